Source: an optimization exercise on an open RTL-to-GDS flow (aim: small area, a short achievable clock period and few clock cycles per item). Production flows keep margins and buffers that such runs may drop.
Where RTL was checked, it was by simulation tests only, not by an equivalence proof against the original.
The runs stand in the order in which they began. Some may have run side by side, so a run need not build on the results above it, and the first need not be the original design.
Not every run is shown, and edits may drop behaviour that the tests do not exercise.
No functional check of the RTL was part of runs 2 and 3.
Power figures rest on the tool's default switching activity, not on a simulated workload.

$ cat flow/config.mk
export PLATFORM = sky130hd
export DESIGN_NAME = alu_top
export DESIGN_NICKNAME = alu_top
export VERILOG_FILES = /design/flow/design.v
export SDC_FILE = /design/flow/constraint.sdc
export NUM_CORES = 4
export LEC_CHECK = 0
export CAP_MARGIN = 20
export CORE_MARGIN = 2
export CORE_UTILIZATION = 40
export SLEW_MARGIN = 20
$ cat flow/constraint.sdc
create_clock -name core_clock -period 11.0 [get_ports {clk}]
set_input_delay 2.2000 -clock core_clock [delete_from_list [all_inputs] [get_ports {clk}]]
set_output_delay 2.2000 -clock core_clock [all_outputs]
set_load 0.01 [all_outputs]
$ cat flow/design.v
package alu_pkg;
    localparam int opcode_width = 6;   
    localparam int xlen_default = 32;  
    localparam int mul_lanes    = 8;   
    localparam int mul_steps    = xlen_default / mul_lanes;  
    typedef enum logic [opcode_width-1:0] {
        alu_add    = 6'd0,
        alu_sub    = 6'd1,
        alu_slt    = 6'd2,
        alu_sltu   = 6'd3,
        alu_xor    = 6'd4,
        alu_or     = 6'd5,
        alu_and    = 6'd6,
        alu_sll    = 6'd7,
        alu_srl    = 6'd8,
        alu_sra    = 6'd9,
        alu_mul    = 6'd10,
        alu_mulh   = 6'd11,
        alu_mulhsu = 6'd12,
        alu_mulhu  = 6'd13,
        alu_div    = 6'd14,
        alu_divu   = 6'd15,
        alu_rem    = 6'd16,
        alu_remu   = 6'd17,
        alu_lui    = 6'd18
    } alu_op_e;
    typedef enum logic [1:0] {
        mul_idle,        
        mul_accumulate,  
        mul_reduce,      
        mul_done         
    } mul_phase_e;
    typedef enum logic [1:0] {
        div_idle,
        div_iterate,  
        div_done
    } div_phase_e;
    function automatic logic is_mul_op(alu_op_e op);
        is_mul_op = (op >= 6'd10) && (op <= 6'd13);  
    endfunction
    function automatic logic is_div_op(alu_op_e op);
        is_div_op = (op >= 6'd14) && (op <= 6'd17);  
    endfunction
endpackage
`timescale 1ns/1ps
module int_alu #(
    parameter int xlen = alu_pkg::xlen_default
) (
    input  alu_pkg::alu_op_e  alucode,
    input  logic [xlen-1:0]   a,
    input  logic [xlen-1:0]   b,
    output logic [xlen-1:0]   result
);
    localparam int shamt_w = $clog2(xlen);  
    logic [shamt_w-1:0] shamt;
    logic [xlen-1:0]    sum;
    logic [xlen-1:0]    addend;
    assign shamt = b[shamt_w-1:0];  
    assign addend = (alucode == alu_pkg::alu_sub) ? (~b + 1'b1) : b;
    assign sum    = a + addend;
    always_comb begin
        case (alucode)
            alu_pkg::alu_add,
            alu_pkg::alu_sub:  result = sum;
            alu_pkg::alu_slt: begin
                result = ($signed(a) < $signed(b)) ? xlen'(1) : '0;
            end
            alu_pkg::alu_sltu: begin
                result = (a < b) ? xlen'(1) : '0;
            end
            alu_pkg::alu_xor:  result = a ^ b;
            alu_pkg::alu_or:   result = a | b;
            alu_pkg::alu_and:  result = a & b;
            alu_pkg::alu_sll:  result = a << shamt;
            alu_pkg::alu_srl:  result = a >> shamt;
            alu_pkg::alu_sra:  result = $signed(a) >>> shamt;  
            alu_pkg::alu_lui:  result = b;  
            default:           result = '0;  
        endcase
    end
endmodule
`timescale 1ns/1ps
module multiplier #(
    parameter int xlen = alu_pkg::xlen_default
) (
    input  logic              clk,
    input  logic              reset,
    input  logic              valid,
    input  alu_pkg::alu_op_e  alucode,
    input  logic [xlen-1:0]   a,
    input  logic [xlen-1:0]   b,
    output logic [xlen-1:0]   result,
    output logic              busy
);
    localparam int step_w        = $clog2(alu_pkg::mul_steps);
    localparam int reduce_rounds = $clog2(alu_pkg::mul_lanes);  
    localparam int busy_len      = 1 + alu_pkg::mul_steps + reduce_rounds;  
    alu_pkg::mul_phase_e phase;
    logic [step_w-1:0]   step;  
    logic [xlen-1:0]     op_a;    
    logic [xlen-1:0]     op_b;
    logic                negate;  
    logic [2*xlen-1:0]   lane [alu_pkg::mul_lanes];
    logic [2*xlen-1:0]   pp   [alu_pkg::mul_lanes];
    logic [2*xlen-1:0]   product;
    logic                req;
    assign req  = valid & alu_pkg::is_mul_op(alucode);
    assign busy = req & (phase != alu_pkg::mul_done);
    for (genvar k = 0; k < alu_pkg::mul_lanes; k++) begin : g_pp
        assign pp[k] = op_b[step * alu_pkg::mul_lanes + k]
                     ? ({{xlen{1'b0}}, op_a} << (step * alu_pkg::mul_lanes + k))
                     : '0;
    end
    always_ff @(posedge clk or negedge reset) begin
        if (!reset) begin
            phase <= alu_pkg::mul_idle;
            step  <= '0;
        end else if (req) begin  
            case (phase)
                alu_pkg::mul_idle: begin
                    phase <= alu_pkg::mul_accumulate;
                    step  <= '0;
                end
                alu_pkg::mul_accumulate: begin
                    if (step == step_w'(alu_pkg::mul_steps - 1)) begin
                        phase <= alu_pkg::mul_reduce;
                        step  <= '0;
                    end else begin
                        step <= step + 1'b1;
                    end
                end
                alu_pkg::mul_reduce: begin
                    if (step == step_w'(reduce_rounds - 1))
                        phase <= alu_pkg::mul_done;
                    else
                        step <= step + 1'b1;
                end
                default: phase <= alu_pkg::mul_idle;  
            endcase
        end
    end
    always_ff @(posedge clk) begin
        if (req) begin
            case (phase)
                alu_pkg::mul_idle: begin
                    for (int i = 0; i < alu_pkg::mul_lanes; i++)
                        lane[i] <= '0;
                    case (alucode)
                        alu_pkg::alu_mulh: begin
                            op_a   <= a[xlen-1] ? -a : a;
                            op_b   <= b[xlen-1] ? -b : b;
                            negate <= a[xlen-1] ^ b[xlen-1];
                        end
                        alu_pkg::alu_mulhsu: begin  
                            op_a   <= a[xlen-1] ? -a : a;
                            op_b   <= b;
                            negate <= a[xlen-1];
                        end
                        default: begin  
                            op_a   <= a;
                            op_b   <= b;
                            negate <= 1'b0;
                        end
                    endcase
                end
                alu_pkg::mul_accumulate: begin
                    for (int i = 0; i < alu_pkg::mul_lanes; i++)
                        lane[i] <= lane[i] + pp[i];
                end
                alu_pkg::mul_reduce: begin
                    for (int i = 0; i < alu_pkg::mul_lanes / 2; i++)
                        lane[i] <= lane[2*i] + lane[2*i+1];
                end
                default: ;
            endcase
        end
    end
    assign product = negate ? -lane[0] : lane[0];
    assign result  = (alucode == alu_pkg::alu_mul) ? product[xlen-1:0]
                                                   : product[2*xlen-1:xlen];
endmodule
`timescale 1ns/1ps
module divider #(
    parameter int xlen = alu_pkg::xlen_default
) (
    input  logic              clk,
    input  logic              reset,
    input  logic              valid,
    input  alu_pkg::alu_op_e  alucode,
    input  logic [xlen-1:0]   a,
    input  logic [xlen-1:0]   b,
    output logic [xlen-1:0]   result,
    output logic              busy
);
    localparam int cnt_w = $clog2(xlen);
    alu_pkg::div_phase_e phase;
    logic [cnt_w-1:0]    count;  
    logic [xlen-1:0]     rem;   
    logic [xlen-1:0]     dvsr;  
    logic [xlen-1:0]     quo;
    logic                neg_q;
    logic                neg_r;  
    logic [2*xlen-1:0]   diff;
    logic                q_bit;
    logic                req;
    logic                signed_op;
    logic                is_quot;  
    logic                div_zero;
    logic                overflow;
    logic                exc;
    assign req       = valid & alu_pkg::is_div_op(alucode);
    assign signed_op = (alucode == alu_pkg::alu_div) || (alucode == alu_pkg::alu_rem);
    assign is_quot   = (alucode == alu_pkg::alu_div) || (alucode == alu_pkg::alu_divu);
    assign div_zero = (b == '0);
    assign overflow = signed_op & (a == {1'b1, {(xlen-1){1'b0}}}) & (b == '1);
    assign exc      = div_zero | overflow;
    assign busy = req & ~exc & (phase != alu_pkg::div_done);
    assign diff  = {{xlen{1'b0}}, rem} - ({{xlen{1'b0}}, dvsr} << count);
    assign q_bit = ~diff[2*xlen-1];
    always_ff @(posedge clk or negedge reset) begin
        if (!reset) begin
            phase <= alu_pkg::div_idle;
            count <= '0;
        end else if (req) begin
            case (phase)
                alu_pkg::div_idle: begin
                    if (!exc) begin  
                        phase <= alu_pkg::div_iterate;
                        count <= cnt_w'(xlen - 1);
                    end
                end
                alu_pkg::div_iterate: begin
                    if (count == '0)
                        phase <= alu_pkg::div_done;
                    else
                        count <= count - 1'b1;
                end
                default: phase <= alu_pkg::div_idle;  
            endcase
        end
    end
    always_ff @(posedge clk) begin
        if (req) begin
            case (phase)
                alu_pkg::div_idle: begin
                    rem   <= (signed_op & a[xlen-1]) ? -a : a;
                    dvsr  <= (signed_op & b[xlen-1]) ? -b : b;
                    neg_q <= signed_op & (a[xlen-1] ^ b[xlen-1]);
                    neg_r <= signed_op & a[xlen-1];
                    quo   <= '0;
                end
                alu_pkg::div_iterate: begin
                    if (q_bit)
                        rem <= diff[xlen-1:0];
                    quo[count] <= q_bit;
                end
                default: ;
            endcase
        end
    end
    always_comb begin
        if (div_zero)
            result = is_quot ? '1 : a;  
        else if (overflow)
            result = is_quot ? {1'b1, {(xlen-1){1'b0}}} : '0;
        else if (is_quot)
            result = neg_q ? -quo : quo;
        else
            result = neg_r ? -rem : rem;
    end
endmodule
`timescale 1ns/1ps
module alu_top #(
    parameter int xlen = alu_pkg::xlen_default
) (
    input  logic              clk,
    input  logic              reset,
    input  logic              valid,
    input  alu_pkg::alu_op_e  alucode,
    input  logic [xlen-1:0]   a,
    input  logic [xlen-1:0]   b,
    output logic [xlen-1:0]   result,
    output logic              busy
);
    logic [xlen-1:0] alu_result;  
    logic [xlen-1:0] mul_result;
    logic [xlen-1:0] div_result;
    logic            mul_busy;
    logic            div_busy;
    int_alu #(
        .xlen    (xlen)
    ) u_int_alu (
        .alucode (alucode),
        .a       (a),
        .b       (b),
        .result  (alu_result)
    );
    multiplier #(
        .xlen    (xlen)
    ) u_multiplier (
        .clk     (clk),
        .reset   (reset),
        .valid   (valid),
        .alucode (alucode),
        .a       (a),
        .b       (b),
        .result  (mul_result),
        .busy    (mul_busy)
    );
    divider #(
        .xlen    (xlen)
    ) u_divider (
        .clk     (clk),
        .reset   (reset),
        .valid   (valid),
        .alucode (alucode),
        .a       (a),
        .b       (b),
        .result  (div_result),
        .busy    (div_busy)
    );
    assign busy = mul_busy | div_busy;
    assign result = alu_pkg::is_mul_op(alucode) ? mul_result
                  : alu_pkg::is_div_op(alucode) ? div_result
                  : alu_result;
endmodule
$ cat flow/run.sh
#!/bin/bash
# synth_recipe.tcl (not shown) runs the flow's synth.tcl, then flattens the netlist and writes it again
# the make line also repeats each setting of config.mk as NAME=value (left out here)
make -C /OpenROAD-flow-scripts/flow DESIGN_CONFIG=/design/flow/config.mk WORK_HOME=/design/flow/orfs CLKGATE_MAP_FILE= SYNTH_SCRIPT=/design/flow/synth_recipe.tcl finish
==> results of run 1 <==
[Yosys cell counts (all sizes together) (98+ instances only)]
| master | n |
|---|---|
| nor3 | 159 |
| a21o | 412 |
| and3 | 100 |
| o21a | 104 |
| clkbuf | 457 |
| edfxtp | 653 |
| nand4 | 112 |
| inv | 274 |
| o31ai | 176 |
| xnor2 | 544 |
| o21bai | 131 |
| a21oi | 814 |
| xor2 | 315 |
| nand2 | 850 |
| nor2 | 1294 |
| o21ai | 608 |
| ha | 814 |
| nand2b | 147 |
| mux2i | 166 |
| a31oi | 98 |
| a22oi | 123 |
| nand3 | 212 |
[flip-flops by register name, indices dropped and copies added, names as in the netlist, 5 cells and up]
register,cells
u_divider.count,5
u_divider.dvsr,32
u_divider.quo,32
u_divider.rem,32
u_multiplier.lane,490
u_multiplier.op_a,32
u_multiplier.op_b,32
[layout make-up]
class                           count  area, sq um  area share [%]
Multi-Input combinational cell   8495        57700            65.5
Clock buffer                      116         2390            2.71
Inverter                          285         1080            1.22
Timing Repair Buffer              374         3110            3.52
Clock inverter                     56          598           0.679
Antenna cell                       10         25.0          0.0284
Sequential cell                   664        19900            22.6
Tap cell                         2656         3320            3.77
[metal layers]
layer,GRT usage [%],vias up
li1,-,37000
met1,49.0,39200
met5,0,-
met4,10.7,12
met2,46.6,3982
met3,9.33,584
[worst max-delay path: stages]
cell and delay, ns:
sky130_fd_sc_hd__clkdlybuf4s50_1 0.46, sky130_fd_sc_hd__inv_2 0.08, sky130_fd_sc_hd__ha_1 0.15, sky130_fd_sc_hd__nor3b_1 0.28, sky130_fd_sc_hd__and3_1 0.30, sky130_fd_sc_hd__nand4_1 0.18
sky130_fd_sc_hd__or3_1 0.41, sky130_fd_sc_hd__nor3_1 0.21, sky130_fd_sc_hd__nor2_1 0.10, sky130_fd_sc_hd__xnor2_1 0.14, sky130_fd_sc_hd__ha_1 0.31, sky130_fd_sc_hd__buf_4 0.17
sky130_fd_sc_hd__nand2_1 0.09, sky130_fd_sc_hd__a2bb2oi_1 0.26, sky130_fd_sc_hd__a21oi_1 0.12, sky130_fd_sc_hd__or3_1 0.33, sky130_fd_sc_hd__o221ai_2 0.25, sky130_fd_sc_hd__a22oi_1 0.15
sky130_fd_sc_hd__a41oi_1 0.32, sky130_fd_sc_hd__o2bb2ai_1 0.17, sky130_fd_sc_hd__o21ai_0 0.15, sky130_fd_sc_hd__or4_1 0.51, sky130_fd_sc_hd__a32oi_2 0.42, sky130_fd_sc_hd__buf_4 0.19
sky130_fd_sc_hd__clkdlybuf4s50_1 0.53
[cells by family (layout without fill, tap and decap cells)]
group           count (synthesis)  after routing
compound gates               3225           3225
xor+xnor                      859            859
fa+ha+maj                     825            825
buf+inv                       793            831
flops                         664            664
mux                           248            248
other cells                     1             13
simple gates                 3335           3335
[power by group through the flow]
stage,Combinational [mW],Sequential [mW],Clock [mW]
after floorplan,5.51,3.21,0
after global placement,7.84,3.24,0
after detailed placement,7.91,3.24,0
after CTS,7.96,3.19,3.15
after global routing,8.82,3.20,3.24
final,8.16,3.19,3.10
[worst paths after layout]
kind	from	to	slack (ns)	depth (start not counted)
max in group asynchronous	reset	u_multiplier.step[1]	8.69	1
min in group asynchronous	reset	u_divider.count[3]	1.85	1
worst max-delay path	b[1]	result[31]	0.33	25
worst min-delay path	u_multiplier.lane[1][0]	u_multiplier.lane[1][0]	0.59	1
worst max register to register	u_multiplier.step[0]	u_multiplier.lane[4][52]	3.46	19
worst min register to register	u_multiplier.lane[1][0]	u_multiplier.lane[1][0]	0.59	1
[stage by stage]
stage	util [%]	power, mW	area, sq um
2_1_floorplan	-	8.72	80400
3_3_place_gp	42.6	11.1	85000
3_5_place_dp	42.6	11.2	85000
4_1_cts	44.1	14.3	88000
5_1_grt	44.1	15.3	88100
6_report	44.1	14.5	88100
==> summary.txt, run 1 <==
- Class of the tightest hold or removal check: flip-flop to flip-flop
- Proportion of netlist area held by the largest area contributor: between 20 and 25%
- Slew Limit Headroom: approximately an eighth
- DP Wirelength: roughly 280000 um
- Number of enable flip-flop cells after synthesis: approximately 650
- Main combinational cell family by area after synthesis: compound AO/OA/AOI/OAI gates
- Worst-skew pair later-pin latency: between 0.7 and 0.8 ns
- Number of setup violations in the final report: 0
- Via density per instance: 6.38
- Startpoint class of the critical path: primary input
- Worst Setup Path Type: primary input to output pin
- Fraction of layout cells with a size suffix above 1: between 6 and 7%
- Minimum hold slack: slightly below 0.6 ns
- Residual overflow from global routing: 0
- Std-Cell Core Area: approximately 0.20 sq mm
- Slew @ Worst Pin: 1.30 ns
- Final setup TNS: 0 ns
- Via count: slightly above 80000
- Die width: 452 um
- Number of antenna violations at the first check in global routing: 36
- Part of the power in the clock network: a little over a fifth
- Mapped Cells: between 9000 and 10000
- Commonest non-fill, non-tap cell in the layout: sky130_fd_sc_hd__nor2_1
- Number of placement rows: around 160
- # port buffers: roughly 110
- Crit Path Max Fanout: 6
- Switching share of power: 46.8%
- Most area-hungry cell type in the Yosys netlist: sky130_fd_sc_hd__edfxtp_1
- Layout Cells excl Fill: 12700
- All-layer global routing usage: ~33%
- Ratio of total power to cell area: between 150 and 200 mW/mm^2
- Number of post-CTS setup repair buffers: 0
- Total length of routed met3 wires: between 30000 and 40000 um
- Capturing element type of the critical path: output pin
- Average instance area after synthesis: 8.07 sq um
- Worst EP arrival: roughly 8.5 ns
- Multiplexer share of the synthesized area: ~3.8%
- Vertical die dimension: roughly 450 um
- Met2 layer wire length in the routed design: around 140000 um
- Internal: 7.70 mW
- Cts hold-fix bufs: 0
- Area fraction in compound gates after synthesis: roughly a quarter
- Status: complete, no violations
- Mapped Area: roughly 0.08 sq mm
- Static Leakage: 36.2 nW
- Die ar.: 0.204 sq mm
- Count of cell types in the netlist: approximately 100
- Maximum ir drop on the vdd rail: roughly 0.00018 V
- Sequential fraction of the synthesis area: 24.8%
- Top layer reached by signal wires: met5
- Placed cells: 12500
- Unrepaired setup endpoints after global routing: false
- Area growth from synthesis to layout: 9.70%
- Required @ worst endpoint: 8.80 ns
- Min Tclk post-route: around 11 ns
- Final Hold Viols: 0
- Fraction of power consumed by sequential logic: about 22%
- Top cells by area in the synthesized netlist: sky130_fd_sc_hd__edfxtp_1 24%, sky130_fd_sc_hd__ha_1 13%, sky130_fd_sc_hd__nor2_1 6.0%, sky130_fd_sc_hd__xnor2_1 5.9%, sky130_fd_sc_hd__a21oi_1 5.1%
- Total count of max-transition violations in the final report: 0
- Number of warning messages in the yosys log: 6
- Max_cap viols: 0
- Final antenna-violating net count: 0
- Post-Place Setup Slack: roughly 0.13 ns
- Adder and majority gate portion of the synthesized area: between 10% and 20%
- Post-synthesis share of cell area spent on and, or, nand and nor gates: a little under a fifth
- Buffer type at the clock tree root: sky130_fd_sc_hd__clkbuf_16
- Count of TritonRoute iterations in the first routing pass: 8
- Seq cells post-synth: 664
- Fin nets: between 10000 and 15000
- Total I/O pin count: between 100 and 150
- Pin count of the biggest net entering global routing: between 100 and 150
- DRT met1 WL: around 160000 um
- Part of the cycle the worst path needs: between 90% and 100%
- Asr flop ratio synth: 1.66%
- Total number of clock tree sinks: around 660
- Initial DRC Count: around 11000
- Number of inserted filler cells in the final layout: just under 20000
- Leading cell types in the layout, fill and taps excluded: 1288 x sky130_fd_sc_hd__nor2_1, 848 x sky130_fd_sc_hd__nand2_1, 812 x sky130_fd_sc_hd__ha_1, 811 x sky130_fd_sc_hd__a21oi_1, 653 x sky130_fd_sc_hd__edfxtp_1
- Number of design rule violations left after detail routing: 0
- Maximum buffer depth of the clock tree: 3
- Effective utilization at floorplan: slightly above 40%
- Clock transition at the registers of the reported paths: 0.06 ns
- Number of global-route vias before repair: approximately 73000
- Switching power total: 6.76 mW
- Fraction of power consumed by combinational cells: roughly 56%
- Min setup slack post-route: ~0.33 ns
- H-tree depth reported by CTS: 3
- Cells resized by post-CTS repair: 0
- Final routed wire length divided by cell count: roughly 28 um
- Global-route wire length before repair: roughly 500000 um
- Dominant synthesized flop cell: sky130_fd_sc_hd__edfxtp_1
- Max Clk Rate: between 90 and 100 MHz
- Xor/xnor share of the synthesized area: about a tenth
- Total clock buffers created by CTS: approximately 90
- Total Wirelength: around 360000 um
- Clock tree from TritonCTS: built
- Worst Skew: around 0.037 ns
- Routability congestion estimate: roughly 1.1
Testbench counts, summed over its fixed seeds: cycles 238,108, ops 24,000.
==> run 2: changes to the inputs <==
==> flow/design.v (replaced) <==
package alu_pkg;
    localparam int opcode_width = 6;   
    localparam int xlen_default = 32;  
    localparam logic [opcode_width-1:0] alu_add    = 6'd0;
    localparam logic [opcode_width-1:0] alu_sub    = 6'd1;
    localparam logic [opcode_width-1:0] alu_slt    = 6'd2;
    localparam logic [opcode_width-1:0] alu_sltu   = 6'd3;
    localparam logic [opcode_width-1:0] alu_xor    = 6'd4;
    localparam logic [opcode_width-1:0] alu_or     = 6'd5;
    localparam logic [opcode_width-1:0] alu_and    = 6'd6;
    localparam logic [opcode_width-1:0] alu_sll    = 6'd7;
    localparam logic [opcode_width-1:0] alu_srl    = 6'd8;
    localparam logic [opcode_width-1:0] alu_sra    = 6'd9;
    localparam logic [opcode_width-1:0] alu_mul    = 6'd10;
    localparam logic [opcode_width-1:0] alu_mulh   = 6'd11;
    localparam logic [opcode_width-1:0] alu_mulhsu = 6'd12;
    localparam logic [opcode_width-1:0] alu_mulhu  = 6'd13;
    localparam logic [opcode_width-1:0] alu_div    = 6'd14;
    localparam logic [opcode_width-1:0] alu_divu   = 6'd15;
    localparam logic [opcode_width-1:0] alu_rem    = 6'd16;
    localparam logic [opcode_width-1:0] alu_remu   = 6'd17;
    localparam logic [opcode_width-1:0] alu_lui    = 6'd18;
    localparam int mul_k = 4;
endpackage
`timescale 1ns/1ps
module int_alu (
    input  logic [5:0]  alucode,
    input  logic [31:0] a,
    input  logic [31:0] b,
    input  logic        norm,      
    input  logic [31:0] norm_src,
    input  logic [4:0]  norm_amt,
    output logic [31:0] result,
    output logic [31:0] sh_out
);
    function automatic logic [31:0] rev32(input logic [31:0] v);
        for (int i = 0; i < 32; i++) rev32[i] = v[31-i];
    endfunction
    logic        is_sll, is_sra, left, fill, sub;
    logic [31:0] src, rin, rsh;
    logic [4:0]  amt;
    logic [32:0] sum;
    logic        ltu, lt;
    assign is_sll = (alucode == alu_pkg::alu_sll);
    assign is_sra = (alucode == alu_pkg::alu_sra);
    assign left   = norm | is_sll;
    assign src    = norm ? norm_src : a;
    assign amt    = norm ? norm_amt : b[4:0];
    assign fill   = ~norm & is_sra & a[31];
    assign rin    = left ? rev32(src) : src;
    assign rsh    = 32'($signed({fill, rin}) >>> amt);
    assign sh_out = left ? rev32(rsh) : rsh;
    assign sub = (alucode == alu_pkg::alu_sub) | (alucode == alu_pkg::alu_slt)
               | (alucode == alu_pkg::alu_sltu);
    assign sum = {1'b0, a} + {1'b0, b ^ {32{sub}}} + {32'd0, sub};
    assign ltu = ~sum[32];
    assign lt  = (a[31] == b[31]) ? sum[31] : a[31];
    always_comb begin
        case (alucode)
            alu_pkg::alu_add,
            alu_pkg::alu_sub:  result = sum[31:0];
            alu_pkg::alu_slt:  result = {31'd0, lt};
            alu_pkg::alu_sltu: result = {31'd0, ltu};
            alu_pkg::alu_xor:  result = a ^ b;
            alu_pkg::alu_or:   result = a | b;
            alu_pkg::alu_and:  result = a & b;
            alu_pkg::alu_sll,
            alu_pkg::alu_srl,
            alu_pkg::alu_sra:  result = sh_out;
            default:           result = b;  
        endcase
    end
endmodule
`timescale 1ns/1ps
module multiplier #(
    parameter int k = alu_pkg::mul_k
) (
    input  logic [32:0]  x,        
    input  logic [33:0]  acc_in,   
    input  logic [k-1:0] dig,      
    input  logic         negtop,   
    output logic [33+k:0] sum
);
    logic [33+k:0] rows [k];
    for (genvar i = 0; i < k; i++) begin : g_row
        if (i == k - 1) begin : g_top
            assign rows[i] = ((dig[i] ? {{(k+1){x[32]}}, x} : '0) ^ {(34+k){negtop}}) << i;
        end else begin : g_mid
            assign rows[i] = (dig[i] ? {{(k+1){x[32]}}, x} : '0) << i;
        end
    end
    always_comb begin
        sum = {{k{acc_in[33]}}, acc_in} + ((34+k)'(negtop) << (k - 1));
        for (int i = 0; i < k; i++)
            sum = sum + rows[i];
    end
endmodule
`timescale 1ns/1ps
module divider (
    input  logic [31:0] rem_in,
    input  logic [32:0] dvsr_in,
    output logic [31:0] rem_out,
    output logic [1:0]  q
);
    logic [33:0] t1, t2;
    logic [31:0] r1;
    logic [32:0] d1;
    assign t1 = {2'b0, rem_in} - {1'b0, dvsr_in};
    assign q[1] = ~t1[33];
    assign r1 = q[1] ? t1[31:0] : rem_in;
    assign d1 = dvsr_in >> 1;
    assign t2 = {2'b0, r1} - {1'b0, d1};
    assign q[0] = ~t2[33];
    assign rem_out = q[0] ? t2[31:0] : r1;
endmodule
module clz32 (
    input  logic [31:0] v,
    output logic [5:0]  n
);
    always_comb begin
        n = 6'd32;
        for (int i = 0; i < 32; i++)
            if (v[i]) n = 6'(31 - i);
    end
endmodule
`timescale 1ns/1ps
module alu_top #(
    parameter int xlen = alu_pkg::xlen_default
) (
    input  logic              clk,
    input  logic              reset,
    input  logic              valid,
    input  logic [5:0]        alucode,
    input  logic [xlen-1:0]   a,
    input  logic [xlen-1:0]   b,
    output logic [xlen-1:0]   result,
    output logic              busy
);
    localparam int k      = alu_pkg::mul_k;
    localparam int nsteps = 32 / k;
    typedef enum logic [2:0] {
        s_idle = 3'd0,  
        s_norm = 3'd1,  
        s_div  = 3'd2,
        s_mul  = 3'd3,
        s_done = 3'd4   
    } state_e;
    state_e      st;
    logic [3:0]  cnt;
    logic [33:0] r;     
    logic [31:0] q;     
    logic [32:0] d;     
    logic        neg;   
    logic        sel_r;
    logic is_mul, is_div, signed_div, is_quot, sa, sb, b_zero;
    assign is_mul     = (alucode >= 6'd10) && (alucode <= 6'd13);
    assign is_div     = (alucode >= 6'd14) && (alucode <= 6'd17);
    assign signed_div = (alucode == alu_pkg::alu_div) || (alucode == alu_pkg::alu_rem);
    assign is_quot    = (alucode == alu_pkg::alu_div) || (alucode == alu_pkg::alu_divu);
    assign sa         = (alucode == alu_pkg::alu_mulh) || (alucode == alu_pkg::alu_mulhsu);
    assign sb         = (alucode == alu_pkg::alu_mulh);
    assign b_zero     = (b == '0);
    logic [31:0] alu_res, sh_out;
    logic [5:0]  za, zb;
    logic [5:0]  sdiff;
    logic        qzero;
    clz32 u_clz_a (.v(r[31:0]), .n(za));
    clz32 u_clz_b (.v(d[31:0]), .n(zb));
    assign sdiff = zb - za;
    assign qzero = zb < za;
    int_alu u_int_alu (
        .alucode  (alucode),
        .a        (a),
        .b        (b),
        .norm     (st == s_norm),
        .norm_src (d[31:0]),
        .norm_amt (sdiff[4:0]),
        .result   (alu_res),
        .sh_out   (sh_out)
    );
    logic          first;
    logic [33:0]   m_acc;
    logic [31:0]   m_q;
    logic [33+k:0] m_sum;
    logic          m_last;
    assign first  = (st == s_idle);
    assign m_acc  = first ? '0 : r;
    assign m_q    = first ? b : q;
    assign m_last = (nsteps == 1) ? 1'b1 : ((st == s_mul) && (cnt == '0));
    multiplier #(.k(k)) u_multiplier (
        .x      ({sa & a[31], a}),
        .acc_in (m_acc),
        .dig    (m_q[k-1:0]),
        .negtop (m_last & sb & m_q[k-1]),
        .sum    (m_sum)
    );
    logic [31:0] d_rem;
    logic [1:0]  d_q;
    divider u_divider (
        .rem_in  (r[31:0]),
        .dvsr_in (d),
        .rem_out (d_rem),
        .q       (d_q)
    );
    logic [31:0] a_mag, b_mag;
    assign a_mag = (signed_div & a[31]) ? -a : a;
    assign b_mag = (signed_div & b[31]) ? -b : b;
    always_ff @(posedge clk or negedge reset) begin
        if (!reset) begin
            st  <= s_idle;
            cnt <= '0;
        end else begin
            case (st)
                s_idle: if (valid) begin
                    if (is_mul) begin
                        st  <= (nsteps == 1) ? s_done : s_mul;
                        cnt <= 4'(nsteps - 2);
                    end else if (is_div & ~b_zero) begin
                        st <= s_norm;
                    end else begin
                        st <= s_done;
                    end
                end
                s_norm: begin
                    st  <= qzero ? s_done : s_div;
                    cnt <= 4'(sdiff[4:1]);
                end
                s_div, s_mul: begin
                    if (cnt == '0) st <= s_done;
                    cnt <= cnt - 1'b1;
                end
                default: st <= s_idle;  
            endcase
        end
    end
    always_ff @(posedge clk) begin
        case (st)
            s_idle: if (valid) begin
                if (is_mul) begin
                    r     <= m_sum[33+k:k];
                    q     <= {m_sum[k-1:0], b[31:k]};
                    neg   <= 1'b0;
                    sel_r <= (alucode != alu_pkg::alu_mul);
                end else if (is_div) begin
                    r     <= b_zero ? {2'b0, a} : {2'b0, a_mag};
                    d     <= {1'b0, b_mag};
                    q     <= b_zero ? '1 : '0;
                    neg   <= ~b_zero & signed_div & (is_quot ? (a[31] ^ b[31]) : a[31]);
                    sel_r <= ~is_quot;
                end else begin
                    q     <= alu_res;
                    neg   <= 1'b0;
                    sel_r <= 1'b0;
                end
            end
            s_norm: d <= sdiff[0] ? {1'b0, sh_out} : {sh_out, 1'b0};
            s_div: begin
                r <= {2'b0, d_rem};
                d <= d >> 2;
                q <= {q[29:0], d_q};
            end
            s_mul: begin
                r <= m_sum[33+k:k];
                q <= {m_sum[k-1:0], q[31:k]};
            end
            default: ;
        endcase
    end
    logic [31:0] out_raw;
    assign out_raw = sel_r ? r[31:0] : q;
    assign result  = neg ? -out_raw : out_raw;
    assign busy    = valid & (st != s_done);
endmodule
==> run 2 against run 1 <==
Compared with the run above: still clean on timing, DRC and antenna; cell area is 68% lower; sequential power down 71%; wire length down 64%; synthesized area decreased by 68%; setup slack improved by 0.79 ns; final cell count shrank 67%; global-route usage grew 3.7 points; critical path type is now primary input to flip-flop; largest cell class unchanged; largest power group unchanged.
==> summary.txt, run 2 <==
- Multiplexer share of the synthesized area: under 10%
- Final setup TNS: 0 ns
- Largest delay share family, worst path: simple AND/OR/NAND/NOR gates
- Status: complete, no violations
- Footprint of the multi-input gates: 0.0213 sq mm
- Cell with the most instances after synthesis: sky130_fd_sc_hd__nor2_1
- Logic depth of the worst setup path including buffers: 27
- Cts hold-fix bufs: 0
- Total count of max-transition violations in the final report: 0
- Part of the cycle the worst path needs: around nine tenths
- Number of flip-flops in the largest register: 34
- Clock transition at the registers of the reported paths: about 0.10 ns
- Count of cell types in the netlist: 88
- Worst Setup Path Type: primary input to flip-flop
- Maximum ir drop on the vdd rail: ~0.00028 V
- Number of inserted filler cells in the final layout: about 6700
- Area growth from synthesis to layout: 9.31%
- Maximum buffer depth of the clock tree: 2
- Sequential cell area: ~0.0032 sq mm
- Routability congestion estimate: 1.07
- Critical path startpoint: alucode[3]
- Adder and majority gate portion of the synthesized area: a little under a fifth
- Post-synthesis share of cell area spent on and, or, nand and nor gates: 18.1%
- Initial DRC Count: ~4600
- Unrepaired setup endpoints after global routing: false
- Xor/xnor share of the synthesized area: 9.49%
- Layout Cells excl Fill: about 4200
- Placed cells: 4213
- Static Leakage: ~11 nW
- End-of-flow core utilization: roughly 44%
- Most area-hungry cell type in the Yosys netlist: sky130_fd_sc_hd__edfxtp_1
- Clock tree from TritonCTS: built
- DP Wirelength: ~100000 um
- Most flops, register: r
- Leading cell types in the layout, fill and taps excluded: 363 x sky130_fd_sc_hd__nor2_1, 242 x sky130_fd_sc_hd__o21ai_0, 240 x sky130_fd_sc_hd__a21oi_1, 228 x sky130_fd_sc_hd__nand2_1
- Fin nets: roughly 3800
- Worst-case reg-to-reg path depth: 26
- Required @ worst endpoint: approximately 11 ns
- H-tree depth reported by CTS: 3
- Die width: around 260 um
- Slew Limit Headroom: about 14%
- All-layer global routing usage: around 37%
- Final routed wire length divided by cell count: around 30 um
- Capturing element type of the critical path: flip-flop
- Seq cells post-synth: ~110
- Die ar.: 0.0667 sq mm
- Vertical die dimension: 258 um
- Number of design rule violations left after detail routing: 0
- Area fraction in compound gates after synthesis: between 20 and 30%
- Worst EP arrival: between 10 and 15 ns
- Mapped Area: between 0.02 and 0.03 sq mm
- Total I/O pin count: around 110
- Max Clk Rate: approximately 100 MHz
- Residual overflow from global routing: 0
- Number of placement rows: 93
- Cells resized by post-CTS repair: 0
- Final Hold Viols: 0
- Critical R2R Launch: st[0]
- Total Wirelength: around 130000 um
- Number of enable flip-flop cells after synthesis: between 100 and 150
- Class of the tightest hold or removal check: flip-flop to flip-flop
- Mapped Cells: about 3400
- Number of antenna violations at the first check in global routing: 4
- Flop-to-flop setup slack: between 2 and 2.5 ns
- Total number of clock tree sinks: 108
- Capture instance of the worst register-to-register path: r[28]
- Buf+Inv Stages, Crit Path: 2
- Effective utilization at floorplan: between 40% and 50%
- Number of setup violations in the final report: 0
- Worst-skew pair later-pin latency: ~0.4 ns
- Via density per instance: around 6.8
- Post-Place Setup Slack: 0.877 ns
- Max_cap viols: 0
- Number of post-CTS setup repair buffers: 0
- Top cells by area in the synthesized netlist: sky130_fd_sc_hd__edfxtp_1 12%, sky130_fd_sc_hd__ha_1 10%, sky130_fd_sc_hd__fa_1 8.4%, sky130_fd_sc_hd__xnor2_1 7.1%, sky130_fd_sc_hd__nor2_1 5.3%
- Std-Cell Core Area: about 0.064 sq mm
- Number of warning messages in the yosys log: 5
- Startpoint class of the critical path: primary input
- Min Tclk post-route: just under 10 ns
- Worst Skew: about 0.027 ns
- Final Power: 8.50 mW
- Min setup slack post-route: 1.12 ns
- Average instance area after synthesis: ~7.7 sq um
- Slowest stage cell, crit path: sky130_fd_sc_hd__a2111oi_0
- Via count: about 29000
- Asr flop ratio synth: 6.48%
- Slew @ Worst Pin: about 1.3 ns
- Buffer type at the clock tree root: sky130_fd_sc_hd__clkbuf_16
- Number of global-route vias before repair: around 26000
- Sequential fraction of the synthesis area: about an eighth
- Crit Path Max Fanout: 10
- Dominant synthesized flop cell: sky130_fd_sc_hd__edfxtp_1
- Highest cell delay on the worst timing path: approximately 0.72 ns
- Proportion of netlist area held by the largest area contributor: between 10% and 20%
- Most used standard cells in the synthesized netlist: 367 x sky130_fd_sc_hd__nor2_1, 245 x sky130_fd_sc_hd__a21oi_1, 242 x sky130_fd_sc_hd__o21ai_0
- Critical path destination: r[28]
- Fraction of layout cells with a size suffix above 1: 6.01%
- # port buffers: ~110
- Total clock buffers created by CTS: 9
- Commonest non-fill, non-tap cell in the layout: sky130_fd_sc_hd__nor2_1
- Main combinational cell family by area after synthesis: compound AO/OA/AOI/OAI gates
- Count of TritonRoute iterations in the first routing pass: 9
- Biggest registers after layout: r (34), d (33), q (32)
- Global-route wire length before repair: ~180000 um
- Ratio of total power to cell area: between 300 and 400 mW/mm^2
- Pin count of the biggest net entering global routing: 80
- Final antenna-violating net count: 0
## run 2: worst min-delay path, cell delays in order (launching register included)
cell and delay, ns:
sky130_fd_sc_hd__dfrtp_1 0.38, sky130_fd_sc_hd__nand2_1 0.06, sky130_fd_sc_hd__nand3_1 0.07
## run 2: worst min path at each step
| stage | depth (start not counted) | startpoint | to | slack, ns |
|---|---|---|---|---|
| after floorplan | 2 | cnt[3] | cnt[3] | 0.48 |
| after global placement | 2 | cnt[3] | cnt[3] | 0.51 |
| after detailed placement | 2 | cnt[3] | cnt[3] | 0.52 |
| after CTS | 2 | cnt[3] | cnt[3] | 0.54 |
| after global routing | 2 | cnt[3] | cnt[3] | 0.57 |
| final | 2 | cnt[3] | cnt[3] | 0.54 |
## run 2: layer usage
metal / global-route usage [%] / up-vias / share of wire, %
met5: 0 / - / 0.034
met4: 22.9 / 6 / 7.7
met3: 12.1 / 383 / 15
met2: 48.1 / 2102 / 37
met1: 52.2 / 13700 / 40
li1: - / 12600 / -
## run 2: cells by family after synthesis
family                   after synthesis
buffers and inverters                366
multiplexers                         182
AO/OA/AOI/OAI                       1119
XOR/XNOR                             280
adder cells (fa/ha/maj)              318
AND/OR/NAND/NOR                     1003
flip-flops                           108
## run 2: cell type report
| type | count | area share (%) |
|---|---|---|
| flip-flops and latches | 108 | 11.4 |
| inverters | 149 | 1.98 |
| clock inverters | 7 | 0.359 |
| clock buffers | 9 | 0.797 |
| multi-input cells | 2902 | 75.5 |
| diodes | 1 | 0.00886 |
| well taps | 855 | 3.79 |
| repair buffers | 200 | 6.25 |
## run 2: power breakdown
group | total (mW) | switching (mW) | internal, mW
sequential | 0.935 | 0.316 | 0.619
combinational | 7.18 | 4.39 | 2.78
clock | 0.387 | 0.201 | 0.186
total | 8.50 | 4.91 | 3.59
## run 2: stage by stage
| step | hold WS, ns | area [sq um] |
|---|---|---|
| after floorplan | 0.484 | 25800 |
| after global placement | 0.515 | 27900 |
| after detailed placement | 0.517 | 27900 |
| after CTS | 0.541 | 28200 |
| after global routing | 0.570 | 28200 |
| final | 0.541 | 28300 |
==> run 3: changes to the inputs <==
==> flow/design.v (replaced) <==
package alu_pkg;
    localparam int opcode_width = 6;   
    localparam int xlen_default = 32;  
    localparam logic [opcode_width-1:0] alu_add    = 6'd0;
    localparam logic [opcode_width-1:0] alu_sub    = 6'd1;
    localparam logic [opcode_width-1:0] alu_slt    = 6'd2;
    localparam logic [opcode_width-1:0] alu_sltu   = 6'd3;
    localparam logic [opcode_width-1:0] alu_xor    = 6'd4;
    localparam logic [opcode_width-1:0] alu_or     = 6'd5;
    localparam logic [opcode_width-1:0] alu_and    = 6'd6;
    localparam logic [opcode_width-1:0] alu_sll    = 6'd7;
    localparam logic [opcode_width-1:0] alu_srl    = 6'd8;
    localparam logic [opcode_width-1:0] alu_sra    = 6'd9;
    localparam logic [opcode_width-1:0] alu_mul    = 6'd10;
    localparam logic [opcode_width-1:0] alu_mulh   = 6'd11;
    localparam logic [opcode_width-1:0] alu_mulhsu = 6'd12;
    localparam logic [opcode_width-1:0] alu_mulhu  = 6'd13;
    localparam logic [opcode_width-1:0] alu_div    = 6'd14;
    localparam logic [opcode_width-1:0] alu_divu   = 6'd15;
    localparam logic [opcode_width-1:0] alu_rem    = 6'd16;
    localparam logic [opcode_width-1:0] alu_remu   = 6'd17;
    localparam logic [opcode_width-1:0] alu_lui    = 6'd18;
    localparam int mul_nb = 5;  
endpackage
`timescale 1ns/1ps
module int_alu (
    input  logic [5:0]  alucode,
    input  logic [31:0] a,
    input  logic [31:0] b,
    input  logic [31:0] sum,       
    input  logic        borrow,    
    input  logic        norm,      
    input  logic [31:0] norm_src,
    input  logic [4:0]  norm_amt,
    output logic [31:0] result,
    output logic [31:0] sh_out
);
    function automatic logic [31:0] rev32(input logic [31:0] v);
        for (int i = 0; i < 32; i++) rev32[i] = v[31-i];
    endfunction
    logic        left, fill, lt;
    logic [31:0] src, rin, rsh;
    logic [4:0]  amt;
    assign left   = norm | (alucode == alu_pkg::alu_sll);
    assign src    = norm ? norm_src : a;
    assign amt    = norm ? norm_amt : b[4:0];
    assign fill   = ~norm & (alucode == alu_pkg::alu_sra) & a[31];
    assign rin    = left ? rev32(src) : src;
    assign rsh    = 32'($signed({fill, rin}) >>> amt);
    assign sh_out = left ? rev32(rsh) : rsh;
    assign lt = (a[31] == b[31]) ? sum[31] : a[31];
    always_comb begin
        case (alucode)
            alu_pkg::alu_slt:  result = {31'd0, lt};
            alu_pkg::alu_sltu: result = {31'd0, borrow};
            alu_pkg::alu_xor:  result = a ^ b;
            alu_pkg::alu_or:   result = a | b;
            alu_pkg::alu_and:  result = a & b;
            alu_pkg::alu_sll,
            alu_pkg::alu_srl,
            alu_pkg::alu_sra:  result = sh_out;
            alu_pkg::alu_lui:  result = b;
            default:           result = sum;  
        endcase
    end
endmodule
`timescale 1ns/1ps
module multiplier #(
    parameter int nb = alu_pkg::mul_nb,
    parameter int sw = 35 + 2 * nb    
) (
    input  logic [32:0]     x,        
    input  logic [33:0]     acc_in,   
    input  logic [2*nb-1:0] y,        
    input  logic            y_prev,   
    output logic [sw-1:0]   sum
);
    logic [2*nb:0] yy;
    assign yy = {y, y_prev};
    logic [sw-1:0] row [nb];
    logic [nb-1:0] neg;
    for (genvar i = 0; i < nb; i++) begin : g_row
        logic one, two;
        logic [33:0] mag;
        logic [sw-1:0] body;
        assign one    = yy[2*i+1] ^ yy[2*i];
        assign two    = (yy[2*i+2] & ~yy[2*i+1] & ~yy[2*i])
                      | (~yy[2*i+2] & yy[2*i+1] & yy[2*i]);
        assign neg[i] = yy[2*i+2];
        assign mag    = one ? {x[32], x} : (two ? {x, 1'b0} : 34'd0);
        assign body   = sw'({{(sw-34){mag[33] ^ neg[i]}}, mag ^ {34{neg[i]}}}) << (2 * i);
        if (i == 0) begin : g_first
            assign row[i] = body;
        end else begin : g_next
            assign row[i] = body | (sw'(neg[i-1]) << (2 * i - 2));
        end
    end
    function automatic logic [2*sw-1:0] csa(input logic [sw-1:0] p,
                                            input logic [sw-1:0] q,
                                            input logic [sw-1:0] r);
        csa = {((p & q) | (p & r) | (q & r)) << 1, p ^ q ^ r};
    endfunction
    logic [sw-1:0] acc, last;
    logic [2*sw-1:0] l1a, l1b, l2, l3, l4;
    assign acc  = {{(sw-34){acc_in[33]}}, acc_in};
    assign last = sw'(neg[nb-1]) << (2 * nb - 2);
    if (nb == 5) begin : g_tree5
        assign l1a = csa(row[0], row[1], row[2]);
        assign l1b = csa(row[3], row[4], acc);
        assign l2  = csa(l1a[sw-1:0], l1a[2*sw-1:sw], l1b[sw-1:0]);
        assign l3  = csa(l2[sw-1:0], l2[2*sw-1:sw], l1b[2*sw-1:sw]);
        assign l4  = csa(l3[sw-1:0], l3[2*sw-1:sw], last);
    end else begin : g_tree4
        assign l1a = csa(row[0], row[1], row[2]);
        assign l1b = csa(row[3], acc, last);
        assign l2  = csa(l1a[sw-1:0], l1a[2*sw-1:sw], l1b[sw-1:0]);
        assign l3  = '0;
        assign l4  = csa(l2[sw-1:0], l2[2*sw-1:sw], l1b[2*sw-1:sw]);
    end
    assign sum = l4[sw-1:0] + l4[2*sw-1:sw];
endmodule
`timescale 1ns/1ps
module clz32 (
    input  logic [31:0] v,
    output logic [5:0]  n
);
    always_comb begin
        n = 6'd32;
        for (int i = 0; i < 32; i++)
            if (v[i]) n = 6'(31 - i);
    end
endmodule
`timescale 1ns/1ps
module alu_top #(
    parameter int xlen = alu_pkg::xlen_default
) (
    input  logic              clk,
    input  logic              reset,
    input  logic              valid,
    input  logic [5:0]        alucode,
    input  logic [xlen-1:0]   a,
    input  logic [xlen-1:0]   b,
    output logic [xlen-1:0]   result,
    output logic              busy
);
    localparam int nb     = alu_pkg::mul_nb;
    localparam int sw     = 35 + 2 * nb;
    localparam int msteps = (34 + 2 * nb - 1) / (2 * nb);  
    localparam int mtail  = 32 - 2 * nb * (msteps - 1);    
    typedef enum logic [2:0] {
        s_idle = 3'd0,  
        s_norm = 3'd1,  
        s_div  = 3'd2,
        s_mul  = 3'd3,
        s_fix  = 3'd4,  
        s_done = 3'd5   
    } state_e;
    state_e      st;
    logic [3:0]  cnt;
    logic [33:0] r;       
    logic [31:0] q;       
    logic [32:0] d;       
    logic        neg;     
    logic        sel_r;   
    logic        y_prev;  
    logic        y_sgn;   
    logic is_mul, is_div, signed_div, is_quot, sa, sb, b_zero, sub, alu_op;
    assign is_mul     = (alucode >= 6'd10) && (alucode <= 6'd13);
    assign is_div     = (alucode >= 6'd14) && (alucode <= 6'd17);
    assign alu_op     = ~is_mul & ~is_div;
    assign signed_div = (alucode == alu_pkg::alu_div) || (alucode == alu_pkg::alu_rem);
    assign is_quot    = (alucode == alu_pkg::alu_div) || (alucode == alu_pkg::alu_divu);
    assign sa         = (alucode == alu_pkg::alu_mulh) || (alucode == alu_pkg::alu_mulhsu);
    assign sb         = (alucode == alu_pkg::alu_mulh);
    assign sub        = (alucode == alu_pkg::alu_sub) || (alucode == alu_pkg::alu_slt)
                     || (alucode == alu_pkg::alu_sltu);
    assign b_zero     = (b == '0);
    logic idle, in_div, in_fix;
    assign idle   = (st == s_idle);
    assign in_div = (st == s_div);
    assign in_fix = (st == s_fix);
    logic [33:0] x1, y1, t1, x2, y2, t2;
    logic        inv1;
    logic        q1, q2;
    logic [31:0] r1;
    always_comb begin
        x1   = '0;
        y1   = {2'b0, q};
        inv1 = 1'b1;
        if (idle) begin
            x1   = alu_op ? {2'b0, a} : '0;
            y1   = {2'b0, alu_op ? b : a};
            inv1 = ~alu_op | sub;
        end else if (in_div) begin
            x1 = {2'b0, r[31:0]};
            y1 = {1'b0, d};
        end
    end
    assign t1 = x1 + (y1 ^ {34{inv1}}) + {33'd0, inv1};
    assign q1 = ~t1[33];
    assign r1 = q1 ? t1[31:0] : r[31:0];
    assign x2 = in_div ? {2'b0, r1} : '0;
    assign y2 = idle ? {2'b0, b} : (in_div ? {2'b0, d[32:1]} : r);
    assign t2 = x2 - y2;
    assign q2 = ~t2[33];
    logic [31:0] alu_res, sh_out;
    logic [5:0]  za, zb, sdiff;
    logic        qzero;
    clz32 u_clz_a (.v(r[31:0]), .n(za));
    clz32 u_clz_b (.v(d[31:0]), .n(zb));
    assign sdiff = zb - za;
    assign qzero = zb < za;
    int_alu u_int_alu (
        .alucode  (alucode),
        .a        (a),
        .b        (b),
        .sum      (t1[31:0]),
        .borrow   (t1[33]),
        .norm     (st == s_norm),
        .norm_src (d[31:0]),
        .norm_amt (sdiff[4:0]),
        .result   (alu_res),
        .sh_out   (sh_out)
    );
    logic          m_last;
    logic [2*nb-1:0] m_y;
    logic [sw-1:0] m_sum;
    assign m_last = (cnt == '0);
    always_comb begin
        m_y = q[2*nb-1:0];
        if (m_last)
            m_y = {{(2*nb-mtail){y_sgn}}, q[mtail-1:0]} | '0;
    end
    multiplier #(.nb(nb), .sw(sw)) u_multiplier (
        .x      (d),
        .acc_in (r),
        .y      (m_y),
        .y_prev (y_prev),
        .sum    (m_sum)
    );
    always_ff @(posedge clk or negedge reset) begin
        if (!reset) begin
            st  <= s_idle;
            cnt <= '0;
        end else begin
            case (st)
                s_idle: if (valid) begin
                    cnt <= 4'(msteps - 1);
                    if (is_mul)
                        st <= s_mul;
                    else if (is_div & ~b_zero)
                        st <= s_norm;
                    else
                        st <= s_done;
                end
                s_norm: begin
                    st  <= qzero ? (neg ? s_fix : s_done) : s_div;
                    cnt <= 4'(sdiff[4:1]);
                end
                s_div: begin
                    if (cnt == '0) st <= neg ? s_fix : s_done;
                    cnt <= cnt - 1'b1;
                end
                s_mul: begin
                    if (cnt == '0) st <= s_done;
                    cnt <= cnt - 1'b1;
                end
                s_fix:   st <= s_done;
                default: st <= s_idle;  
            endcase
        end
    end
    always_ff @(posedge clk) begin
        case (st)
            s_idle: if (valid) begin
                neg    <= is_div & ~b_zero & signed_div
                        & (is_quot ? (a[31] ^ b[31]) : a[31]);
                sel_r  <= (is_mul & (alucode != alu_pkg::alu_mul)) | (is_div & ~is_quot);
                y_prev <= 1'b0;
                y_sgn  <= sb & b[31];
                if (is_mul) begin
                    r <= '0;
                    d <= {sa & a[31], a};
                    q <= b;
                end else if (is_div) begin
                    r <= (signed_div & a[31] & ~b_zero) ? {2'b0, t1[31:0]} : {2'b0, a};
                    d <= (signed_div & b[31]) ? {1'b0, t2[31:0]} : {1'b0, b};
                    q <= b_zero ? '1 : '0;
                end else begin
                    q <= alu_res;
                end
            end
            s_norm: d <= sdiff[0] ? {1'b0, sh_out} : {sh_out, 1'b0};
            s_div: begin
                r <= {2'b0, q2 ? t2[31:0] : r1};
                d <= d >> 2;
                q <= {q[29:0], q1, q2};
            end
            s_mul: begin
                y_prev <= q[2*nb-1];
                if (m_last) begin
                    r <= m_sum[33+mtail:mtail];
                    q <= 32'({m_sum[mtail-1:0], q} >> mtail);
                end else begin
                    r <= m_sum[33+2*nb:2*nb];
                    q <= {m_sum[2*nb-1:0], q[31:2*nb]};
                end
            end
            s_fix: begin
                q <= t1[31:0];
                r <= t2;
            end
            default: ;
        endcase
    end
    assign result = sel_r ? r[31:0] : q;
    assign busy   = valid & (st != s_done);
endmodule
--- a/flow/config.mk
+++ b/flow/config.mk
@@ -6,6 +6,9 @@
 export NUM_CORES = 4
 export LEC_CHECK = 0
+export ABC_CLOCK_PERIOD_IN_PS = 5000
 export CAP_MARGIN = 20
 export CORE_MARGIN = 2
 export CORE_UTILIZATION = 40
+export SETUP_SLACK_MARGIN = 5
 export SLEW_MARGIN = 20
+export TNS_END_PERCENT = 100
==> run 3 against run 2 <==
Compared with the run above: the flow now stops in 5_1_grt; synthesized area rose by 22%; synthesized cell count rose by 32%.
==> summary.txt, run 3 <==
- Number of placement rows: ~100
- Number of warning messages in the yosys log: 5
- Routability congestion estimate: 1.08
- Residual overflow from global routing: 1
- Average instance area after synthesis: roughly 7.1 sq um
- Number of enable flip-flop cells after synthesis: around 100
- Halt Stage: 5_1_grt
- Placed cells: about 5500
- Die width: about 290 um
- Vertical die dimension: about 290 um
- Cell with the most instances after synthesis: sky130_fd_sc_hd__nand2_1
- Total number of clock tree sinks: 110
- Total clock buffers created by CTS: 9
- Mapped Cells: 4470
- H-tree depth reported by CTS: 3
- Run-stopping error: [ERROR GRT-0232] Routing congestion too high. Check the congestion heatmap in the GUI.
- DP Wirelength: between 100000 and 150000 um
- Total I/O pin count: ~110
- Post-Place Setup Slack: between 0.2 and 0.3 ns
- Area after DPL: 0.0345 sq mm
- # port buffers: 105
- Seq cells post-synth: 110
- Effective utilization at floorplan: roughly two fifths
- Count of cell types in the netlist: 100
- Asr flop ratio synth: approximately 6.4%
- Buffer type at the clock tree root: sky130_fd_sc_hd__clkbuf_16
- Most area-hungry cell type in the Yosys netlist: sky130_fd_sc_hd__edfxtp_1
- All-layer global routing usage: between 40 and 50%
- Mapped Area: between 0.03 and 0.04 sq mm
- Proportion of netlist area held by the largest area contributor: around a tenth
- Dominant synthesized flop cell: sky130_fd_sc_hd__edfxtp_1
- Status: stopped before the end
- Top cells by area in the synthesized netlist: sky130_fd_sc_hd__edfxtp_1 9.8%, sky130_fd_sc_hd__fa_1 9.5%, sky130_fd_sc_hd__ha_1 8.9%, sky130_fd_sc_hd__nand2_1 6.9%, sky130_fd_sc_hd__a21oi_1 6.6%
- Cts hold-fix bufs: 0
- Maximum buffer depth of the clock tree: 2
- Most used standard cells in the synthesized netlist: 584 x sky130_fd_sc_hd__nand2_1, 417 x sky130_fd_sc_hd__a21oi_1, 353 x sky130_fd_sc_hd__nor2_1
- Sequential fraction of the synthesis area: between 10% and 20%
- Pin count of the biggest net entering global routing: between 80 and 90
run 3: layer usage:
layer | global-route usage, % | overflow
met1 | 56.6 | 1
met2 | 64.5 | 0
met3 | 18.9 | 0
met4 | 39.6 | 0
met5 | 0.0581 | 0
run 3: cell families after synthesis:
group	Yosys count	synth area share (%)
AOI/OAI and AO/OA	1537	31.4
and+or+nand+nor	1331	18.5
buffers and inverters	696	8.44
adders and majority gates	409	19.5
xor gates and xnor gates	195	5.40
muxes	192	6.55
DFF	110	10.3
run 3: per-stage QoR:
step / util (%) / hold slack [ns]
after floorplan: - / 0.501
after global placement: 43.9 / 0.531
after detailed placement: 43.9 / 0.539
after CTS: 48.0 / 0.551
run 3: how the worst min path moves through the flow:
stage               depth (start not counted)    from      to  slack, ns
floorplan                                   2  cnt[1]  cnt[1]       0.50
global placement                            2  cnt[1]  cnt[1]       0.53
detailed placement                          2  cnt[1]  cnt[1]       0.54
CTS                                         2  cnt[1]  cnt[1]       0.55
run 3: timing repair:
| action | 4_1_cts |
|---|---|
| pin swaps | 151 |
| gates resized for setup | 346 |
| setup buffers | 149 |
| setup endpoints to repair | 99 |
| gates cloned | 9 |
==> run 4: changes to the inputs <==
==> flow/design.v (replaced) <==
package alu_pkg;
    localparam int opcode_width = 6;   
    localparam int xlen_default = 32;  
    localparam logic [opcode_width-1:0] alu_add    = 6'd0;
    localparam logic [opcode_width-1:0] alu_sub    = 6'd1;
    localparam logic [opcode_width-1:0] alu_slt    = 6'd2;
    localparam logic [opcode_width-1:0] alu_sltu   = 6'd3;
    localparam logic [opcode_width-1:0] alu_xor    = 6'd4;
    localparam logic [opcode_width-1:0] alu_or     = 6'd5;
    localparam logic [opcode_width-1:0] alu_and    = 6'd6;
    localparam logic [opcode_width-1:0] alu_sll    = 6'd7;
    localparam logic [opcode_width-1:0] alu_srl    = 6'd8;
    localparam logic [opcode_width-1:0] alu_sra    = 6'd9;
    localparam logic [opcode_width-1:0] alu_mul    = 6'd10;
    localparam logic [opcode_width-1:0] alu_mulh   = 6'd11;
    localparam logic [opcode_width-1:0] alu_mulhsu = 6'd12;
    localparam logic [opcode_width-1:0] alu_mulhu  = 6'd13;
    localparam logic [opcode_width-1:0] alu_div    = 6'd14;
    localparam logic [opcode_width-1:0] alu_divu   = 6'd15;
    localparam logic [opcode_width-1:0] alu_rem    = 6'd16;
    localparam logic [opcode_width-1:0] alu_remu   = 6'd17;
    localparam logic [opcode_width-1:0] alu_lui    = 6'd18;
endpackage
`timescale 1ns/1ps
module int_alu (
    input  logic [5:0]  alucode,
    input  logic [31:0] a,
    input  logic [31:0] b,
    input  logic        norm,      
    input  logic [31:0] norm_src,
    input  logic [4:0]  norm_amt,
    output logic [31:0] result,
    output logic [31:0] sh_out
);
    function automatic logic [31:0] rev32(input logic [31:0] v);
        for (int i = 0; i < 32; i++) rev32[i] = v[31-i];
    endfunction
    logic        is_sll, is_sra, left, fill, sub;
    logic [31:0] src, rin, rsh;
    logic [4:0]  amt;
    logic [32:0] sum;
    logic        ltu, lt;
    assign is_sll = (alucode == alu_pkg::alu_sll);
    assign is_sra = (alucode == alu_pkg::alu_sra);
    assign left   = norm | is_sll;
    assign src    = norm ? norm_src : a;
    assign amt    = norm ? norm_amt : b[4:0];
    assign fill   = ~norm & is_sra & a[31];
    assign rin    = left ? rev32(src) : src;
    assign rsh    = 32'($signed({fill, rin}) >>> amt);
    assign sh_out = left ? rev32(rsh) : rsh;
    assign sub = (alucode == alu_pkg::alu_sub) | (alucode == alu_pkg::alu_slt)
               | (alucode == alu_pkg::alu_sltu);
    assign sum = {1'b0, a} + {1'b0, b ^ {32{sub}}} + {32'd0, sub};
    assign ltu = ~sum[32];
    assign lt  = (a[31] == b[31]) ? sum[31] : a[31];
    always_comb begin
        case (alucode)
            alu_pkg::alu_add,
            alu_pkg::alu_sub:  result = sum[31:0];
            alu_pkg::alu_slt:  result = {31'd0, lt};
            alu_pkg::alu_sltu: result = {31'd0, ltu};
            alu_pkg::alu_xor:  result = a ^ b;
            alu_pkg::alu_or:   result = a | b;
            alu_pkg::alu_and:  result = a & b;
            alu_pkg::alu_sll,
            alu_pkg::alu_srl,
            alu_pkg::alu_sra:  result = sh_out;
            default:           result = b;  
        endcase
    end
endmodule
`timescale 1ns/1ps
module multiplier #(
    parameter int sw = 43    
) (
    input  logic [32:0]   x,        
    input  logic [33:0]   acc_in,   
    input  logic [7:0]    y,        
    input  logic          y_prev,   
    output logic [sw-1:0] sum
);
    logic [8:0] yy;
    assign yy = {y, y_prev};
    logic [sw-1:0] row [4];
    logic [3:0]    neg;
    for (genvar i = 0; i < 4; i++) begin : g_row
        logic one, two;
        logic [33:0] mag;
        logic [sw-1:0] body;
        assign one    = yy[2*i+1] ^ yy[2*i];
        assign two    = (yy[2*i+2] & ~yy[2*i+1] & ~yy[2*i])
                      | (~yy[2*i+2] & yy[2*i+1] & yy[2*i]);
        assign neg[i] = yy[2*i+2];
        assign mag    = one ? {x[32], x} : (two ? {x, 1'b0} : 34'd0);
        assign body   = sw'({{(sw-34){mag[33] ^ neg[i]}}, mag ^ {34{neg[i]}}}) << (2 * i);
        if (i == 0) begin : g_first
            assign row[i] = body;
        end else begin : g_next
            assign row[i] = body | (sw'(neg[i-1]) << (2 * i - 2));
        end
    end
    function automatic logic [2*sw-1:0] csa(input logic [sw-1:0] p,
                                            input logic [sw-1:0] q,
                                            input logic [sw-1:0] r);
        csa = {((p & q) | (p & r) | (q & r)) << 1, p ^ q ^ r};
    endfunction
    logic [sw-1:0]   acc, last;
    logic [2*sw-1:0] l1a, l1b, l2, l3;
    assign acc  = {{(sw-34){acc_in[33]}}, acc_in};
    assign last = sw'(neg[3]) << 6;
    assign l1a = csa(row[0], row[1], row[2]);
    assign l1b = csa(row[3], acc, last);
    assign l2  = csa(l1a[sw-1:0], l1a[2*sw-1:sw], l1b[sw-1:0]);
    assign l3  = csa(l2[sw-1:0], l2[2*sw-1:sw], l1b[2*sw-1:sw]);
    assign sum = l3[sw-1:0] + l3[2*sw-1:sw];
endmodule
`timescale 1ns/1ps
module mag_clz (
    input  logic [31:0] v,
    input  logic        neg,    
    output logic [5:0]  n       
);
    logic [31:0] w;
    logic [5:0]  z;
    logic        pow2;
    assign w = neg ? ~v : v;
    always_comb begin
        z = 6'd32;
        for (int i = 0; i < 32; i++)
            if (w[i]) z = 6'(31 - i);
    end
    always_comb begin
        pow2 = 1'b1;
        for (int i = 0; i < 31; i++)
            pow2 = pow2 & (~v[i] | v[i+1]);
    end
    assign n = z - {5'd0, neg & pow2};
endmodule
`timescale 1ns/1ps
module alu_top #(
    parameter int xlen = alu_pkg::xlen_default
) (
    input  logic              clk,
    input  logic              reset,
    input  logic              valid,
    input  logic [5:0]        alucode,
    input  logic [xlen-1:0]   a,
    input  logic [xlen-1:0]   b,
    output logic [xlen-1:0]   result,
    output logic              busy
);
    localparam int sw = 43;
    typedef enum logic [2:0] {
        s_idle = 3'd0,  
        s_norm = 3'd1,  
        s_div  = 3'd2,
        s_mul  = 3'd3,
        s_fix  = 3'd4,  
        s_corr = 3'd5,  
        s_done = 3'd6   
    } state_e;
    state_e      st;
    logic [3:0]  cnt;
    logic [33:0] r;       
    logic [31:0] q;       
    logic [33:0] d;       
    logic        neg;     
    logic        neg_a;   
    logic        neg_b;   
    logic        corr;    
    logic        sel_r;   
    logic        y_prev;  
    logic is_mul, is_div, signed_div, is_quot, sa, b_zero;
    assign is_mul     = (alucode >= 6'd10) && (alucode <= 6'd13);
    assign is_div     = (alucode >= 6'd14) && (alucode <= 6'd17);
    assign signed_div = (alucode == alu_pkg::alu_div) || (alucode == alu_pkg::alu_rem);
    assign is_quot    = (alucode == alu_pkg::alu_div) || (alucode == alu_pkg::alu_divu);
    assign sa         = (alucode == alu_pkg::alu_mulh) || (alucode == alu_pkg::alu_mulhsu);
    assign b_zero     = (b == '0);
    logic in_norm, in_div, in_fix, in_corr;
    assign in_norm = (st == s_norm);
    assign in_div  = (st == s_div);
    assign in_fix  = (st == s_fix);
    assign in_corr = (st == s_corr);
    logic [35:0] x1, y1, t1, x2, y2, t2;
    logic        inv1, inv2, q1, q2;
    logic [31:0] r1;
    assign x1   = (in_div | in_corr) ? {{2{r[33]}}, r} : '0;
    assign y1   = (in_div | in_corr) ? {{2{d[33]}}, d}
                : (in_fix ? {4'd0, q} : {{2{r[33]}}, r});
    assign inv1 = in_div ? ~neg_b : ~in_corr;
    assign t1   = x1 + (y1 ^ {36{inv1}}) + {35'd0, inv1};
    assign q1   = ~t1[35];
    assign r1   = q1 ? t1[31:0] : r[31:0];
    assign x2   = in_div ? {4'd0, r1} : '0;
    assign y2   = in_div ? {{3{d[33]}}, d[33:1]} : {{2{r[33]}}, r};
    assign inv2 = ~(in_div & neg_b);
    assign t2   = x2 + (y2 ^ {36{inv2}}) + {35'd0, inv2};
    assign q2   = ~t2[35];
    logic [5:0] za, zb, sdiff;
    logic       qzero;
    mag_clz u_clz_a (.v(r[31:0]), .neg(neg_a), .n(za));
    mag_clz u_clz_b (.v(d[31:0]), .neg(neg_b), .n(zb));
    assign sdiff = zb - za;
    assign qzero = zb < za;
    logic [31:0] alu_res, sh_out;
    logic [32:0] d_al;
    int_alu u_int_alu (
        .alucode  (alucode),
        .a        (a),
        .b        (b),
        .norm     (in_norm),
        .norm_src (d[31:0]),
        .norm_amt (sdiff[4:0]),
        .result   (alu_res),
        .sh_out   (sh_out)
    );
    assign d_al = {neg_b, sh_out};  
    logic [sw-1:0] m_sum;
    multiplier #(.sw(sw)) u_multiplier (
        .x      (d[32:0]),
        .acc_in (r),
        .y      (q[7:0]),
        .y_prev (y_prev),
        .sum    (m_sum)
    );
    always_ff @(posedge clk or negedge reset) begin
        if (!reset) begin
            st  <= s_idle;
            cnt <= '0;
        end else begin
            case (st)
                s_idle: if (valid) begin
                    cnt <= 4'd3;
                    if (is_mul)
                        st <= s_mul;
                    else if (is_div & ~b_zero)
                        st <= s_norm;
                    else
                        st <= s_done;
                end
                s_norm: begin
                    st  <= qzero ? (neg ? s_fix : s_done) : s_div;
                    cnt <= 4'(sdiff[4:1]);
                end
                s_div: begin
                    if (cnt == '0) st <= neg ? s_fix : s_done;
                    cnt <= cnt - 1'b1;
                end
                s_mul: begin
                    if (cnt == '0) st <= corr ? s_corr : s_done;
                    cnt <= cnt - 1'b1;
                end
                s_fix, s_corr: st <= s_done;
                default:       st <= s_idle;  
            endcase
        end
    end
    always_ff @(posedge clk) begin
        case (st)
            s_idle: if (valid) begin
                neg    <= is_div & ~b_zero & signed_div
                        & (is_quot ? (a[31] ^ b[31]) : a[31]);
                neg_a  <= signed_div & a[31];
                neg_b  <= signed_div & b[31];
                corr   <= ((alucode == alu_pkg::alu_mulhu) || (alucode == alu_pkg::alu_mulhsu))
                        & b[31];
                sel_r  <= (is_mul & (alucode != alu_pkg::alu_mul)) | (is_div & ~is_quot);
                y_prev <= 1'b0;
                if (is_mul) begin
                    r <= '0;
                    d <= {{2{sa & a[31]}}, a};
                    q <= b;
                end else if (is_div) begin
                    r <= {{2{signed_div & a[31] & ~b_zero}}, a};
                    d <= {{2{signed_div & b[31]}}, b};
                    q <= b_zero ? '1 : '0;
                end else begin
                    q <= alu_res;
                end
            end
            s_norm: begin
                if (neg_a) r <= t1[33:0];
                d <= sdiff[0] ? {d_al[32], d_al} : {d_al, 1'b0};
            end
            s_div: begin
                r <= {2'b0, q2 ? t2[31:0] : r1};
                d <= {{2{d[33]}}, d[33:2]};
                q <= {q[29:0], q1, q2};
            end
            s_mul: begin
                y_prev <= q[7];
                r      <= m_sum[41:8];
                q      <= {m_sum[7:0], q[31:8]};
            end
            s_fix: begin
                q <= t1[31:0];
                r <= t2[33:0];
            end
            s_corr: r <= t1[33:0];
            default: ;
        endcase
    end
    assign result = sel_r ? r[31:0] : q;
    assign busy   = valid & (st != s_done);
endmodule
--- a/flow/config.mk
+++ b/flow/config.mk
@@ -6,8 +6,8 @@
 export NUM_CORES = 4
 export LEC_CHECK = 0
-export ABC_CLOCK_PERIOD_IN_PS = 5000
+export ABC_CLOCK_PERIOD_IN_PS = 4000
 export CAP_MARGIN = 20
 export CORE_MARGIN = 2
-export CORE_UTILIZATION = 40
+export CORE_UTILIZATION = 30
 export SETUP_SLACK_MARGIN = 5
 export SLEW_MARGIN = 20
==> run 4 against run 3 <==
Compared with the run above: synthesized area increased by 1.8%; now clean on timing, DRC and antenna; synthesized cell count increased by 3.8%.
==> summary.txt, run 4 <==
- Status: complete, no violations
- Worst EP arrival: between 7 and 8 ns
- Number of global-route vias before repair: between 30000 and 40000
- Via count: ~40000
- Slew @ Worst Pin: 1.20 ns
- Vertical die dimension: between 300 and 400 um
- DP Wirelength: approximately 140000 um
- Biggest registers after layout: d (34), r (34), q (32)
- Number of setup violations in the final report: 0
- Number of warning messages in the yosys log: 5
- Crit Path Max Fanout: 8
- Area fraction in compound gates after synthesis: between 30% and 40%
- Number of placement rows: between 100 and 150
- Unrepaired setup endpoints after global routing: true
- Count of TritonRoute iterations in the first routing pass: 8
- Effective utilization at floorplan: a little under a third
- Highest cell delay on the worst timing path: 0.54 ns
- Adder and majority gate portion of the synthesized area: 16.7%
- Total clock buffers created by CTS: 17
- Class of the tightest hold or removal check: flip-flop to flip-flop
- Fraction of layout cells with a size suffix above 1: between 20% and 30%
- Worst Setup Path Type: flip-flop to flip-flop
- Proportion of netlist area held by the largest area contributor: about 9.9%
- Main combinational cell family by area after synthesis: compound AO/OA/AOI/OAI gates
- Asr flop ratio synth: 6.19%
- Required @ worst endpoint: approximately 11 ns
- Die ar.: between 0.1 and 0.15 sq mm
- Residual overflow from global routing: 0
- Part of the cycle the worst path needs: between 60% and 70%
- Minimum hold slack: about 0.54 ns
- Most area-hungry cell type in the Yosys netlist: sky130_fd_sc_hd__edfxtp_1
- Worst-skew pair later-pin latency: between 0.4 and 0.5 ns
- Final Hold Viols: 0
- Total count of max-transition violations in the final report: 0
- Total Wirelength: around 190000 um
- Area growth from synthesis to layout: 29.0%
- All-layer global routing usage: about a third
- Total I/O pin count: ~110
- Capturing element type of the critical path: flip-flop
- Mapped Area: 0.0322 sq mm
- Min Tclk post-route: ~7.5 ns
- Seq cells post-synth: 113
- Count of cell types in the netlist: 97
- Slowest stage cell, crit path: sky130_fd_sc_hd__dfrtp_4
- Xor/xnor share of the synthesized area: under 10%
- Cell with the most instances after synthesis: sky130_fd_sc_hd__nor2_1
- Std-Cell Core Area: about 0.11 sq mm
- Max Clk Rate: between 100 and 150 MHz
- Buffer type at the clock tree root: sky130_fd_sc_hd__clkbuf_16
- Leading cell types in the layout, fill and taps excluded: 521 x sky130_fd_sc_hd__nor2_1, 440 x sky130_fd_sc_hd__nand2_1, 417 x sky130_fd_sc_hd__a21oi_1, 357 x sky130_fd_sc_hd__inv_1, 310 x sky130_fd_sc_hd__buf_4
- Top cells by area in the synthesized netlist: sky130_fd_sc_hd__edfxtp_1 9.9%, sky130_fd_sc_hd__ha_1 9.8%, sky130_fd_sc_hd__a21oi_1 7.8%, sky130_fd_sc_hd__fa_1 7.0%, sky130_fd_sc_hd__nor2_1 6.6%
- Commonest non-fill, non-tap cell in the layout: sky130_fd_sc_hd__nor2_1
- Number of inserted filler cells in the final layout: between 10000 and 15000
- Layout Cell Area excl Fill: between 0.04 and 0.05 sq mm
- Post-synthesis share of cell area spent on and, or, nand and nor gates: 18.6%
- Maximum buffer depth of the clock tree: 2
- Most numerous cell on the critical path: sky130_fd_sc_hd__a21o_1
- Sequential fraction of the synthesis area: between 10% and 20%
- Pin count of the biggest net entering global routing: 77
- # port buffers: ~110
- Slew Limit Headroom: around a fifth
- Number of enable flip-flop cells after synthesis: 106
- Routability congestion estimate: 1.06
- Final antenna-violating net count: 0
- Dominant synthesized flop cell: sky130_fd_sc_hd__edfxtp_1
- Total number of clock tree sinks: 113
- Mapped Cells: ~4600
- Number of antenna violations at the first check in global routing: 7
- Number of design rule violations left after detail routing: 0
- Die width: 332 um
- Global-route wire length before repair: around 270000 um
- Fin nets: approximately 5200
- Startpoint class of the critical path: flip-flop
- Via density per instance: 6.39
- Most used standard cells in the synthesized netlist: 565 x sky130_fd_sc_hd__nor2_1, 501 x sky130_fd_sc_hd__a21oi_1, 459 x sky130_fd_sc_hd__nand2_1
- Clock transition at the registers of the reported paths: approximately 0.06 ns
- Area after DPL: between 0.03 and 0.04 sq mm
- H-tree depth reported by CTS: 4
- Final routed wire length divided by cell count: 30.9 um
- Average instance area after synthesis: approximately 6.9 sq um
- Initial DRC Count: between 5000 and 6000
- Worst Skew: about 0.022 ns
- Final setup TNS: 0 ns
- Max_cap viols: 0
- Clock tree from TritonCTS: built
- Multiplexer share of the synthesized area: 6.91%
==> run 4: logic make-up (layout without fill, tap and decap cells) <==
kind of cell    count (synthesis)  after routing
compound gates               1559           1559
simple gates                 1379           1386
flops                         113            113
fa+ha+maj                     364            364
mux                           213            214
xor+xnor                      226            226
buf+inv                       784            938
other cells                     0              1
==> run 4: timing repair <==
action,in CTS,in global routing
gates cloned,12,2
pin swaps,163,188
resized for setup,464,254
hold buffers,0,0
setup buffers,176,102
endpoints found under the setup margin,99,98
==> run 4: layer usage <==
| metal | vias to the layer above | wire, um | part of all wire, % | global-route usage, % |
|---|---|---|---|---|
| met3 | 743 | 24000 | 13 | 8.68 |
| met1 | 19100 | 73300 | 38 | 42.4 |
| met5 | - | 54 | 0.028 | 0 |
| met4 | 8 | 17000 | 8.9 | 23.1 |
| li1 | 16900 | - | - | - |
| met2 | 2849 | 77300 | 40 | 47.3 |
==> run 4: worst paths after layout <==
path                       startpoint     end  cells after the start  slack [ns]
setup / recovery                st[2]   r[17]                     33        3.53
hold / removal                 cnt[1]  cnt[1]                      2        0.54
setup reg to reg                st[2]   r[17]                     33        3.53
hold reg to reg                cnt[1]  cnt[1]                      2        0.54
max in group asynchronous       reset   st[0]                      1        8.48
min in group asynchronous       reset   st[1]                      1        2.11
==> run 4: layout make-up <==
class	count	area, sq um	area share [%]
repair buffers	538	5190	12.5
inverters	368	1400	3.36
diodes	1	2.50	0.00602
clock buffers	17	425	1.02
flip-flops and latches	113	3370	8.10
multi-input cells	3749	29300	70.4
well taps	1403	1760	4.22
clock inverters	15	160	0.385
==> run 4: stage by stage <==
stage                     setup WS [ns]  util, %  std cells
after floorplan                    4.07        -       4638
after global placement             2.07     32.7       5878
final                              3.53     38.9       6204
after global routing               3.34     38.9       6204
after CTS                          3.72     36.9       6099
after detailed placement           1.90     32.7       5879
==> run 4: critical path, delay by kind of cell, from the launching register on <==
kind,cells,cell delay (ns)
buffers and inverters,2,0.37
xor gates and xnor gates,1,0.13
DFF,1,0.54
and+or+nand+nor,5,1.12
muxes,1,0.30
adders and majority gates,2,0.55
AOI/OAI and AO/OA,22,4.14
Testbench counts for the RTL of run 4, summed over its fixed seeds: cycles 111,914, ops 24,000.
Power of run 4 is not shown: default switching activity piles up to over one toggle a cycle in this logic, so the estimate is an artifact.
==> run 5: changes to the inputs <==
--- a/flow/design.v
+++ b/flow/design.v
@@ -57,15 +57,10 @@
     always_comb begin
         case (alucode)
-            alu_pkg::alu_add,
-            alu_pkg::alu_sub:  result = sum[31:0];
             alu_pkg::alu_slt:  result = {31'd0, lt};
             alu_pkg::alu_sltu: result = {31'd0, ltu};
-            alu_pkg::alu_xor:  result = a ^ b;
-            alu_pkg::alu_or:   result = a | b;
-            alu_pkg::alu_and:  result = a & b;
             alu_pkg::alu_sll,
             alu_pkg::alu_srl,
             alu_pkg::alu_sra:  result = sh_out;
-            default:           result = b;  
+            default:           result = sum[31:0];  
         endcase
     end
@@ -152,19 +147,20 @@
 );
     localparam int sw = 43;
-    typedef enum logic [2:0] {
-        s_idle = 3'd0,  
-        s_norm = 3'd1,  
-        s_div  = 3'd2,
-        s_mul  = 3'd3,
-        s_fix  = 3'd4,  
-        s_corr = 3'd5,  
-        s_done = 3'd6   
-    } state_e;
-    state_e      st;
+    localparam int s_idle = 0;  
+    localparam int s_norm = 1;  
+    localparam int s_div  = 2;
+    localparam int s_mul  = 3;
+    localparam int s_done = 4;  
+    logic [4:0]  st;
+    logic [4:0]  sh_amt;  
     logic [3:0]  cnt;
     logic [33:0] r;       
     logic [31:0] q;       
     logic [33:0] d;       
-    logic        neg;     
+    logic        negq;    
+    logic        negr;    
+    logic [31:0] qm;      
+    logic        use_d;   
+    logic        dinv;    
     logic        neg_a;   
     logic        neg_b;   
@@ -172,37 +168,38 @@
     logic        sel_r;   
     logic        y_prev;  
-    logic is_mul, is_div, signed_div, is_quot, sa, b_zero;
-    assign is_mul     = (alucode >= 6'd10) && (alucode <= 6'd13);
-    assign is_div     = (alucode >= 6'd14) && (alucode <= 6'd17);
-    assign signed_div = (alucode == alu_pkg::alu_div) || (alucode == alu_pkg::alu_rem);
-    assign is_quot    = (alucode == alu_pkg::alu_div) || (alucode == alu_pkg::alu_divu);
-    assign sa         = (alucode == alu_pkg::alu_mulh) || (alucode == alu_pkg::alu_mulhsu);
+    logic alu_op;
+    logic is_mul, is_div, signed_div, is_quot, sa, b_zero, fast;
+    assign is_mul     = (alucode[4:1] == 4'b0101) | (alucode[4:1] == 4'b0110);  
+    assign is_div     = (alucode[4:1] == 4'b0111) | (alucode[4:1] == 4'b1000);  
+    assign signed_div = ~alucode[0];               
+    assign is_quot    = ~alucode[4];               
+    assign sa         = alucode[0] ^ alucode[2];   
     assign b_zero     = (b == '0);
-    logic in_norm, in_div, in_fix, in_corr;
-    assign in_norm = (st == s_norm);
-    assign in_div  = (st == s_div);
-    assign in_fix  = (st == s_fix);
-    assign in_corr = (st == s_corr);
+    assign fast       = ((alucode[4:2] == 3'b001) & ~(alucode[1] & alucode[0]))  
+                      | (alucode[4:1] == 4'b1001);                                
+    assign alu_op     = ~is_mul & ~is_div;
+    logic idle, in_norm, in_div, in_mul, done;
+    assign idle    = st[s_idle];
+    assign in_norm = st[s_norm];
+    assign in_div  = st[s_div];
+    assign in_mul  = st[s_mul];
+    assign done    = st[s_done];
     logic [35:0] x1, y1, t1, x2, y2, t2;
-    logic        inv1, inv2, q1, q2;
+    logic        inv2, q1, q2;
     logic [31:0] r1;
-    assign x1   = (in_div | in_corr) ? {{2{r[33]}}, r} : '0;
-    assign y1   = (in_div | in_corr) ? {{2{d[33]}}, d}
-                : (in_fix ? {4'd0, q} : {{2{r[33]}}, r});
-    assign inv1 = in_div ? ~neg_b : ~in_corr;
-    assign t1   = x1 + (y1 ^ {36{inv1}}) + {35'd0, inv1};
+    assign x1   = {{2{r[33]}}, r};
+    assign y1   = use_d ? ({{2{d[33]}}, d} ^ {36{dinv}}) : '1;
+    assign t1   = x1 + y1 + {35'd0, dinv};
     assign q1   = ~t1[35];
     assign r1   = q1 ? t1[31:0] : r[31:0];
-    assign x2   = in_div ? {4'd0, r1} : '0;
-    assign y2   = in_div ? {{3{d[33]}}, d[33:1]} : {{2{r[33]}}, r};
-    assign inv2 = ~(in_div & neg_b);
+    assign x2   = {4'd0, r1};
+    assign y2   = {{3{d[33]}}, d[33:1]};
+    assign inv2 = ~neg_b;
     assign t2   = x2 + (y2 ^ {36{inv2}}) + {35'd0, inv2};
     assign q2   = ~t2[35];
     logic [5:0] za, zb, sdiff;
-    logic       qzero;
-    mag_clz u_clz_a (.v(r[31:0]), .neg(neg_a), .n(za));
-    mag_clz u_clz_b (.v(d[31:0]), .neg(neg_b), .n(zb));
+    mag_clz u_clz_a (.v(a), .neg(signed_div & a[31]), .n(za));
+    mag_clz u_clz_b (.v(b), .neg(signed_div & b[31]), .n(zb));
     assign sdiff = zb - za;
-    assign qzero = zb < za;
     logic [31:0] alu_res, sh_out;
     logic [32:0] d_al;
@@ -213,5 +210,5 @@
         .norm     (in_norm),
         .norm_src (d[31:0]),
-        .norm_amt (sdiff[4:0]),
+        .norm_amt (sh_amt),
         .result   (alu_res),
         .sh_out   (sh_out)
@@ -226,47 +223,68 @@
         .sum    (m_sum)
     );
+    logic last;  
+    assign last = (cnt == '0);
     always_ff @(posedge clk or negedge reset) begin
         if (!reset) begin
-            st  <= s_idle;
-            cnt <= '0;
+            st    <= 5'd1 << s_idle;
+            cnt   <= '0;
+            use_d <= 1'b0;
+            dinv  <= 1'b0;
         end else begin
-            case (st)
-                s_idle: if (valid) begin
-                    cnt <= 4'd3;
-                    if (is_mul)
-                        st <= s_mul;
-                    else if (is_div & ~b_zero)
-                        st <= s_norm;
-                    else
-                        st <= s_done;
-                end
-                s_norm: begin
-                    st  <= qzero ? (neg ? s_fix : s_done) : s_div;
-                    cnt <= 4'(sdiff[4:1]);
-                end
-                s_div: begin
-                    if (cnt == '0) st <= neg ? s_fix : s_done;
-                    cnt <= cnt - 1'b1;
+            st    <= '0;
+            use_d <= 1'b0;
+            dinv  <= 1'b0;
+            if (idle) begin
+                cnt <= 4'd3;
+                if (!valid || (alu_op & fast))
+                    st[s_idle] <= 1'b1;
+                else if (is_mul)
+                    st[s_mul] <= 1'b1;
+                else if (is_div & ~b_zero & ~(zb < za))
+                    st[s_norm] <= 1'b1;
+                else
+                    st[s_done] <= 1'b1;
+            end
+            if (in_norm) begin
+                cnt <= 4'(sh_amt[4:1]);
+                st[s_div] <= 1'b1;
+                use_d     <= 1'b1;
+                dinv      <= ~neg_b;
+            end
+            if (in_div) begin
+                cnt <= cnt - 1'b1;
+                if (!last) begin
+                    st[s_div] <= 1'b1;
+                    use_d     <= 1'b1;
+                    dinv      <= ~neg_b;
+                end else begin
+                    st[s_done] <= 1'b1;
                 end
-                s_mul: begin
-                    if (cnt == '0) st <= corr ? s_corr : s_done;
-                    cnt <= cnt - 1'b1;
+            end
+            if (in_mul) begin
+                cnt <= cnt - 1'b1;
+                if (!last) begin
+                    st[s_mul] <= 1'b1;
+                end else begin
+                    st[s_done] <= 1'b1;
+                    use_d      <= corr;
                 end
-                s_fix, s_corr: st <= s_done;
-                default:       st <= s_idle;  
-            endcase
+            end
+            if (done)             st[s_idle] <= 1'b1;  
         end
     end
     always_ff @(posedge clk) begin
-        case (st)
-            s_idle: if (valid) begin
-                neg    <= is_div & ~b_zero & signed_div
-                        & (is_quot ? (a[31] ^ b[31]) : a[31]);
+        case (1'b1)
+            idle: if (valid) begin
+                negq   <= is_div & ~b_zero & ~(zb < za) & signed_div & is_quot
+                        & (a[31] ^ b[31]);
+                negr   <= is_div & ~b_zero & ~(zb < za) & signed_div & ~is_quot
+                        & a[31];
                 neg_a  <= signed_div & a[31];
                 neg_b  <= signed_div & b[31];
-                corr   <= ((alucode == alu_pkg::alu_mulhu) || (alucode == alu_pkg::alu_mulhsu))
-                        & b[31];
-                sel_r  <= (is_mul & (alucode != alu_pkg::alu_mul)) | (is_div & ~is_quot);
+                corr   <= is_mul & alucode[2] & b[31];  
+                sel_r  <= (is_mul & (alucode[0] | alucode[2])) | (is_div & ~is_quot);
                 y_prev <= 1'b0;
+                sh_amt <= sdiff[4:0];
                 if (is_mul) begin
                     r <= '0;
@@ -277,31 +295,32 @@
                     d <= {{2{signed_div & b[31]}}, b};
                     q <= b_zero ? '1 : '0;
+                    qm <= '1;
                 end else begin
                     q <= alu_res;
                 end
             end
-            s_norm: begin
-                if (neg_a) r <= t1[33:0];
-                d <= sdiff[0] ? {d_al[32], d_al} : {d_al, 1'b0};
+            in_norm: begin
+                if (neg_a) r <= ~t1[33:0];
+                d <= sh_amt[0] ? {d_al[32], d_al} : {d_al, 1'b0};
             end
-            s_div: begin
+            in_div: begin
                 r <= {2'b0, q2 ? t2[31:0] : r1};
                 d <= {{2{d[33]}}, d[33:2]};
                 q <= {q[29:0], q1, q2};
+                qm <= (q1 | q2) ? {q[29:0], {q1, q2} - 2'd1} : {qm[29:0], 2'b11};
             end
-            s_mul: begin
+            in_mul: begin
                 y_prev <= q[7];
                 r      <= m_sum[41:8];
                 q      <= {m_sum[7:0], q[31:8]};
             end
-            s_fix: begin
-                q <= t1[31:0];
-                r <= t2[33:0];
-            end
-            s_corr: r <= t1[33:0];
             default: ;
         endcase
     end
-    assign result = sel_r ? r[31:0] : q;
-    assign busy   = valid & (st != s_done);
+    logic [31:0] fast_res;
+    assign fast_res = alucode[4] ? b
+                    : (alucode[1] ? (a & b) : (alucode[0] ? (a | b) : (a ^ b)));
+    assign result = idle ? fast_res
+                  : (negq ? ~qm : (negr ? ~t1[31:0] : (corr ? t1[31:0] : (sel_r ? r[31:0] : q))));
+    assign busy   = valid & ~(idle & alu_op & fast) & ~done;
 endmodule
==> flow/flow/run.sh (new file) <==
#!/bin/bash
set -euo pipefail
bash standard.sh 'BUFFER_PORTS_ARGS=-buffer_cell sky130_fd_sc_hd__buf_2' finish > flow_make.log 2>&1
==> flow/standard.sh (new file) <==
#!/bin/bash
# synth_recipe.tcl (not shown) runs the flow's synth.tcl, then flattens the netlist and writes it again
# the make line also repeats each setting of config.mk as NAME=value (left out here)
make -C /OpenROAD-flow-scripts/flow DESIGN_CONFIG=/design/flow/config.mk WORK_HOME=/design/flow/orfs CLKGATE_MAP_FILE= SYNTH_SCRIPT=/design/flow/synth_recipe.tcl "${@:-finish}"
--- a/flow/config.mk
+++ b/flow/config.mk
@@ -6,9 +6,8 @@
 export NUM_CORES = 4
 export LEC_CHECK = 0
-export ABC_CLOCK_PERIOD_IN_PS = 4000
 export CAP_MARGIN = 20
 export CORE_MARGIN = 2
 export CORE_UTILIZATION = 30
-export SETUP_SLACK_MARGIN = 5
+export SETUP_SLACK_MARGIN = 4
 export SLEW_MARGIN = 20
 export TNS_END_PERCENT = 100
removed: flow/run.sh
==> run 5 against run 4 <==
Compared with the run above: final cell count down 0.74%; clock-buffer cell count unchanged; global-route usage decreased by 3.0 points; via count fell by 3.3%; cell area fell by 9.7%; sequential share of layout area is 4.2 points higher; synthesized area up 3.6%.
==> summary.txt, run 5 <==
- Seq cells post-synth: around 160
- Most used standard cells in the synthesized netlist: 708 x sky130_fd_sc_hd__nand2_1, 460 x sky130_fd_sc_hd__a21oi_1, 450 x sky130_fd_sc_hd__nor2_1
- Min Tclk post-route: a little over 7 ns
- Cell with the most instances after synthesis: sky130_fd_sc_hd__nand2_1
- Mapped Cells: between 4000 and 5000
- Average instance area after synthesis: around 7 sq um
- Unrepaired setup endpoints after global routing: true
- Max_cap viols: 0
- Area growth from synthesis to layout: 12.4%
- Most area-hungry cell type in the Yosys netlist: sky130_fd_sc_hd__edfxtp_1
- Slowest stage cell, crit path: sky130_fd_sc_hd__dfrtp_2
- Final routed wire length divided by cell count: around 29 um
- Commonest non-fill, non-tap cell in the layout: sky130_fd_sc_hd__nand2_1
- Number of enable flip-flop cells after synthesis: 144
- Initial DRC Count: about 6000
- Final Hold Viols: 0
- Required @ worst endpoint: 8.80 ns
- Part of the cycle the worst path needs: between 60 and 70%
- Highest cell delay on the worst timing path: approximately 0.45 ns
- Sequential fraction of the synthesis area: 13.8%
- Effective utilization at floorplan: slightly above 30%
- Asr flop ratio synth: between 7 and 8%
- Biggest registers after layout: d (34), r (34)
- Number of setup violations in the final report: 0
- Final setup TNS: 0 ns
- Number of warning messages in the yosys log: 5
- Total Wirelength: ~180000 um
- Status: complete, no violations
- Routability congestion estimate: roughly 1.0
- Number of design rule violations left after detail routing: 0
- Total number of clock tree sinks: between 150 and 200
- Worst Skew: between 0.015 and 0.02 ns
- Leading cell types in the layout, fill and taps excluded: 702 x sky130_fd_sc_hd__nand2_1, 445 x sky130_fd_sc_hd__a21oi_1, 439 x sky130_fd_sc_hd__nor2_1, 320 x sky130_fd_sc_hd__inv_1, 243 x sky130_fd_sc_hd__ha_1
- Largest delay share family, worst path: compound AO/OA/AOI/OAI gates
- Die width: 338 um
- Total count of max-transition violations in the final report: 0
- Clock transition at the registers of the reported paths: about 0.080 ns
- # port buffers: between 100 and 150
- Residual overflow from global routing: 0
- H-tree depth reported by CTS: 4
- Slew @ Worst Pin: 1.04 ns
- Fraction of layout cells with a size suffix above 1: approximately 12%
- Startpoint class of the critical path: flip-flop
- Fin nets: between 5000 and 6000
- Mapped Area: approximately 0.033 sq mm
- Final antenna-violating net count: 0
- Proportion of netlist area held by the largest area contributor: 12.9%
- Total I/O pin count: roughly 110
- Crit Path Max Fanout: 14
- All-layer global routing usage: 29.8%
- Vertical die dimension: approximately 340 um
- DP Wirelength: between 100000 and 150000 um
- Buf+Inv Stages, Crit Path: 4
- Slew Limit Headroom: a little under a third
- Number of global-route vias before repair: 35000
- Area after DPL: 0.0352 sq mm
- Cts hold-fix bufs: 0
- Via density per instance: between 6 and 7
- Pin count of the biggest net entering global routing: 77
- Number of antenna violations at the first check in global routing: 9
- Std-Cell Core Area: approximately 0.11 sq mm
- Cell breakdown of the critical path: buf_4 -> bufbuf_16 -> xnor2_1 -> nand2_1 -> ha_1 -> nand4_1 -> nor2_1 -> nand4_1 -> o21a_1 -> o21a_1 -> o21a_2 -> o211ai_1 -> buf_4 -> mux2i_1 -> o21ai_0 -> o21ai_2 -> o21ai_0 -> buf_2
- Worst Setup Path Type: flip-flop to output pin
- Count of TritonRoute iterations in the first routing pass: 9
- Worst-skew pair later-pin latency: 0.49 ns
- Worst EP arrival: 4.86 ns
- Number of placement rows: about 120
- Global-route wire length before repair: 248000 um
- Total clock buffers created by CTS: 17
- Dominant synthesized flop cell: sky130_fd_sc_hd__edfxtp_1
- Count of cell types in the netlist: 94
- Top cells by area in the synthesized netlist: sky130_fd_sc_hd__edfxtp_1 13%, sky130_fd_sc_hd__ha_1 9.5%, sky130_fd_sc_hd__nand2_1 8.0%, sky130_fd_sc_hd__a21oi_1 6.9%, sky130_fd_sc_hd__fa_1 6.8%
- Clock tree from TritonCTS: built
- Buffer type at the clock tree root: sky130_fd_sc_hd__clkbuf_16
- Maximum buffer depth of the clock tree: 2
- Max Clk Rate: ~140 MHz
- Capturing element type of the critical path: output pin
- Die ar.: 0.114 sq mm
- Via count: approximately 38000
- Class of the tightest hold or removal check: flip-flop to flip-flop
- Layout Cell Area excl Fill: around 0.038 sq mm
## run 5: cell types whose count changed after synthesis, sizes merged, moves of 41 or more
cell / change
nor2: -116
nand2: +250
nand3: +63
a211oi: -75
mux2i: +62
a21oi: -41
## run 5: area by class of cell
class | instances | area (sq um)
Antenna cell | 8 | 20.0
Clock buffer | 17 | 425
Clock inverter | 15 | 164
Fill cell | 11900 | 73000
Inverter | 331 | 1250
Multi-Input combinational cell | 3834 | 26800
Sequential cell | 155 | 4610
Tap cell | 1488 | 1860
Timing Repair Buffer | 310 | 2350
## run 5: path summary, 6_finish.rpt
check                        from         end  slack (ns)  cells after the start
setup reg to reg           y_prev       r[23]        4.04                     24
hold / removal              st[4]       st[0]        0.51                      1
min in group asynchronous   reset       use_d        1.72                      1
max in group asynchronous   reset       st[1]        8.84                      1
setup / recovery             dinv  result[29]        3.94                     18
hold reg to reg             st[4]       st[0]        0.51                      1
## run 5: kinds of logic after synthesis
group | share of synthesized area, %
xor+xnor | 6.11
simple gates | 19.9
mux | 7.78
buf+inv | 8.73
flops | 13.8
fa+ha+maj | 16.4
compound gates | 27.3
## run 5: worst register-to-register path: stages, from the launching register on
cell                        delay (ns)
sky130_fd_sc_hd__edfxtp_1         0.53
sky130_fd_sc_hd__buf_4            0.17
sky130_fd_sc_hd__and2_4           0.24
sky130_fd_sc_hd__buf_4            0.17
sky130_fd_sc_hd__nand2_1          0.05
sky130_fd_sc_hd__a21oi_1          0.15
sky130_fd_sc_hd__nor2_1           0.06
sky130_fd_sc_hd__a221oi_1         0.35
sky130_fd_sc_hd__ha_1             0.34
sky130_fd_sc_hd__fa_1             0.45
sky130_fd_sc_hd__ha_1             0.33
sky130_fd_sc_hd__ha_1             0.31
sky130_fd_sc_hd__a21o_1           0.18
sky130_fd_sc_hd__a21o_1           0.21
sky130_fd_sc_hd__a2111oi_2        0.50
sky130_fd_sc_hd__o31ai_2          0.20
sky130_fd_sc_hd__a31o_2           0.31
sky130_fd_sc_hd__o211ai_1         0.24
sky130_fd_sc_hd__a21oi_2          0.12
sky130_fd_sc_hd__and2_1           0.18
sky130_fd_sc_hd__o21ai_0          0.20
sky130_fd_sc_hd__nand2b_1         0.10
sky130_fd_sc_hd__xor2_1           0.25
sky130_fd_sc_hd__a222oi_1         0.88
sky130_fd_sc_hd__o211ai_1         0.18
## run 5: timing repair
action,CTS,global route
resized for setup,92,142
gates cloned,4,7
setup buffers,20,52
setup endpoints to repair,95,88
pin swaps,15,39
## run 5: layer usage
metal | up-vias | track usage, % | part of all wire (%)
met5 | - | 0 | 0.022
met4 | 6 | 16.9 | 6.9
met3 | 607 | 8.57 | 14
met2 | 2804 | 43.6 | 41
met1 | 18300 | 39.1 | 39
li1 | 16600 | - | -
## run 5: through the flow
stage | hold slack [ns] | worst slack, ns | util (%) | instances
floorplan | 0.420 | 4.09 | - | 4743
global placement | 0.508 | 2.93 | 31.9 | 6034
detailed placement | 0.506 | 2.90 | 31.9 | 6034
CTS | 0.521 | 3.99 | 32.9 | 6090
global route | 0.534 | 3.89 | 33.9 | 6150
finish | 0.513 | 3.94 | 34.0 | 6158
Testbench counts for the RTL of run 5, summed over its fixed seeds: cycles 102,543, ops 24,000.
Power of run 5 is left out for the same reason.
==> run 6: changes to the inputs <==
--- a/flow/design.v
+++ b/flow/design.v
@@ -27,4 +27,5 @@
     input  logic [31:0] a,
     input  logic [31:0] b,
+    input  logic [32:0] sum,       
     input  logic        norm,      
     input  logic [31:0] norm_src,
@@ -36,11 +37,11 @@
         for (int i = 0; i < 32; i++) rev32[i] = v[31-i];
     endfunction
-    logic        is_sll, is_sra, left, fill, sub;
+    logic        is_sll, is_sra, is_shift, left, fill;
     logic [31:0] src, rin, rsh;
     logic [4:0]  amt;
-    logic [32:0] sum;
     logic        ltu, lt;
-    assign is_sll = (alucode == alu_pkg::alu_sll);
-    assign is_sra = (alucode == alu_pkg::alu_sra);
+    assign is_sll   = alucode[2];                              
+    assign is_sra   = alucode[3] & alucode[0];                 
+    assign is_shift = alucode[3] | alucode[2];                 
     assign left   = norm | is_sll;
     assign src    = norm ? norm_src : a;
@@ -50,18 +51,13 @@
     assign rsh    = 32'($signed({fill, rin}) >>> amt);
     assign sh_out = left ? rev32(rsh) : rsh;
-    assign sub = (alucode == alu_pkg::alu_sub) | (alucode == alu_pkg::alu_slt)
-               | (alucode == alu_pkg::alu_sltu);
-    assign sum = {1'b0, a} + {1'b0, b ^ {32{sub}}} + {32'd0, sub};
     assign ltu = ~sum[32];
     assign lt  = (a[31] == b[31]) ? sum[31] : a[31];
     always_comb begin
-        case (alucode)
-            alu_pkg::alu_slt:  result = {31'd0, lt};
-            alu_pkg::alu_sltu: result = {31'd0, ltu};
-            alu_pkg::alu_sll,
-            alu_pkg::alu_srl,
-            alu_pkg::alu_sra:  result = sh_out;
-            default:           result = sum[31:0];  
-        endcase
+        if (is_shift)
+            result = sh_out;
+        else if (alucode[1])
+            result = {31'd0, alucode[0] ? ltu : lt};           
+        else
+            result = sum[31:0];                                
     end
 endmodule
@@ -166,4 +162,5 @@
     logic        neg_b;   
     logic        corr;    
+    logic        from_t1;  
     logic        sel_r;   
     logic        y_prev;  
@@ -189,12 +186,14 @@
     logic [31:0] r1;
     assign x1   = {{2{r[33]}}, r};
-    assign y1   = use_d ? ({{2{d[33]}}, d} ^ {36{dinv}}) : '1;
+    assign y1   = {{2{d[33]}}, d} | {36{~use_d}};
     assign t1   = x1 + y1 + {35'd0, dinv};
     assign q1   = ~t1[35];
     assign r1   = q1 ? t1[31:0] : r[31:0];
-    assign x2   = {4'd0, r1};
-    assign y2   = {{3{d[33]}}, d[33:1]};
-    assign inv2 = ~neg_b;
-    assign t2   = x2 + (y2 ^ {36{inv2}}) + {35'd0, inv2};
+    logic alu_sub;
+    assign alu_sub = alucode[1] | alucode[0];  
+    assign x2   = idle ? {4'd0, a} : {4'd0, r1};
+    assign y2   = idle ? {4'd0, b ^ {32{alu_sub}}} : {{3{d[33]}}, d[33:1]};
+    assign inv2 = idle ? alu_sub : ~neg_b;
+    assign t2   = x2 + y2 + {35'd0, inv2};
     assign q2   = ~t2[35];
     logic [5:0] za, zb, sdiff;
@@ -208,4 +207,5 @@
         .a        (a),
         .b        (b),
+        .sum      (t2[32:0]),
         .norm     (in_norm),
         .norm_src (d[31:0]),
@@ -281,4 +281,6 @@
                 negr   <= is_div & ~b_zero & ~(zb < za) & signed_div & ~is_quot
                         & a[31];
+                from_t1 <= (is_div & ~b_zero & ~(zb < za) & signed_div & ~is_quot & a[31])
+                         | (is_mul & alucode[2] & b[31]);
                 neg_a  <= signed_div & a[31];
                 neg_b  <= signed_div & b[31];
@@ -302,5 +304,5 @@
             in_norm: begin
                 if (neg_a) r <= ~t1[33:0];
-                d <= sh_amt[0] ? {d_al[32], d_al} : {d_al, 1'b0};
+                d <= (sh_amt[0] ? {d_al[32], d_al} : {d_al, 1'b0}) ^ {34{~neg_b}};
             end
             in_div: begin
@@ -308,5 +310,5 @@
                 d <= {{2{d[33]}}, d[33:2]};
                 q <= {q[29:0], q1, q2};
-                qm <= (q1 | q2) ? {q[29:0], {q1, q2} - 2'd1} : {qm[29:0], 2'b11};
+                qm <= (q[1:0] != 2'd0) ? {q[31:2], q[1:0] - 2'd1} : {qm[29:0], 2'b11};
             end
             in_mul: begin
@@ -321,6 +323,10 @@
     assign fast_res = alucode[4] ? b
                     : (alucode[1] ? (a & b) : (alucode[0] ? (a | b) : (a ^ b)));
+    logic [31:0] q_m1;
+    assign q_m1 = (q[1:0] != 2'd0) ? {q[31:2], q[1:0] - 2'd1} : {qm[29:0], 2'b11};
+    logic [31:0] res_reg;
+    assign res_reg = negq ? ~q_m1 : (sel_r ? r[31:0] : q);
     assign result = idle ? fast_res
-                  : (negq ? ~qm : (negr ? ~t1[31:0] : (corr ? t1[31:0] : (sel_r ? r[31:0] : q))));
+                  : (from_t1 ? (t1[31:0] ^ {32{negr}}) : res_reg);
     assign busy   = valid & ~(idle & alu_op & fast) & ~done;
 endmodule
--- a/flow/config.mk
+++ b/flow/config.mk
@@ -6,4 +6,5 @@
 export NUM_CORES = 4
 export LEC_CHECK = 0
+export ABC_AREA = 1
 export CAP_MARGIN = 20
 export CORE_MARGIN = 2
@@ -11,3 +12,3 @@
 export SETUP_SLACK_MARGIN = 4
 export SLEW_MARGIN = 20
-export TNS_END_PERCENT = 100
+export TNS_END_PERCENT = 10
==> run 6 against run 5 <==
Compared with the run above: maximum frequency down 1.0%; final cell count down 0.44%; synthesized area down 7.9%; critical endpoint is now result[25]; core utilization down 0.36 points; non-clock buffer count down 72; synthesized cell count up 0.44%.
==> summary.txt, run 6 <==
- Clock tree from TritonCTS: built
- Effective utilization at floorplan: a little under a third
- Required @ worst endpoint: ~8.8 ns
- Slowest stage cell, crit path: sky130_fd_sc_hd__clkinv_1
- Biggest registers after layout: d (34), r (34), q (32)
- Highest cell delay on the worst timing path: a little under 0.6 ns
- Count of TritonRoute iterations in the first routing pass: 7
- Seq cells post-synth: 154
- Hold Crit Endpoint: use_d
- End-of-flow core utilization: roughly 34%
- Min Tclk post-route: 7.13 ns
- Average instance area after synthesis: around 6.5 sq um
- Fin nets: ~5200
- Max_cap viols: 0
- Via density per instance: between 5 and 6
- Number of design rule violations left after detail routing: 0
- Part of the cycle the worst path needs: between 60 and 70%
- Final Hold Viols: 0
- Hold path depth: 2
- Initial DRC Count: between 5000 and 6000
- Number of placement rows: approximately 120
- Asr flop ratio synth: roughly 7%
- Largest delay share family, worst path: compound AO/OA/AOI/OAI gates
- Placed cells: 6026
- Residual overflow from global routing: 0
- Top cells by area in the synthesized netlist: sky130_fd_sc_hd__edfxtp_1 14%, sky130_fd_sc_hd__nand2_1 13%, sky130_fd_sc_hd__ha_1 9.1%, sky130_fd_sc_hd__o21ai_0 9.1%, sky130_fd_sc_hd__xor2_1 8.5%
- # port buffers: between 100 and 150
- Total Wirelength: 173000 um
- Number of global-route vias before repair: between 30000 and 40000
- Number of inserted filler cells in the final layout: approximately 11000
- Commonest non-fill, non-tap cell in the layout: sky130_fd_sc_hd__nand2_1
- Total I/O pin count: approximately 110
- Number of setup violations in the final report: 0
- Startpoint class of the critical path: flip-flop
- Slew Limit Headroom: between 20% and 30%
- Unrepaired setup endpoints after global routing: true
- Most used standard cells in the synthesized netlist: 1030 x sky130_fd_sc_hd__nand2_1, 670 x sky130_fd_sc_hd__inv_1, 561 x sky130_fd_sc_hd__o21ai_0
- Leading cell types in the layout, fill and taps excluded: 1026 x sky130_fd_sc_hd__nand2_1, 663 x sky130_fd_sc_hd__inv_1, 546 x sky130_fd_sc_hd__o21ai_0, 363 x sky130_fd_sc_hd__a21oi_1, 297 x sky130_fd_sc_hd__xor2_1
- Mapped Area: roughly 0.031 sq mm
- Final setup TNS: 0 ns
- DP Wirelength: approximately 130000 um
- Flop-to-flop setup slack: roughly 4.1 ns
- Worst Skew: about 0.023 ns
- Total clock buffers created by CTS: 17
- Maximum buffer depth of the clock tree: 2
- Class of the tightest hold or removal check: flip-flop to flip-flop
- Worst-skew pair later-pin latency: approximately 0.53 ns
- Worst Setup Path Type: flip-flop to output pin
- Mapped Cells: approximately 4800
- Launch point of the worst hold path: corr
- Status: complete, no violations
- Most numerous cell on the critical path: sky130_fd_sc_hd__nand2_1
- Capturing element type of the critical path: output pin
- Number of antenna violations at the first check in global routing: 12
- Number of enable flip-flop cells after synthesis: about 140
- Area growth from synthesis to layout: 11.1%
- Die width: ~320 um
- Max Clk Rate: ~140 MHz
- Slew @ Worst Pin: ~1.2 ns
- Total number of clock tree sinks: around 150
- Global-route wire length before repair: approximately 240000 um
- Layout Cells excl Fill: slightly above 6000
- Most area-hungry cell type in the Yosys netlist: sky130_fd_sc_hd__edfxtp_1
- Clock transition at the registers of the reported paths: 0.08 ns
- Number of warning messages in the yosys log: 5
- Vertical die dimension: between 300 and 400 um
- Fraction of layout cells with a size suffix above 1: about a tenth
- Pin count of the biggest net entering global routing: 65
- Worst-case reg-to-reg path depth: 39
- Final routed wire length divided by cell count: about 28 um
- Buffer type at the clock tree root: sky130_fd_sc_hd__clkbuf_16
- Cell with the most instances after synthesis: sky130_fd_sc_hd__nand2_1
- Capture instance of the worst register-to-register path: q[0]
- Std-Cell Core Area: 0.102 sq mm
- Via count: 35900
- Dominant synthesized flop cell: sky130_fd_sc_hd__edfxtp_1
- Minimum hold slack: around 0.52 ns
- H-tree depth reported by CTS: 4
- Critical R2R Launch: use_d
- Count of cell types in the netlist: 68
- Crit Path Max Fanout: 9
- Proportion of netlist area held by the largest area contributor: 14.0%
- Worst EP arrival: between 4 and 5 ns
- Die ar.: approximately 0.11 sq mm
- Sequential fraction of the synthesis area: between 10% and 20%
- All-layer global routing usage: about a third
- Cell breakdown of the critical path: clkinv_1 -> nand2_1 -> ha_1 -> a21oi_1 -> o21ai_4 -> a21oi_4 -> o21ai_2 -> a21boi_0 -> o21ai_1 -> xor2_1 -> inv_1 -> nand2_1 -> nand3_1 -> a31oi_1 -> buf_2
- Routability congestion estimate: 1.08
- Buf+Inv Stages, Crit Path: 3
- Total count of max-transition violations in the final report: 0
- Final antenna-violating net count: 0
==> run 6: layer usage <==
| layer | up-vias | share of wire, % | track usage, % | routed length (um) |
|---|---|---|---|---|
| met5 | - | 0.082 | 0.231 | 142 |
| met4 | 8 | 8.2 | 21.4 | 14200 |
| met3 | 586 | 13 | 9.82 | 23400 |
| met2 | 2682 | 40 | 45.6 | 69600 |
| met1 | 16800 | 38 | 41.1 | 66100 |
| li1 | 15800 | - | - | - |
==> run 6: logic make-up after synthesis <==
family / after synthesis / share of synthesized area (%)
DFF: 154 / 14.9
muxes: 15 / 0.488
buffers and inverters: 985 / 12.4
adders and majority gates: 338 / 16.5
xor gates and xnor gates: 329 / 9.36
and+or+nand+nor: 1503 / 19.6
AOI/OAI and AO/OA: 1440 / 26.8
==> run 6: area by class of cell <==
cell class              instances  area, sq um  area share (%)
well taps                    1368         1710            5.01
diodes                          5         12.5          0.0366
clock buffers                  17          425            1.24
inverters                     701         2720            7.96
multi-input cells            3630        22900            66.8
repair buffers                238         1690            4.95
flip-flops and latches        154         4580            13.4
repair inverters                3         18.8          0.0549
clock inverters                15          176           0.516
==> run 6: worst max path at each step <==
stage,startpoint,end,slack (ns),cells past startpoint
3_5_place_dp,use_d,r[30],2.58,40
2_1_floorplan,alucode[2],r[0],4.24,7
4_1_cts,q[1],r[26],3.86,35
3_3_place_gp,use_d,r[30],2.58,40
5_1_grt,d[0],result[26],3.90,22
6_report,d[10],result[25],3.87,15
==> run 6: through the flow <==
step / instance area [sq um] / setup slack (ns)
floorplan: 30800 / 4.24
global placement: 32500 / 2.58
detailed placement: 32500 / 2.58
CTS: 33400 / 3.86
global route: 34200 / 3.90
finish: 34200 / 3.87
==> run 6: repair_timing <==
action,CTS,global route
setup buffers,8,50
pin swaps,6,19
gates resized for setup,51,91
gates cloned,3,6
hold buffers,0,0
setup endpoints to repair,74,84
==> run 6: tightest hold or removal path, cell delays in order (launching register included) <==
cell	delay (ns)
sky130_fd_sc_hd__edfxtp_1	0.35
sky130_fd_sc_hd__nand2_1	0.05
sky130_fd_sc_hd__o21ai_0	0.08
Testbench counts for the RTL of run 6, summed over its fixed seeds: cycles 102,543, ops 24,000.
Power of run 6 is left out for the same reason.
==> run 7: changes to the inputs <==
--- a/flow/design.v
+++ b/flow/design.v
@@ -156,5 +156,4 @@
     logic        negq;    
     logic        negr;    
-    logic [31:0] qm;      
     logic        use_d;   
     logic        dinv;    
@@ -165,4 +164,5 @@
     logic        sel_r;   
     logic        y_prev;  
+    logic        short;   
     logic alu_op;
     logic is_mul, is_div, signed_div, is_quot, sa, b_zero, fast;
@@ -173,4 +173,13 @@
     assign sa         = alucode[0] ^ alucode[2];   
     assign b_zero     = (b == '0);
+    logic a_short, b_short, swap;
+    assign a_short    = (a[31:15] == '0) | (a[31:15] == '1);
+    assign b_short    = (b[31:15] == '0) | (b[31:15] == '1);
+    assign swap       = a_short & ~b_short & ~(alucode[2] & ~alucode[0]);
+    logic [31:0] mx, my;  
+    logic        mx_sgn;
+    assign mx         = swap ? b : a;
+    assign my         = swap ? a : b;
+    assign mx_sgn     = swap ? (sa & ~alucode[2]) : sa;  
     assign fast       = ((alucode[4:2] == 3'b001) & ~(alucode[1] & alucode[0]))  
                       | (alucode[4:1] == 4'b1001);                                
@@ -236,5 +245,5 @@
             dinv  <= 1'b0;
             if (idle) begin
-                cnt <= 4'd3;
+                cnt <= (b_short | swap) ? 4'd1 : 4'd3;
                 if (!valid || (alu_op & fast))
                     st[s_idle] <= 1'b1;
@@ -282,20 +291,20 @@
                         & a[31];
                 from_t1 <= (is_div & ~b_zero & ~(zb < za) & signed_div & ~is_quot & a[31])
-                         | (is_mul & alucode[2] & b[31]);
+                         | (is_mul & alucode[2] & my[31]);
                 neg_a  <= signed_div & a[31];
                 neg_b  <= signed_div & b[31];
-                corr   <= is_mul & alucode[2] & b[31];  
+                corr   <= is_mul & alucode[2] & my[31];  
                 sel_r  <= (is_mul & (alucode[0] | alucode[2])) | (is_div & ~is_quot);
                 y_prev <= 1'b0;
+                short  <= b_short | swap;
                 sh_amt <= sdiff[4:0];
                 if (is_mul) begin
                     r <= '0;
-                    d <= {{2{sa & a[31]}}, a};
-                    q <= b;
+                    d <= {{2{mx_sgn & mx[31]}}, mx};
+                    q <= my;
                 end else if (is_div) begin
                     r <= {{2{signed_div & a[31] & ~b_zero}}, a};
                     d <= {{2{signed_div & b[31]}}, b};
                     q <= b_zero ? '1 : '0;
-                    qm <= '1;
                 end else begin
                     q <= alu_res;
@@ -310,10 +319,14 @@
                 d <= {{2{d[33]}}, d[33:2]};
                 q <= {q[29:0], q1, q2};
-                qm <= (q[1:0] != 2'd0) ? {q[31:2], q[1:0] - 2'd1} : {qm[29:0], 2'b11};
             end
             in_mul: begin
                 y_prev <= q[7];
-                r      <= m_sum[41:8];
-                q      <= {m_sum[7:0], q[31:8]};
+                if (short & last) begin
+                    r <= {{15{m_sum[sw-1]}}, m_sum[sw-1:24]};
+                    q <= {m_sum[23:0], q[31:24]};
+                end else begin
+                    r <= m_sum[41:8];
+                    q <= {m_sum[7:0], q[31:8]};
+                end
             end
             default: ;
@@ -323,8 +336,6 @@
     assign fast_res = alucode[4] ? b
                     : (alucode[1] ? (a & b) : (alucode[0] ? (a | b) : (a ^ b)));
-    logic [31:0] q_m1;
-    assign q_m1 = (q[1:0] != 2'd0) ? {q[31:2], q[1:0] - 2'd1} : {qm[29:0], 2'b11};
     logic [31:0] res_reg;
-    assign res_reg = negq ? ~q_m1 : (sel_r ? r[31:0] : q);
+    assign res_reg = negq ? -q : (sel_r ? r[31:0] : q);
     assign result = idle ? fast_res
                   : (from_t1 ? (t1[31:0] ^ {32{negr}}) : res_reg);
==> run 7 against run 6 <==
Compared with the run above: flip-flop and latch count down 29; core utilization down 0.22 points; final cell count up 4.1%; synthesized cell count up 5.5%; maximum frequency down 0.45%; global-route usage down 2.0 points; via count up 2.2%; critical endpoint is now result[27]; largest cell class unchanged.
==> summary.txt, run 7 <==
- Status: complete, no violations
- Most used standard cells in the synthesized netlist: 1172 x sky130_fd_sc_hd__nand2_1, 676 x sky130_fd_sc_hd__inv_1, 643 x sky130_fd_sc_hd__o21ai_0
- Critical path startpoint: alucode[1]
- DP Wirelength: between 100000 and 150000 um
- Worst Skew: about 0.017 ns
- Cell breakdown of the critical path: buf_2 -> buf_4 -> inv_1 -> buf_4 -> o21ai_0 -> a21oi_1 -> a211oi_1 -> a21oi_1 -> buf_2
- Slew Limit Headroom: roughly 13%
- Final antenna-violating net count: 0
- Part of the cycle the worst path needs: 65.1%
- Hold path depth: 1
- Number of enable flip-flop cells after synthesis: between 100 and 150
- Mapped Cells: 5024
- # port buffers: approximately 100
- Footprint of the multi-input gates: approximately 0.024 sq mm
- Capture instance of the worst register-to-register path: q[30]
- Vertical die dimension: 327 um
- Asr flop ratio synth: ~8.8%
- Total Wirelength: ~170000 um
- Capturing element type of the critical path: output pin
- Number of antenna violations at the first check in global routing: 9
- Worst-case reg-to-reg path depth: 30
- Biggest registers after layout: d (34), r (34), q (32)
- Average instance area after synthesis: around 6.2 sq um
- Min Tclk post-route: around 7 ns
- Residual overflow from global routing: 0
- Die width: roughly 330 um
- Global-route wire length before repair: roughly 230000 um
- Sequential fraction of the synthesis area: about an eighth
- Hold Crit Endpoint: cnt[0]
- Sequential cell area: roughly 0.0037 sq mm
- Final routed wire length divided by cell count: 26.0 um
- Seq cells post-synth: 125
- Buf+Inv Stages, Crit Path: 5
- Fin nets: roughly 5400
- Maximum buffer depth of the clock tree: 2
- Highest cell delay on the worst timing path: roughly 0.8 ns
- Layout Cell Area excl Fill: 0.0346 sq mm
- Buffer type at the clock tree root: sky130_fd_sc_hd__clkbuf_16
- Total number of clock tree sinks: approximately 130
- Number of design rule violations left after detail routing: 0
- H-tree depth reported by CTS: 4
- Final setup TNS: 0 ns
- Startpoint class of the critical path: primary input
- Largest delay share family, worst path: compound AO/OA/AOI/OAI gates
- Max_cap viols: 0
- Std-Cell Core Area: slightly above 0.1 sq mm
- Crit Path Max Fanout: just under 50
- Cts hold-fix bufs: 0
- Flop-to-flop setup slack: between 3 and 4 ns
- Proportion of netlist area held by the largest area contributor: about 14%
- Launch point of the worst hold path: cnt[0]
- Mapped Area: roughly 0.031 sq mm
- Max Clk Rate: roughly 140 MHz
- Area after DPL: around 0.033 sq mm
- Number of placement rows: 118
- Area growth from synthesis to layout: 10.3%
- Worst-skew pair later-pin latency: 0.51 ns
- Most area-hungry cell type in the Yosys netlist: sky130_fd_sc_hd__nand2_1
- Routability congestion estimate: roughly 1.1
- Final Hold Viols: 0
- Total count of max-transition violations in the final report: 0
- Commonest non-fill, non-tap cell in the layout: sky130_fd_sc_hd__nand2_1
- Fraction of layout cells with a size suffix above 1: 9.04%
- Worst Setup Path Type: primary input to output pin
- Leading cell types in the layout, fill and taps excluded: 1170 x sky130_fd_sc_hd__nand2_1, 642 x sky130_fd_sc_hd__inv_1, 636 x sky130_fd_sc_hd__o21ai_0, 360 x sky130_fd_sc_hd__a21oi_1, 320 x sky130_fd_sc_hd__xor2_1
- Slowest stage cell, crit path: sky130_fd_sc_hd__a211oi_1
- Via density per instance: 5.75
- Required @ worst endpoint: just under 9 ns
- Number of setup violations in the final report: 0
- Effective utilization at floorplan: a little under a third
- Number of global-route vias before repair: roughly 33000
- Clock tree from TritonCTS: built
- Number of inserted filler cells in the final layout: 11600
- Class of the tightest hold or removal check: flip-flop to flip-flop
- Pin count of the biggest net entering global routing: 77
- Number of warning messages in the yosys log: 5
- All-layer global routing usage: 29.9%
- Worst EP arrival: slightly below 5 ns
- Clock transition at the registers of the reported paths: approximately 0.060 ns
- Total clock buffers created by CTS: 17
- Count of TritonRoute iterations in the first routing pass: 6
- Dominant synthesized flop cell: sky130_fd_sc_hd__edfxtp_1
- Count of cell types in the netlist: about 70
- Critical R2R Launch: d[19]
- Die ar.: 0.107 sq mm
- Slew @ Worst Pin: ~1.3 ns
- Initial DRC Count: around 5200
- Unrepaired setup endpoints after global routing: true
- Total I/O pin count: approximately 110
- Top cells by area in the synthesized netlist: sky130_fd_sc_hd__nand2_1 14%, sky130_fd_sc_hd__edfxtp_1 11%, sky130_fd_sc_hd__o21ai_0 10%, sky130_fd_sc_hd__ha_1 9.2%, sky130_fd_sc_hd__xor2_1 9.0%
- Via count: 36700
- Cell with the most instances after synthesis: sky130_fd_sc_hd__nand2_1
-- run 7: timing repair --
item	4_1_cts	5_1_grt
pin swaps	4	6
setup endpoints to repair	72	70
gates resized for setup	52	42
cloned	1	1
setup buffers	27	40
-- run 7: metal layers --
layer / up-vias / share of wire [%] / track usage, %
met5: - / 0.13 / 0
met4: 14 / 6.6 / 16.0
met3: 478 / 14 / 9.45
met2: 2469 / 39 / 41.9
met1: 17200 / 40 / 40.5
li1: 16600 / - / -
-- run 7: cell type report --
class / count / area share [%]
Tap cell: 1380 / 4.99
Inverter: 697 / 7.91
Clock inverter: 13 / 0.481
Clock buffer: 19 / 1.31
Multi-Input combinational cell: 3899 / 69.7
Sequential cell: 125 / 10.7
Timing Repair Buffer: 246 / 4.91
Antenna cell: 4 / 0.0289
-- run 7: how the worst max path moves through the flow --
stage | depth (start not counted) | end | slack, ns
3_3_place_gp | 31 | q[28] | 2.73
3_5_place_dp | 31 | q[28] | 2.74
4_1_cts | 24 | result[30] | 3.85
5_1_grt | 37 | q[30] | 3.77
2_1_floorplan | 32 | r[13] | 4.68
6_report | 9 | result[27] | 3.84
-- run 7: kinds of logic (layout without fill, tap and decap cells) --
group	Yosys count	in the layout	synth area share [%]
simple gates	1698	1699	22.1
compound gates	1471	1471	26.4
buf+inv	1001	975	12.4
xor+xnor	366	366	10.2
fa+ha+maj	344	344	16.4
flops	125	125	11.8
mux	19	19	0.606
other cells	0	4	0
-- run 7: through the flow --
step	setup slack, ns	util [%]	std cells	hold slack, ns
2_1_floorplan	4.68	-	5024	0.446
3_3_place_gp	2.73	31.8	6277	0.466
3_5_place_dp	2.74	31.8	6277	0.475
4_1_cts	3.85	32.9	6337	0.489
5_1_grt	3.77	33.4	6379	0.504
6_report	3.84	33.4	6383	0.494
Testbench counts for the RTL of run 7, summed over its fixed seeds: cycles 96,887, ops 24,000.
Power of run 7 is left out for the same reason.
==> run 8: changes to the inputs <==
--- a/flow/config.mk
+++ b/flow/config.mk
@@ -9,5 +9,5 @@
 export CAP_MARGIN = 20
 export CORE_MARGIN = 2
-export CORE_UTILIZATION = 30
+export CORE_UTILIZATION = 45
 export SETUP_SLACK_MARGIN = 4
 export SLEW_MARGIN = 20
==> run 8 against run 7 <==
Compared with the run above: still clean; register-to-register slack better by 0.11 ns; maximum frequency is 0.49% higher; clock skew is 0.0066 ns higher; critical path type unchanged.
==> summary.txt, run 8 <==
- Layout Cells excl Fill: 5950
- Buffer type at the clock tree root: sky130_fd_sc_hd__clkbuf_16
- Clock transition at the registers of the reported paths: around 0.07 ns
- Post-Place Setup Slack: about 3 ns
- Leading cell types in the layout, fill and taps excluded: 1168 x sky130_fd_sc_hd__nand2_1, 644 x sky130_fd_sc_hd__inv_1, 631 x sky130_fd_sc_hd__o21ai_0, 357 x sky130_fd_sc_hd__a21oi_1, 316 x sky130_fd_sc_hd__xor2_1
- Most area-hungry cell type in the Yosys netlist: sky130_fd_sc_hd__nand2_1
- Vertical die dimension: ~270 um
- Slew @ Worst Pin: 1.25 ns
- Placed cells: about 5800
- Seq cells post-synth: 125
- Effective utilization at floorplan: ~46%
- Highest cell delay on the worst timing path: a little under 0.6 ns
- Number of inserted filler cells in the final layout: 7331
- Dominant synthesized flop cell: sky130_fd_sc_hd__edfxtp_1
- Die width: 268 um
- H-tree depth reported by CTS: 4
- Via count: between 30000 and 40000
- Most used standard cells in the synthesized netlist: 1172 x sky130_fd_sc_hd__nand2_1, 676 x sky130_fd_sc_hd__inv_1, 643 x sky130_fd_sc_hd__o21ai_0
- Total number of clock tree sinks: 125
- Footprint of the multi-input gates: 0.0242 sq mm
- Part of the cycle the worst path needs: 64.8%
- Slowest stage cell, crit path: sky130_fd_sc_hd__o21ai_1
- Max Clk Rate: 140 MHz
- Cts hold-fix bufs: 0
- Required @ worst endpoint: 8.80 ns
- Slew Limit Headroom: 15.5%
- Capturing element type of the critical path: output pin
- Die ar.: just over 0.07 sq mm
- DP Wirelength: between 100000 and 150000 um
- Min Tclk post-route: slightly above 7 ns
- Total count of max-transition violations in the final report: 0
- Biggest registers after layout: d (34), r (34), q (32)
- Startpoint class of the critical path: primary input
- # port buffers: 104
- Class of the tightest hold or removal check: flip-flop to flip-flop
- Mapped Area: between 0.03 and 0.04 sq mm
- Status: complete, no violations
- Critical path startpoint: alucode[1]
- Number of enable flip-flop cells after synthesis: 114
- Final antenna-violating net count: 0
- Final setup TNS: 0 ns
- Fin nets: 5420
- Asr flop ratio synth: 8.80%
- Critical R2R Launch: d[9]
- Area after DPL: roughly 0.032 sq mm
- All-layer global routing usage: ~44%
- Routability congestion estimate: roughly 1.1
- Max_cap viols: 0
- Area growth from synthesis to layout: 9.45%
- Unrepaired setup endpoints after global routing: true
- Number of global-route vias before repair: between 30000 and 40000
- Global-route wire length before repair: ~230000 um
- Residual overflow from global routing: 0
- Proportion of netlist area held by the largest area contributor: between 10% and 20%
- Commonest non-fill, non-tap cell in the layout: sky130_fd_sc_hd__nand2_1
- Total I/O pin count: 106
- Sequential fraction of the synthesis area: about an eighth
- Clock tree from TritonCTS: built
- Maximum buffer depth of the clock tree: 2
- Layout Cell Area excl Fill: between 0.03 and 0.04 sq mm
- Pin count of the biggest net entering global routing: 76
- Min setup slack post-route: just under 4 ns
- Mapped Cells: approximately 5000
- Total clock buffers created by CTS: 17
- Cell with the most instances after synthesis: sky130_fd_sc_hd__nand2_1
- Worst Skew: about 0.024 ns
- Initial DRC Count: 5556
- Number of design rule violations left after detail routing: 0
- Top cells by area in the synthesized netlist: sky130_fd_sc_hd__nand2_1 14%, sky130_fd_sc_hd__edfxtp_1 11%, sky130_fd_sc_hd__o21ai_0 10%, sky130_fd_sc_hd__ha_1 9.2%, sky130_fd_sc_hd__xor2_1 9.0%
- Crit Path Max Fanout: 33
- Count of cell types in the netlist: 72
- Number of setup violations in the final report: 0
- Count of TritonRoute iterations in the first routing pass: 9
- Sequential cell area: roughly 0.0037 sq mm
- Worst EP arrival: 4.92 ns
- Std-Cell Core Area: slightly below 0.07 sq mm
- Via density per instance: about 6
- Number of antenna violations at the first check in global routing: 7
- Launch point of the worst hold path: corr
- Final Hold Viols: 0
- Total Wirelength: around 160000 um
- Final routed wire length divided by cell count: 27.4 um
- Cell breakdown of the critical path: buf_2 -> buf_4 -> inv_1 -> buf_4 -> o211ai_1 -> o21ai_0 -> nor2_1 -> a21oi_1 -> o21ai_1 -> buf_2
- Average instance area after synthesis: 6.25 sq um
- Worst Setup Path Type: primary input to output pin
- Worst-skew pair later-pin latency: 0.52 ns
- Number of placement rows: 96
- Fraction of layout cells with a size suffix above 1: between 9 and 10%
- Number of warning messages in the yosys log: 5
run 8: timing repair:
action,4_1_cts,5_1_grt
setup buffers,34,46
resized for setup,55,85
hold endpoints to repair,0,0
gates cloned,1,4
pin swaps,3,15
endpoints found under the setup margin,67,69
run 8: through the flow:
step	utilization, %	hold slack [ns]
after global routing	49.9	0.511
final	49.9	0.494
after floorplan	-	0.446
after global placement	47.2	0.469
after detailed placement	47.2	0.479
after CTS	48.7	0.491
run 8: final cells by class:
cell class / instances / share of cell area (%)
timing repair buffer: 262 / 5.70
multi-input combinational: 3900 / 70.5
inverter: 697 / 8.01
antenna: 3 / 0.0219
tap: 931 / 3.39
sequential: 125 / 10.8
clock buffer: 19 / 1.29
clock inverter: 13 / 0.339
run 8: path summary, 6_finish.rpt:
path | slack (ns) | depth (start not counted) | endpoint
max in group asynchronous | 9.15 | 1 | st[0]
min | 0.49 | 1 | use_d
max | 3.88 | 10 | result[22]
min reg2reg | 0.49 | 1 | use_d
max reg2reg | 4.07 | 34 | q[25]
min in group asynchronous | 1.56 | 1 | st[3]
run 8: cell families after synthesis:
group / Yosys count / synth area share [%]
xor gates and xnor gates: 366 / 10.2
AOI/OAI and AO/OA: 1471 / 26.4
DFF: 125 / 11.8
buffers and inverters: 1001 / 12.4
muxes: 19 / 0.606
and+or+nand+nor: 1698 / 22.1
adders and majority gates: 344 / 16.4
run 8: per-layer routing:
| layer | share of wire (%) | GRT usage [%] |
|---|---|---|
| met4 | 8.5 | 30.9 |
| met1 | 38 | 56.6 |
| met2 | 40 | 63.5 |
| met5 | 0.045 | 0 |
| met3 | 14 | 13.6 |
run 8: critical path, delay by kind of cell:
kind | cells | cell delay [ns]
and+or+nand+nor | 1 | 0.10
AOI/OAI and AO/OA | 4 | 0.84
buffers and inverters | 5 | 1.73
Power of run 8 is left out for the same reason.
==> run 9: changes to the inputs <==
--- a/flow/design.v
+++ b/flow/design.v
@@ -176,5 +176,5 @@
     assign a_short    = (a[31:15] == '0) | (a[31:15] == '1);
     assign b_short    = (b[31:15] == '0) | (b[31:15] == '1);
-    assign swap       = a_short & ~b_short & ~(alucode[2] & ~alucode[0]);
+    assign swap       = a_short & ~b_short;
     logic [31:0] mx, my;  
     logic        mx_sgn;
@@ -182,4 +182,6 @@
     assign my         = swap ? a : b;
     assign mx_sgn     = swap ? (sa & ~alucode[2]) : sa;  
+    logic my_unsigned;
+    assign my_unsigned = alucode[2] & (alucode[0] | ~swap);
     assign fast       = ((alucode[4:2] == 3'b001) & ~(alucode[1] & alucode[0]))  
                       | (alucode[4:1] == 4'b1001);                                
@@ -291,8 +293,8 @@
                         & a[31];
                 from_t1 <= (is_div & ~b_zero & ~(zb < za) & signed_div & ~is_quot & a[31])
-                         | (is_mul & alucode[2] & my[31]);
+                         | (is_mul & my_unsigned & my[31]);
                 neg_a  <= signed_div & a[31];
                 neg_b  <= signed_div & b[31];
-                corr   <= is_mul & alucode[2] & my[31];  
+                corr   <= is_mul & my_unsigned & my[31];
                 sel_r  <= (is_mul & (alucode[0] | alucode[2])) | (is_div & ~is_quot);
                 y_prev <= 1'b0;
==> run 9 against run 8 <==
Compared with the run above: setup slack got worse by 0.040 ns; non-clock buffer count is 39 lower; synthesized cell count grew 1.6%; core utilization shrank 0.46 points; first-iteration DRC count is 7.3% lower; critical path depth shrank 3; sequential share of layout area hardly changed.
==> summary.txt, run 9 <==
- Layout Cells excl Fill: approximately 6000
- Leading cell types in the layout, fill and taps excluded: 1202 x sky130_fd_sc_hd__nand2_1, 689 x sky130_fd_sc_hd__inv_1, 528 x sky130_fd_sc_hd__o21ai_0, 373 x sky130_fd_sc_hd__a21oi_1, 324 x sky130_fd_sc_hd__xor2_1
- Fraction of layout cells with a size suffix above 1: approximately 8.9%
- Final setup TNS: 0 ns
- Die ar.: between 0.07 and 0.08 sq mm
- Part of the cycle the worst path needs: 65.1%
- Buffer type at the clock tree root: sky130_fd_sc_hd__clkbuf_16
- All-layer global routing usage: a little under 50%
- Mapped Area: roughly 0.032 sq mm
- Worst Skew: around 0.017 ns
- Sequential fraction of the synthesis area: a little under an eighth
- Routability congestion estimate: roughly 1.1
- Total Wirelength: roughly 180000 um
- Commonest non-fill, non-tap cell in the layout: sky130_fd_sc_hd__nand2_1
- Status: complete, no violations
- Layout Cell Area excl Fill: 0.0345 sq mm
- Required @ worst endpoint: a little under 9 ns
- Clock transition at the registers of the reported paths: ~0.07 ns
- Seq cells post-synth: around 130
- Average instance area after synthesis: between 6 and 7 sq um
- Number of warning messages in the yosys log: 5
- Top cells by area in the synthesized netlist: sky130_fd_sc_hd__nand2_1 14%, sky130_fd_sc_hd__edfxtp_1 11%, sky130_fd_sc_hd__xor2_1 9.2%, sky130_fd_sc_hd__ha_1 9.1%, sky130_fd_sc_hd__o21ai_0 8.5%
- Slew @ Worst Pin: 1.08 ns
- Number of enable flip-flop cells after synthesis: roughly 110
- Total count of max-transition violations in the final report: 0
- Via count: between 30000 and 40000
- Initial DRC Count: 5151
- Biggest registers after layout: d (34), r (34), q (32)
- Dominant synthesized flop cell: sky130_fd_sc_hd__edfxtp_1
- Unrepaired setup endpoints after global routing: true
- H-tree depth reported by CTS: 4
- Fin nets: 5447
- Crit Path Max Fanout: 23
- DP Wirelength: around 140000 um
- Number of setup violations in the final report: 0
- Hold path depth: 1
- Number of global-route vias before repair: 34300
- Residual overflow from global routing: 0
- Area growth from synthesis to layout: 9.18%
- Startpoint class of the critical path: primary input
- Most used standard cells in the synthesized netlist: 1210 x sky130_fd_sc_hd__nand2_1, 700 x sky130_fd_sc_hd__inv_1, 535 x sky130_fd_sc_hd__o21ai_0
- Final routed wire length divided by cell count: between 30 and 40 um
- Cell with the most instances after synthesis: sky130_fd_sc_hd__nand2_1
- Via density per instance: between 6 and 7
- Total clock buffers created by CTS: 17
- Class of the tightest hold or removal check: flip-flop to flip-flop
- Critical R2R Launch: d[1]
- Cts hold-fix bufs: 0
- Maximum buffer depth of the clock tree: 2
- Worst-case reg-to-reg path depth: 36
- Worst EP arrival: about 5.0 ns
- Mapped Cells: 5104
- Area after DPL: between 0.03 and 0.04 sq mm
- Placed cells: 5904
- Min Tclk post-route: around 7.2 ns
- Clock tree from TritonCTS: built
- Count of TritonRoute iterations in the first routing pass: 7
- Global-route wire length before repair: around 250000 um
- Max Clk Rate: ~140 MHz
- Effective utilization at floorplan: between 40% and 50%
- Pin count of the biggest net entering global routing: 67
- Most area-hungry cell type in the Yosys netlist: sky130_fd_sc_hd__nand2_1
- Asr flop ratio synth: roughly 8.8%
- Number of design rule violations left after detail routing: 0
- Worst Setup Path Type: primary input to output pin
- Worst-skew pair later-pin latency: roughly 0.52 ns
- Number of antenna violations at the first check in global routing: 17
- Final antenna-violating net count: 0
- Count of cell types in the netlist: 67
- Hold Crit Endpoint: st[0]
- Capturing element type of the critical path: output pin
- Max_cap viols: 0
- Vertical die dimension: 269 um
- Total number of clock tree sinks: about 130
- Die width: 269 um
- Flop-to-flop setup slack: approximately 3.9 ns
- Launch point of the worst hold path: st[4]
- Number of placement rows: 97
- Std-Cell Core Area: about 0.07 sq mm
- # port buffers: about 100
- Total I/O pin count: approximately 110
- Slew Limit Headroom: between 20 and 30%
- Capture instance of the worst register-to-register path: q[16]
- Proportion of netlist area held by the largest area contributor: ~14%
- Final Hold Viols: 0
run 9: cell types whose count changed after synthesis, sizes merged, moves of 18 or more:
cell and change:
nand2 +33, o21ai -33, inv +25, nand3 -21, a21oi +20, o22ai +20
o211ai +18
run 9: layout make-up:
class	instances	area [sq um]
fillers	7547	35300
multi-input cells	3940	24700
flip-flops and latches	125	3710
inverters	722	2770
repair buffers	223	1590
well taps	940	1180
clock buffers	17	425
clock inverters	15	154
diodes	8	20.0
repair inverters	1	5.00
run 9: cells by family (layout without fill, tap and decap cells):
family          after synthesis  count (layout)  synth area share [%]
flops                       125             125                  11.7
compound gates             1488            1488                  26.4
other cells                   0               8                     0
fa+ha+maj                   344             344                  16.3
simple gates               1721            1724                  22.1
buf+inv                    1042             978                  12.8
xor+xnor                    366             366                  10.1
mux                          18              18                 0.570
run 9: timing repair:
action / CTS / global route
setup buffers: 12 / 28
gates cloned: 4 / 3
resized for setup: 87 / 90
endpoints found under the setup margin: 74 / 71
pin swaps: 17 / 16
run 9: metal layers:
layer | vias up | GRT usage (%) | share of wire [%]
met5 | - | 0 | 0.047
met4 | 14 | 41.4 | 10
met3 | 765 | 15.3 | 12
met2 | 2661 | 71.5 | 41
met1 | 17500 | 58.2 | 36
li1 | 16700 | - | -
run 9: per-stage QoR:
| stage | setup slack [ns] | utilization (%) | hold slack (ns) |
|---|---|---|---|
| floorplan | 4.61 | - | 0.446 |
| global placement | 2.25 | 46.8 | 0.469 |
| detailed placement | 2.25 | 46.8 | 0.475 |
| CTS | 3.83 | 48.4 | 0.496 |
| global route | 3.88 | 49.4 | 0.519 |
| finish | 3.84 | 49.4 | 0.490 |
run 9: how the worst max path moves through the flow:
stage | from | endpoint | cells past startpoint
2_1_floorplan | a[31] | from_t1 | 45
3_3_place_gp | d[4] | q[22] | 33
3_5_place_dp | d[4] | q[22] | 33
4_1_cts | q[1] | r[23] | 33
5_1_grt | q[5] | r[32] | 41
6_report | alucode[2] | busy | 7
run 9: worst max-delay path, cell delays in order:
cell and delay (ns):
sky130_fd_sc_hd__buf_2 0.33, sky130_fd_sc_hd__nor2_2 0.18, sky130_fd_sc_hd__buf_4 0.31, sky130_fd_sc_hd__clkinv_1 0.76, sky130_fd_sc_hd__o32ai_2 0.72, sky130_fd_sc_hd__a211oi_1 0.24, sky130_fd_sc_hd__buf_2 0.20
Testbench counts for the RTL of run 9, summed over its fixed seeds: cycles 96,225, ops 24,000.
Power of run 9 is left out for the same reason.

==> static timing again, ports no longer ideal <==
How much do the figures lean on ideal ports? The routed layouts below were timed once more, with nothing changed but the port constraints. Step 1: set_driving_cell puts a clkbuf_16 on clk and a buf_2 on each other input, an assumption about the parent block. Step 2 adds t to the input delays and takes it off the output delays; t is the mean of the earliest and latest rising clock arrival at the registers after step 1. Input paths then give back, and output paths get back, about the clock's delay inside the block. Three values: ideal ports, drivers, drivers and shift; two values: the first two.
run | t, ns | setup WS [ns] | slew at the worst register clock pin (ns) | worst slew at a driven data input, ns | pins driven straight from the clock port
run 1 | 0.830 | 0.330 / 0.304 / 0.304 | 0.07 / 0.07 | 0.13 | 1
run 2 | 0.445 | 1.124 / 1.154 / 0.710 | 0.10 / 0.10 | 0.05 | 1
run 4 | 0.496 | 3.527 / 3.527 / 3.320 | 0.07 / 0.07 | 0.04 | 1
run 5 | 0.540 | 3.945 / 3.891 / 3.661 | 0.08 / 0.08 | 0.07 | 1
run 6 | 0.588 | 3.874 / 3.804 / 3.360 | 0.09 / 0.09 | 0.04 | 1
run 7 | 0.571 | 3.841 / 3.817 / 3.407 | 0.08 / 0.08 | 0.11 | 1
run 8 | 0.569 | 3.876 / 3.803 / 3.632 | 0.08 / 0.08 | 0.07 | 1
run 9 | 0.577 | 3.836 / 3.817 / 3.689 | 0.08 / 0.08 | 0.07 | 1
After both steps setup and hold are still met in every run listed. For run 6, which loses most, drivers alone change the setup slack by -0.070 ns; drivers and shift together by -0.514 ns.
